From an optimization exercise on the open Yosys and OpenROAD flow, aimed at small area and a short achievable clock period; shortcuts taken in it are not production practice. At most, simulation tests tie the RTL to the original design; equivalence was not proved. Runs are listed by start time; runs that overlapped did not see each other's results, and the first one shown may already differ from the original design. Some runs may be left out. An edit can pass the tests and still lose a function that they never use. The RTL of run 2 was laid out without a check of its function. Power figures rest on the tool's default switching activity, not on a simulated workload.

==> design.v <==
module scope_trigger_capture #(
   parameter int unsigned DATA_W       = 12,
   parameter int unsigned ADDR_W       = 8,
   parameter int unsigned PRE_TRIG     = 64,
   parameter int unsigned AUTO_TIMEOUT = 4096
) (
   input  logic              clock,
   input  logic              reset_n,
   input  logic              sample_valid,
   input  logic [DATA_W-1:0] sample_data,
   input  logic              arm,
   input  logic [DATA_W-1:0] trig_level,
   input  logic              trig_rising,
   input  logic [ADDR_W-1:0] rd_addr,
   output logic [DATA_W-1:0] rd_data,
   output logic [2:0]        state,
   output logic              busy,
   output logic              capture_done,
   output logic              auto_fired
);
   localparam int unsigned     DEPTH     = 1 << ADDR_W;
   localparam logic [ADDR_W:0] PRE_LAST  = (ADDR_W+1)'(PRE_TRIG - 1);
   localparam logic [ADDR_W:0] POST_LAST = (ADDR_W+1)'(DEPTH - PRE_TRIG - 1);
   localparam logic [ADDR_W-1:0] PRE_OFS = ADDR_W'(PRE_TRIG);
   if (PRE_TRIG < 1 || PRE_TRIG > DEPTH - 2 || AUTO_TIMEOUT < 1) begin : g_param_check
      $error("scope_trigger_capture: PRE_TRIG or AUTO_TIMEOUT out of range");
   end
   typedef enum logic [2:0] {
      S_IDLE    = 3'd0,
      S_PREFILL = 3'd1,
      S_WAIT    = 3'd2,
      S_POST    = 3'd3,
      S_DONE    = 3'd4
   } state_t;
   state_t              r_state;
   logic [ADDR_W-1:0]   r_wr_ptr;
   logic [ADDR_W:0]     r_cnt;
   logic [DATA_W-1:0]   r_prev;
   logic [ADDR_W-1:0]   r_trig_addr;
   logic [DATA_W-1:0]   r_mem [DEPTH];
   logic                w_active;
   logic                w_wr_en;
   logic                w_edge;
   logic                w_fire;
   logic [ADDR_W-1:0]   w_rd_phys;
   assign w_active = (r_state == S_PREFILL) || (r_state == S_WAIT) || (r_state == S_POST);
   assign w_wr_en  = sample_valid && !arm && w_active;
   assign w_edge = trig_rising ? ((r_prev < trig_level) && (sample_data >= trig_level))
                               : ((r_prev > trig_level) && (sample_data <= trig_level));
   localparam int unsigned TO_W    = $clog2(AUTO_TIMEOUT + 1);
   localparam logic [TO_W-1:0] TO_LAST = TO_W'(AUTO_TIMEOUT - 1);
   logic [TO_W-1:0] r_to_cnt;
   logic            r_auto;
   assign w_fire     = w_edge || (r_to_cnt == TO_LAST);
   assign auto_fired = r_auto;
   always_ff @(posedge clock or negedge reset_n) begin
      if (!reset_n) begin
         r_state     <= S_IDLE;
         r_wr_ptr    <= '0;
         r_cnt       <= '0;
         r_prev      <= '0;
         r_trig_addr <= '0;
         r_to_cnt    <= '0;
         r_auto      <= 1'b0;
      end else if (arm) begin
         r_state  <= S_PREFILL;
         r_wr_ptr <= '0;
         r_cnt    <= '0;
         r_to_cnt <= '0;
         r_auto   <= 1'b0;
      end else if (sample_valid && w_active) begin
         r_wr_ptr <= r_wr_ptr + 1'b1;
         r_prev   <= sample_data;
         case (r_state)
            S_PREFILL: begin
               if (r_cnt == PRE_LAST) begin
                  r_state <= S_WAIT;
                  r_cnt   <= '0;
               end else begin
                  r_cnt <= r_cnt + 1'b1;
               end
            end
            S_WAIT: begin
               if (w_fire) begin
                  r_state     <= S_POST;
                  r_trig_addr <= r_wr_ptr;
                  r_cnt       <= (ADDR_W+1)'(1);
                  r_auto      <= !w_edge;
               end
               else begin
                  r_to_cnt <= r_to_cnt + 1'b1;
               end
            end
            S_POST: begin
               if (r_cnt == POST_LAST) r_state <= S_DONE;
               r_cnt <= r_cnt + 1'b1;
            end
            default: ;
         endcase
      end
   end
   always_ff @(posedge clock) begin
      if (w_wr_en) r_mem[r_wr_ptr] <= sample_data;
   end
   assign w_rd_phys = r_trig_addr - PRE_OFS + rd_addr;
   always_ff @(posedge clock or negedge reset_n) begin
      if (!reset_n) rd_data <= '0;
      else          rd_data <= r_mem[w_rd_phys];
   end
   assign state        = r_state;
   assign busy         = w_active;
   assign capture_done = (r_state == S_DONE);
endmodule
==> run.sh <==
#!/bin/bash
# synth_recipe.tcl (not shown) runs the flow's synth.tcl, then flattens the netlist and writes it again
# the make line also repeats each setting of config.mk as NAME=value (left out here)
make -C /OpenROAD-flow-scripts/flow DESIGN_CONFIG=/design/flow/config.mk WORK_HOME=/design/flow/orfs CLKGATE_MAP_FILE= SYNTH_SCRIPT=/design/flow/synth_recipe.tcl finish
==> config.mk <==
export PLATFORM = sky130hd
export DESIGN_NAME = scope_trigger_capture
export DESIGN_NICKNAME = scope_trigger_capture
export VERILOG_FILES = /design/flow/design.v
export SDC_FILE = /design/flow/constraint.sdc
export NUM_CORES = 4
export LEC_CHECK = 0
export CAP_MARGIN = 20
export CORE_MARGIN = 2
export CORE_UTILIZATION = 45
export SLEW_MARGIN = 20
==> constraint.sdc <==
create_clock -name core_clock -period 5.0 [get_ports {clock}]
set_input_delay 1.0000 -clock core_clock [delete_from_list [all_inputs] [get_ports {clock}]]
set_output_delay 1.0000 -clock core_clock [all_outputs]
set_load 0.01 [all_outputs]
==> results of run 1 <==
[power breakdown]
group	switching, uW	internal (uW)	total [uW]
combinational	1870	1200	3070
sequential	64.8	28900	29000
clock	10000	13500	23500
total	11900	43600	55600
[cell families after synthesis]
family,Yosys count
compound gates,267
xor+xnor,17
fa+ha+maj,44
buf+inv,338
flops,3138
mux,955
simple gates,832
[cell usage in the layout, fill, tap and decap left out, types with 22 or more instances in the layout]
cell type	instances
a21oi_1	94
a32oi_1	22
buf_12	80
buf_4	550
bufinv_16	22
clkbuf_1	64
clkbuf_16	335
clkdlybuf4s50_1	41
clkinv_1	69
clkinv_2	54
dfrtp_1	66
edfxtp_1	3072
ha_1	41
inv_1	28
mux2_2	22
mux2i_1	55
mux4_2	878
nand2_1	330
nand3_1	64
nor2_1	300
o21ai_0	42
or3_1	26
[metal layers]
layer	global-route usage (%)	vias up	share of wire, %
met3	3.790	515	8.6
met1	34.98	33050	41
li1	-	24800	-
met2	36.58	3052	47
met4	6.577	2	3.0
met5	0	-	0.0040
[cell type report]
type,instances,share of cell area (%)
flip-flops and latches,3138,66.17
multi-input cells,2115,18.90
clock buffers,405,6.135
repair buffers,684,4.462
well taps,3570,3.148
clock inverters,178,1.089
inverters,29,0.07671
diodes,8,0.01411
[metrics by stage]
stage,util (%),setup TNS [ns]
3_3_place_gp,48.69,-8.309
4_1_cts,52.49,0
3_5_place_dp,48.70,-5.044
6_report,52.50,0
2_1_floorplan,-,0
5_1_grt,52.49,0
[critical path, stage by stage]
cell	delay, ns
clkdlybuf4s50_1	0.51
ha_1	0.37
ha_4	0.13
inv_1	0.06
fa_4	0.56
xor2_4	0.52
buf_12	0.25
buf_12	0.21
mux2i_1	0.50
a221oi_1	0.26
a2111oi_0	0.50
buf_4	0.20
or3b_1	0.33
[path summary, 6_finish.rpt]
path                                                 start                          to  slack, ns  cells after the start
max in group asynchronous                          reset_n        rd_data[9]$_DFF_PN0_       4.28                      1
min in group core_clock                     sample_data[7]     r_mem[184][7]$_DFFE_PP_       0.36                      1
worst min-delay path                               reset_n     r_to_cnt[9]$_DFFE_PN0P_       0.16                      1
worst max register to register  r_trig_addr[1]$_DFFE_PN0P_        rd_data[9]$_DFF_PN0_       0.59                     12
worst max-delay path                            rd_addr[1]        rd_data[9]$_DFF_PN0_       0.29                     13
worst min register to register  r_trig_addr[6]$_DFFE_PN0P_  r_trig_addr[6]$_DFFE_PN0P_       0.52                      1
[state kept, by name, indices dropped and copies added, names as in the netlist]
name,cells
r_mem,3072
r_to_cnt,13
r_prev,12
rd_data,12
r_cnt,9
r_trig_addr,8
r_wr_ptr,8
r_state,3
r_auto,1
==> summary.txt, run 1 <==
Compound-gate portion of the synthesized area: 1.470%
Ports: 55
Syn_nets: 5,672
Adder-Cell Fraction of Synth Area: 0.4569%
Synthesis-stage register bit count: 3,138
Via-per-instance ratio: 6.065
Post-Route WL: 327.3 mm
# port buffers: 54
Worst slew pin tran: 1.090 ns
Post-synthesis cell area: 122,100 sq um
XOR/XNOR share of the synthesized area: 0.1219%
Starting Density: 45.19%
Status: finished clean
Post-Layout Cell Count: 10,130
Nets: 6,380
Antenna Nets Post-Route: 0
Setup crit start kind: input pin
Chip height: 525.0 microns
Fill count: 20,740
Hpwl dp: 211.0 mm
Static Leakage: 0.04560 uW
H-tree levels: 5
Max_cap viols: 0
Die area: 275,600 sq um
Maximum root-to-sink buffer count: 4
Share of post-route cells with drive strength above 1: 31.04%
Placed Cells: 9,536
Largest family of logic cells by synthesized area: multiplexers
Clock skew: 0.07581 ns
Initial antenna violation count: 16
Max VDD drop: 273.2 uV
Final instance area: 141,900 sq um
Post-Syn Instances: 5,591
Synth unique cells: 59
Simple-gate area share of the yosys netlist: 2.878%
CTS Root Cell: clkbuf_16
# DRC: 0
Final Setup Violations: 0
Area leader, netlist: edfxtp_1
Most used flip-flop cell after synthesis: edfxtp_1
Period Utilization, post-route: 94.12%
Syn Area/Cell: 21.85 sq um
Place WS: -0.5965 ns
FMAX: 212.5 MHz
Max-slew headroom: 27.32%
Most frequent cell after synthesis: edfxtp_1
CP Data Required Time: 5.75 ns
PwrDens: 391.6 nW/um^2
Crit Path Class: input pin to register
Placer Congestion: 0.9086
Via count: 61,420
Critical Path Fanout Max: 18
Hold_buf cts: 0
WP data arrival: 5.45 ns
Clock Pin Slew Worst Setup and Hold Paths: 0.06 ns
Number of synthesized flops with an enable pin: 3,072
Warnings, synthesis: 1
Slew Limit Fails: 0
Dominant cells by area after synthesis: edfxtp_1 76%, mux4_2 16%, dfrtp_1 1.4%
Hold Vio Cnt, Final: 0
Yosys top cell area share: 75.53%
Clock Sinks: 3,138
Hold_ws: 0.1648 ns
Fin worst setup slack: 0.2939 ns
Pin count of the biggest net entering global routing: 165
Seq/Total Area, Yosys: 76.88%
Asr flop ratio synth: 2.103%
FP Rows: 191
Hold Crit Class: input pin to asynchronous set/reset pin
Grt total ovfl: 0
Worst-Skew Late Latency: 0.90 ns
Setup crit end kind: register
Most instantiated cells after synthesis: 3,072 x edfxtp_1, 878 x mux4_2, 331 x nand2_1, 303 x nor2_1, 133 x clkbuf_1
Setup bufs post-CTS: 0
Vias in the first global route: 60,820
Die width: 525.0 microns
TritonCTS clock tree: built
Placed cell area: 131,600 sq um
PostCTS Resize Cnt: 0
Total Power: 55,570 uW
DRT iter0 DRCs: 8,541
Area occupied by registers: 93,900 sq um
Area delta synth->final: 16.18%
Core footprint: 270,300 sq um
RSZ-0062 raised after global routing: false
WL/cell: 32.32 microns
Drt pass-1 iters: 6
Area taken by multi-input logic gates: 26,820 sq um
Post-layout min period: 4.706 ns
GRT Util Overall: 23.61%
Multiplexer area fraction after synthesis: 16.84%
CTS Buf Count: 331
First-pass GRT wire length: 465.2 mm
==> inputs of run 2 (changes only) <==
==> design.v (replaced) <==
module scope_trigger_capture #(
   parameter int unsigned DATA_W       = 12,
   parameter int unsigned ADDR_W       = 8,
   parameter int unsigned PRE_TRIG     = 64,
   parameter int unsigned AUTO_TIMEOUT = 4096
) (
   input  logic              clock,
   input  logic              reset_n,
   input  logic              sample_valid,
   input  logic [DATA_W-1:0] sample_data,
   input  logic              arm,
   input  logic [DATA_W-1:0] trig_level,
   input  logic              trig_rising,
   input  logic [ADDR_W-1:0] rd_addr,
   output logic [DATA_W-1:0] rd_data,
   output logic [2:0]        state,
   output logic              busy,
   output logic              capture_done,
   output logic              auto_fired
);
   localparam int unsigned DEPTH = 1 << ADDR_W;
   localparam int unsigned POST  = DEPTH - PRE_TRIG;    
   if (PRE_TRIG < 1 || PRE_TRIG > DEPTH - 2 || AUTO_TIMEOUT < 1) begin : g_param_check
      $error("scope_trigger_capture: PRE_TRIG or AUTO_TIMEOUT out of range");
   end
   localparam int unsigned CNT_MAX = (AUTO_TIMEOUT > DEPTH) ? AUTO_TIMEOUT : DEPTH;
   localparam int unsigned CNT_W = $clog2(CNT_MAX);
   localparam logic [CNT_W-1:0] LD_PRE  = CNT_W'((1 << CNT_W) - PRE_TRIG);
   localparam logic [CNT_W-1:0] LD_WAIT = CNT_W'((1 << CNT_W) - AUTO_TIMEOUT);
   localparam logic [CNT_W-1:0] LD_POST = CNT_W'((1 << CNT_W) - (POST - 1));
   localparam logic [2:0] S_IDLE    = 3'd0;
   localparam logic [2:0] S_PREFILL = 3'd1;
   localparam logic [2:0] S_WAIT    = 3'd2;
   localparam logic [2:0] S_POST    = 3'd3;
   localparam logic [2:0] S_DONE    = 3'd4;
   logic [2:0]        r_state;
   logic              r_busy;
   logic              r_done;
   logic              r_auto;
   logic [CNT_W-1:0]  r_cnt;
   logic [DATA_W-1:0] win [DEPTH];
   logic              w_shift;
   logic              w_acc;
   logic              w_last;
   logic              w_edge;
   logic              w_fire;
   logic [DATA_W-1:0] w_prev;
   assign w_shift = sample_valid && !r_done;
   assign w_acc   = sample_valid && !arm && r_busy;
   assign w_last  = &r_cnt;
   assign w_prev  = win[DEPTH-1];
   assign w_edge = trig_rising ? ((w_prev < trig_level) && (sample_data >= trig_level))
                               : ((w_prev > trig_level) && (sample_data <= trig_level));
   assign w_fire = w_edge || w_last;
   always_ff @(posedge clock or negedge reset_n) begin
      if (!reset_n) begin
         r_state <= S_IDLE;
         r_busy  <= 1'b0;
         r_done  <= 1'b0;
         r_auto  <= 1'b0;
      end else if (arm) begin
         r_state <= S_PREFILL;
         r_busy  <= 1'b1;
         r_done  <= 1'b0;
         r_auto  <= 1'b0;
      end else if (w_acc) begin
         case (r_state)
            S_PREFILL: if (w_last) r_state <= S_WAIT;
            S_WAIT: if (w_fire) begin
               r_state <= S_POST;
               r_auto  <= !w_edge;
            end
            S_POST: if (w_last) begin
               r_state <= S_DONE;
               r_busy  <= 1'b0;
               r_done  <= 1'b1;
            end
            default: ;
         endcase
      end
   end
   always_ff @(posedge clock) begin
      if (arm) begin
         r_cnt <= LD_PRE;
      end else if (w_acc) begin
         if (r_state == S_PREFILL && w_last)     r_cnt <= LD_WAIT;
         else if (r_state == S_WAIT && w_fire)   r_cnt <= LD_POST;
         else                                    r_cnt <= r_cnt + 1'b1;
      end
   end
   for (genvar k = 0; k < DEPTH; k++) begin : g_win
      always_ff @(posedge clock) begin
         if (w_shift) win[k] <= (k == DEPTH - 1) ? sample_data : win[(k + 1) % DEPTH];
      end
   end
   localparam int unsigned LO_W = ADDR_W / 2;
   localparam int unsigned HI_W = ADDR_W - LO_W;
   localparam int unsigned N_LO = 1 << LO_W;
   localparam int unsigned N_HI = 1 << HI_W;
   logic [N_LO-1:0]   w_lo_sel;
   logic [N_HI-1:0]   w_hi_sel;
   logic [DATA_W-1:0] w_grp [N_HI];
   logic [DATA_W-1:0] w_rd;
   always_comb begin
      for (int l = 0; l < N_LO; l++) w_lo_sel[l] = (rd_addr[LO_W-1:0] == LO_W'(l));
      for (int h = 0; h < N_HI; h++) w_hi_sel[h] = (rd_addr[ADDR_W-1:LO_W] == HI_W'(h));
      w_rd = '0;
      for (int h = 0; h < N_HI; h++) begin
         w_grp[h] = '0;
         for (int l = 0; l < N_LO; l++)
            w_grp[h] = w_grp[h] | (win[h*N_LO + l] & {DATA_W{w_lo_sel[l]}});
         w_rd = w_rd | (w_grp[h] & {DATA_W{w_hi_sel[h]}});
      end
   end
   always_ff @(posedge clock) begin
      rd_data <= w_rd;
   end
   assign state        = r_state;
   assign busy         = r_busy;
   assign capture_done = r_done;
   assign auto_fired   = r_auto;
endmodule
--- a/config.mk
+++ b/config.mk
@@ -7,2 +7,3 @@
 export LEC_CHECK = 0
+export ABC_CLOCK_PERIOD_IN_PS = 2000
 export CAP_MARGIN = 20
@@ -10,2 +11,3 @@
 export CORE_UTILIZATION = 45
+export SETUP_SLACK_MARGIN = 2.6
 export SLEW_MARGIN = 20
==> summary.txt, run 2 <==
Clock Sinks: 3,102 (-1.1%)
Initial antenna violation count: 42 (+26)
Syn_nets: 6,158 (+8.6%)
Most common cell after layout, fill and taps aside: edfxtp_1
# DRC: 0 (unchanged)
# port buffers: 54 (unchanged)
Status: finished clean
Nets: 6,838 (+7.2%)
Biggest register: win
FMAX: 356.2 MHz (+68%)
Post-Syn Instances: 6,096 (+9.0%)
Synthesis-stage register bit count: 3,102 (-1.1%)
Most used flip-flop cell after synthesis: edfxtp_1
Share of post-route cells with drive strength above 1: 22.28% (-8.8 points)
Final Setup Violations: 0 (unchanged)
Max_cap viols: 0 (unchanged)
Hold_buf cts: 0 (unchanged)
Post-Route WL: 424.3 mm (+30%)
Critical Path Fanout Max: 10 (-8)
Internal power: 45,160 uW (+3.5%)
Period Utilization, post-route: 56.14% (-38 points)
FP Rows: 184 (-3.7%)
Area delta synth->final: 20.55%
Total negative setup slack: 0 ns (unchanged)
Slew Limit Fails: 0 (unchanged)
GRT Util Overall: 31.80% (+8.2 points)
WL/cell: 40.83 microns (+26%)
Seq/Total Area, Yosys: 81.46% (+4.6 points)
Placed Cells: 9,536 (unchanged)
Placer Congestion: 0.9178 (+1.0%)
Clock Pin Slew Worst Setup and Hold Paths: 0.06 ns (about the same)
Via count: 74,260 (+21%)
Hold EP: win[255][7]$_DFFE_PP_
Fill count: 19,170 (-7.6%)
Core footprint: 251,600 sq um (-6.9%)
Hpwl dp: 246.6 mm (+17%)
Synth unique cells: 77 (+31%)
Final instance area: 137,400 sq um (-3.1%)
CP peak stage delay: 0.54 ns (-0.02 ns)
CP Data Required Time: 5.83 ns (+0.08 ns)
Max VDD drop: 458.2 uV (+68%)
Antenna Nets Post-Route: 0 (unchanged)
Grt total ovfl: 0 (unchanged)
Die area: 257,400 sq um (-6.6%)
Clk pwr share: 40.5% (-1.8 points)
Worst R2R End: rd_data[3]$_DFF_P_
Via-per-instance ratio: 7.145 (+18%)
Clock skew: 0.06831 ns (-0.007499 ns)
Most frequent cells in the layout: 3,072 x edfxtp_1, 760 x a22oi_1, 433 x buf_4, 345 x clkbuf_16, 245 x a22o_1
Most Frequent Cell on Critical Path: buf_12
Ports: 55 (unchanged)
Worst Min Path Start: sample_data[7]
DRT iter0 DRCs: 16,380 (+92%)
Hold Vio Cnt, Final: 0 (unchanged)
FF-to-FF path depth: 7 (-5)
Die width: 507.4 microns (-3.4%)
Starting Density: 45.31% (+0.12 points)
Post-Layout Cell Count: 10,390 (+2.6%)
Setup crit start kind: input pin
Warnings, synthesis: 3 (+2)
Sequential share of power: 53.4% (+1.2 points)
CTS Root Cell: clkbuf_16
Slowest-stage cell, CP: nand4_1
Worst slew pin tran: 1.113 ns (+0.02254 ns)
Most instantiated cells after synthesis: 3,072 x edfxtp_1, 775 x a22oi_1, 245 x a22o_1, 185 x a221oi_1, 180 x clkbuf_1
Crit-path cells: clkbuf_16 > buf_12 > nor4b_4 > buf_12 > a222oi_1 > and3_1 > nand4_1 > a2bb2oi_1 > o2111ai_1 > or4_1
Max reg flops: 3,072 (unchanged)
Static Leakage: 0.04598 uW (+0.83%)
Worst-Skew Late Latency: 0.98 ns (+0.08 ns)
Setup crit end kind: register
Area leader, netlist: edfxtp_1
Dominant cells by area after synthesis: edfxtp_1 81%, a22oi_1 5.1%, a22o_1 1.9%
Most frequent cell after synthesis: edfxtp_1
RSZ-0062 raised after global routing: true
H-tree levels: 5 (unchanged)
CTS Buf Count: 325 (-1.8%)
CP startpoint: rd_addr[2]
WP data arrival: 3.64 ns (-1.81 ns)
Reg2reg start: win[255][3]$_DFFE_PP_
Biggest regs: win: 3072 flops, r_cnt: 12 flops, rd_data: 12 flops
Fin worst setup slack: 2.193 ns (+1.899 ns)
Post-synthesis cell area: 114,000 sq um (-6.7%)
Number of synthesized flops with an enable pin: 3,072 (unchanged)
Max-slew headroom: 25.81% (-1.5 points)
Net switching power: 13,570 uW (+14%)
Hold Crit Class: input pin to register
Vias in the first global route: 68,300 (+12%)
Hold Path Depth: 1
TritonCTS clock tree: built
Crit Path Class: input pin to register
Maximum root-to-sink buffer count: 4 (unchanged)
Chip height: 507.4 microns (-3.4%)
Placed cell area: 121,900 sq um (-7.4%)
Drt pass-1 iters: 9 (+3)
Reg-to-reg setup timing slack: 2.27 ns (+1.68 ns)
PwrDens: 427.3 nW/um^2 (+9.1%)
Switch share: 23.11% (+1.6 points)
Place WS: 0.3273 ns (+0.9237 ns)
First-pass GRT wire length: 566.1 mm (+22%)
Logic pwr share: 6.1% (+0.6 points)
Post-layout min period: 2.807 ns (-1.899 ns)
Yosys top cell area share: 80.91% (+5.4 points)
Asr flop ratio synth: 0.1934% (-1.9 points)
Syn Area/Cell: 18.70 sq um (-14%)
Pin count of the biggest net entering global routing: 129 (-22%)
-- run 2: cell count changes in the layout (fill, tap and decap cells not counted), sizes merged, moves of 60 or more --
cell / previous run / this run
nand2: 331 / 119
o2111ai: 10 / 83
o21ai: 42 / 176
a222oi: 0 / 146
dfrtp: 66 / 6
a221oi: 2 / 185
mux4: 878 / 4
a22o: 0 / 245
nor2: 304 / 92
mux2: 22 / 85
a22oi: 2 / 775
-- run 2: worst max path at each step --
stage	endpoint	slack [ns]	cells after the start
CTS	rd_data[3]$_DFF_P_	2.40	9
floorplan	win[0][0]$_DFFE_PP_	-42.24	1
finish	rd_data[3]$_DFF_P_	2.19	10
detailed placement	rd_data[7]$_DFF_P_	0.33	10
global placement	rd_data[7]$_DFF_P_	0.21	11
global route	rd_data[3]$_DFF_P_	2.24	7
-- run 2: timing repair --
| action | 4_1_cts | 5_1_grt |
|---|---|---|
| pin swaps | 100 | 132 |
| gates resized for setup | 496 | 198 |
| cloned | 41 | 7 |
| setup endpoints to repair | 1598 | 43 |
| setup buffers | 155 | 58 |
-- run 2: final cells by class --
type,count,area (sq um),share of cell area (%)
repair buffers,740,8716,6.341
clock buffers,397,8602,6.259
flip-flops and latches,3102,92930,67.61
well taps,3348,4189,3.048
diodes,38,95.09,0.06919
clock inverters,160,1510,1.099
inverters,23,91.34,0.06646
multi-input cells,2584,21310,15.51
-- run 2: cell families (layout without fill, tap and decap cells) --
family	count (synthesis)	after routing	synth area share (%)
other	0	38	0
multiplexers	131	131	1.287
AND/OR/NAND/NOR	524	532	2.432
buffers and inverters	418	1320	1.595
adder cells (fa/ha/maj)	25	25	0.2744
XOR/XNOR	3	3	0.02305
flip-flops	3102	3102	81.46
AO/OA/AOI/OAI	1893	1893	12.92
-- run 2: power groups by stage --
stage | combinational, uW | clock, uW | sequential [uW]
global placement | 2950 | 0 | 31700
detailed placement | 2980 | 0 | 31700
finish | 3600 | 23800 | 31300
floorplan | 1440 | 0 | 33100
CTS | 3330 | 23900 | 31300
global route | 3640 | 24900 | 31400
-- run 2: metrics by stage --
stage                     hold WS, ns  power (uW)  util [%]
after global routing           0.2517       59900     54.59
final                          0.2659       58730     54.62
after global placement         0.4240       34660     48.45
after CTS                      0.2484       58460     54.02
after detailed placement       0.4293       34720     48.46
after floorplan                0.4180       34540         -
-- run 2: layer usage --
| metal | global-route usage (%) | wire length [microns] | vias to the layer above |
|---|---|---|---|
| met5 | 0.1852 | 367 | - |
| met4 | 16.39 | 25630 | 20 |
| met3 | 10.30 | 67080 | 1186 |
| met2 | 45.06 | 178600 | 7330 |
| met1 | 43.93 | 152700 | 38090 |
| li1 | - | - | 27640 |
-- run 2: worst max-delay path: cells and delay by family --
kind	cells	cell delay, ns
buffers and inverters	3	0.47
AOI/OAI and AO/OA	3	0.82
and+or+nand+nor	4	1.30
==> inputs of run 3 (changes only) <==
--- a/design.v
+++ b/design.v
@@ -21,2 +21,5 @@
    localparam int unsigned DEPTH = 1 << ADDR_W;
+   if (ADDR_W != 8) begin : g_addr_check
+      $error("scope_trigger_capture: the read network is built for ADDR_W = 8");
+   end
    localparam int unsigned POST  = DEPTH - PRE_TRIG;    
@@ -25,7 +28,8 @@
    end
-   localparam int unsigned CNT_MAX = (AUTO_TIMEOUT > DEPTH) ? AUTO_TIMEOUT : DEPTH;
-   localparam int unsigned CNT_W = $clog2(CNT_MAX);
-   localparam logic [CNT_W-1:0] LD_PRE  = CNT_W'((1 << CNT_W) - PRE_TRIG);
-   localparam logic [CNT_W-1:0] LD_WAIT = CNT_W'((1 << CNT_W) - AUTO_TIMEOUT);
-   localparam logic [CNT_W-1:0] LD_POST = CNT_W'((1 << CNT_W) - (POST - 1));
+   localparam int unsigned CNT_MAX = (AUTO_TIMEOUT > PRE_TRIG) ? AUTO_TIMEOUT : PRE_TRIG;
+   localparam int unsigned CNT_W  = (CNT_MAX > 1) ? $clog2(CNT_MAX) : 1;
+   localparam int unsigned PCNT_W = (POST > 2) ? $clog2(POST - 1) : 1;
+   localparam logic [CNT_W-1:0]  LD_PRE  = CNT_W'((1 << CNT_W) - PRE_TRIG);
+   localparam logic [CNT_W-1:0]  LD_WAIT = CNT_W'((1 << CNT_W) - AUTO_TIMEOUT);
+   localparam logic [PCNT_W-1:0] LD_POST = PCNT_W'((1 << PCNT_W) - (POST - 1));
    localparam logic [2:0] S_IDLE    = 3'd0;
@@ -40,2 +44,3 @@
    logic [CNT_W-1:0]  r_cnt;
+   logic [PCNT_W-1:0] r_pcnt;
    logic [DATA_W-1:0] win [DEPTH];
@@ -44,2 +49,3 @@
    logic              w_last;
+   logic              w_plast;
    logic              w_edge;
@@ -50,2 +56,3 @@
    assign w_last  = &r_cnt;
+   assign w_plast = &r_pcnt;
    assign w_prev  = win[DEPTH-1];
@@ -72,3 +79,3 @@
             end
-            S_POST: if (w_last) begin
+            S_POST: if (w_plast) begin
                r_state <= S_DONE;
@@ -85,5 +92,10 @@
       end else if (w_acc) begin
-         if (r_state == S_PREFILL && w_last)     r_cnt <= LD_WAIT;
-         else if (r_state == S_WAIT && w_fire)   r_cnt <= LD_POST;
-         else                                    r_cnt <= r_cnt + 1'b1;
+         if (r_state == S_PREFILL && w_last) r_cnt <= LD_WAIT;
+         else                                r_cnt <= r_cnt + 1'b1;
+      end
+   end
+   always_ff @(posedge clock) begin
+      if (w_acc) begin
+         if (r_state == S_WAIT) r_pcnt <= LD_POST;
+         else                   r_pcnt <= r_pcnt + 1'b1;
       end
@@ -95,20 +107,30 @@
    end
-   localparam int unsigned LO_W = ADDR_W / 2;
-   localparam int unsigned HI_W = ADDR_W - LO_W;
-   localparam int unsigned N_LO = 1 << LO_W;
-   localparam int unsigned N_HI = 1 << HI_W;
-   logic [N_LO-1:0]   w_lo_sel;
-   logic [N_HI-1:0]   w_hi_sel;
-   logic [DATA_W-1:0] w_grp [N_HI];
+   logic [15:0]       w_lo_sel;
+   logic [15:0]       w_hi_sel;
    logic [DATA_W-1:0] w_rd;
    always_comb begin
-      for (int l = 0; l < N_LO; l++) w_lo_sel[l] = (rd_addr[LO_W-1:0] == LO_W'(l));
-      for (int h = 0; h < N_HI; h++) w_hi_sel[h] = (rd_addr[ADDR_W-1:LO_W] == HI_W'(h));
-      w_rd = '0;
-      for (int h = 0; h < N_HI; h++) begin
-         w_grp[h] = '0;
-         for (int l = 0; l < N_LO; l++)
-            w_grp[h] = w_grp[h] | (win[h*N_LO + l] & {DATA_W{w_lo_sel[l]}});
-         w_rd = w_rd | (w_grp[h] & {DATA_W{w_hi_sel[h]}});
+      for (int l = 0; l < 16; l++) w_lo_sel[l] = (rd_addr[3:0] == 4'(l));
+      for (int h = 0; h < 16; h++) w_hi_sel[h] = (rd_addr[7:4] == 4'(h));
+   end
+   for (genvar b = 0; b < DATA_W; b++) begin : g_rd
+      logic [1:0]  p2 [16];    
+      logic [15:0] n3;         
+      logic [3:0]  p4;         
+      logic [1:0]  n5;         
+      for (genvar h = 0; h < 16; h++) begin : g_grp
+         for (genvar o = 0; o < 2; o++) begin : g_oct
+            logic [7:0] d;
+            for (genvar l = 0; l < 8; l++) begin : g_d
+               assign d[l] = win[16*h + 8*o + l][b];
+            end
+            stc_oct u_oct (.sel(w_lo_sel[8*o +: 8]), .d(d), .y(p2[h][o]));
+         end
+         stc_oai21 u_oai (.a1(p2[h][0]), .a2(p2[h][1]), .b(w_hi_sel[h]), .y(n3[h]));
       end
+      for (genvar q = 0; q < 4; q++) begin : g_q
+         stc_nand4 u_nd (.a(n3[4*q]), .b(n3[4*q+1]), .c(n3[4*q+2]), .d(n3[4*q+3]), .y(p4[q]));
+      end
+      stc_nor2  u_nr0 (.a(p4[0]), .b(p4[1]), .y(n5[0]));
+      stc_nor2  u_nr1 (.a(p4[2]), .b(p4[3]), .y(n5[1]));
+      stc_nand2 u_out (.a(n5[0]), .b(n5[1]), .y(w_rd[b]));
    end
@@ -122 +144,23 @@
 endmodule
+module stc_oct (input logic [7:0] sel, input logic [7:0] d, output logic y);
+   logic [3:0] n1;
+   for (genvar i = 0; i < 4; i++) begin : g_pair
+      assign n1[i] = !((sel[2*i] && d[2*i]) || (sel[2*i+1] && d[2*i+1]));
+   end
+   assign y = !(&n1);
+endmodule
+module stc_aoi22 (input logic a1, input logic a2, input logic b1, input logic b2, output logic y);
+   assign y = !((a1 && a2) || (b1 && b2));
+endmodule
+module stc_oai21 (input logic a1, input logic a2, input logic b, output logic y);
+   assign y = !((a1 || a2) && b);
+endmodule
+module stc_nand4 (input logic a, input logic b, input logic c, input logic d, output logic y);
+   assign y = !(a && b && c && d);
+endmodule
+module stc_nor2 (input logic a, input logic b, output logic y);
+   assign y = !(a || b);
+endmodule
+module stc_nand2 (input logic a, input logic b, output logic y);
+   assign y = !(a && b);
+endmodule
--- a/config.mk
+++ b/config.mk
@@ -7,3 +7,2 @@
 export LEC_CHECK = 0
-export ABC_CLOCK_PERIOD_IN_PS = 2000
 export CAP_MARGIN = 20
@@ -11,3 +10,7 @@
 export CORE_UTILIZATION = 45
+export CTS_CLUSTER_DIAMETER = 60
+export CTS_CLUSTER_SIZE = 30
 export SETUP_SLACK_MARGIN = 2.6
 export SLEW_MARGIN = 20
+export SYNTH_HIERARCHICAL = 1
+export SYNTH_MINIMUM_KEEP_SIZE = 0
==> summary.txt, run 3 <==
Worst slew pin tran: 0.8924 ns (-0.2204 ns)
Die width: 498.1 microns (-1.8%)
Most common cell after layout, fill and taps aside: edfxtp_1
Post-Route WL: 262.7 mm (-38%)
Most used flip-flop cell after synthesis: edfxtp_1
DRT iter0 DRCs: 7,282 (-56%)
Ports: 55 (unchanged)
Core footprint: 243,000 sq um (-3.4%)
Hpwl dp: 146.8 mm (-40%)
Share of post-route cells with drive strength above 1: 11.46% (-11 points)
Biggest regs: win: 3072 flops, r_cnt: 12 flops, rd_data: 12 flops
Biggest register: win
Hold Vio Cnt, Final: 0 (unchanged)
Via count: 59,500 (-20%)
Pin count of the biggest net entering global routing: 150 (+16%)
Fill count: 19,200 (+0.15%)
Clock Sinks: 3,110 (+0.26%)
Yosys top cell area share: 84.18% (+3.3 points)
Area leader, netlist: edfxtp_1
Nets: 6,095 (-11%)
Max VDD drop: 305.8 uV (-33%)
Fin worst setup slack: 2.453 ns (+0.2605 ns)
Syn_nets: 5,592 (-9.2%)
XOR/XNOR share of the synthesized area: 0.1036% (+0.081 points)
Largest family of logic cells by synthesized area: compound AO/OA/AOI/OAI gates
Setup crit start kind: input pin
Die area: 248,100 sq um (-3.6%)
Place WS: 0.6527 ns (+0.3255 ns)
CP Data Required Time: 5.77 ns (-0.06 ns)
Compound-gate portion of the synthesized area: 11.59% (-1.3 points)
Crit-path cells: buf_6 > nand2b_4 > nor2_4 > buf_16 > a22oi_1 > nand4_1 > o21ai_1 > nand4_1 > nor2_4 > nand2_1
Adder-Cell Fraction of Synth Area: 0.2961% (+0.022 points)
Starting Density: 45.21% (-0.097 points)
Period Utilization, post-route: 50.93% (-5.2 points)
Via-per-instance ratio: 6.347 (-11%)
First-pass GRT wire length: 385.6 mm (-32%)
Number of synthesized flops with an enable pin: 3,080 (+0.26%)
Multiplexer area fraction after synthesis: 0% (-1.3 points)
Setup crit end kind: register
Max reg flops: 3,072 (unchanged)
FP Rows: 181 (-1.6%)
CTS Buf Count: 162 (-50%)
Crit Path Class: input pin to register
Dominant cells by area after synthesis: edfxtp_1 84%, a22oi_1 10%, nand4_1 2.5%
Clock Pin Slew Worst Setup and Hold Paths: 0.10 ns (+0.04 ns)
Static Leakage: 0.03967 uW (-14%)
Seq/Total Area, Yosys: 84.76% (+3.3 points)
Max-slew headroom: 40.50% (+15 points)
Slowest-stage cell, CP: a22oi_1
FMAX: 392.7 MHz (+10%)
Grt total ovfl: 0 (unchanged)
RSZ-0062 raised after global routing: true
Most frequent cell after synthesis: edfxtp_1
Area delta synth->final: 13.52%
Vias in the first global route: 58,450 (-14%)
PwrDens: 394.1 nW/um^2 (-7.8%)
Post-Syn Instances: 5,529 (-9.3%)
Initial antenna violation count: 2 (-95%)
GRT Util Overall: 20.33% (-11 points)
Synthesis-stage register bit count: 3,110 (+0.26%)
Asr flop ratio synth: 0.1929% (-0.00050 points)
Most instantiated cells after synthesis: 3,080 x edfxtp_1, 1,536 x a22oi_1, 437 x nand4_1, 192 x o21ai_1, 66 x nor2_1
Post-layout min period: 2.547 ns (-0.2605 ns)
Total negative setup slack: 0 ns (unchanged)
Critical Path Fanout Max: 74 (+64)
CP peak stage delay: 0.36 ns (-0.18 ns)
Warnings, synthesis: 21 (+18)
Most frequent cells in the layout: 3,080 x edfxtp_1, 1,526 x a22oi_1, 437 x nand4_1, 180 x clkbuf_16, 174 x o21ai_1
Slew Limit Fails: 0 (unchanged)
Hold_buf cts: 0 (unchanged)
WP data arrival: 3.31 ns (-0.33 ns)
Drt pass-1 iters: 5 (-4)
Syn Area/Cell: 19.87 sq um (+6.2%)
Placer Congestion: 0.7818 (-15%)
Chip height: 498.1 microns (-1.8%)
Status: finished clean
Synth unique cells: 42 (-45%)
Post-synthesis cell area: 109,900 sq um (-3.6%)
Max_cap viols: 0 (unchanged)
TritonCTS clock tree: built
Clock skew: 0.05613 ns (-0.01218 ns)
# port buffers: 54 (unchanged)
H-tree levels: 4 (-1)
Worst-Skew Late Latency: 0.86 ns (-0.12 ns)
Final Setup Violations: 0 (unchanged)
Simple-gate area share of the yosys netlist: 3.180% (+0.75 points)
Maximum root-to-sink buffer count: 3 (-1)
# DRC: 0 (unchanged)
CP bufs+invs: 2 (-1)
CTS Root Cell: clkbuf_16
Hold Crit Class: input pin to asynchronous set/reset pin
WL/cell: 28.03 microns (-31%)
Antenna Nets Post-Route: 0 (unchanged)
Crit-path leading delay family: simple AND/OR/NAND/NOR gates
[run 3: cell count changes after synthesis, moves of 146 or more]
cell	change
a222oi_1	-146
o21ai_1	+192
o21ai_0	-170
clkbuf_1	-177
nand4_1	+379
a22o_1	-245
a221oi_1	-185
a22oi_1	+761
[run 3: metal layers]
layer  global-route usage (%)  share of wire, %  vias to the layer above
met5                        0                 0                        -
met4                    4.788               2.4                        0
met3                    2.864               7.8                      316
li1                         -                 -                    25280
met2                    32.29                47                     2686
met1                    29.88                43                    31230
[run 3: cell type report]
cell class / instances / area [sq um] / share of cell area (%)
flip-flops and latches: 3110 / 93160 / 74.69
clock buffers: 177 / 4237 / 3.397
inverters: 17 / 63.81 / 0.05116
diodes: 3 / 7.507 / 0.006019
repair buffers: 341 / 4496 / 3.604
multi-input cells: 2400 / 17150 / 13.75
clock inverters: 125 / 1604 / 1.286
well taps: 3202 / 4006 / 3.212
[run 3: where the power goes]
group	switching, uW	total, uW	internal (uW)	leakage [uW]
Sequential	817	31100	30300	0.0304
Clock	9180	16000	6860	0.00281
Combinational	1340	1980	634	0.00645
Total	11300	49200	37800	0.0397
[run 3: cell families after synthesis]
group / count (synthesis)
xor gates and xnor gates: 13
and+or+nand+nor: 594
buffers and inverters: 20
AOI/OAI and AO/OA: 1766
DFF: 3110
adders and majority gates: 26
[run 3: per-module statistics from Yosys (local to each module, per instance)]
| module | times used | cell area, sq um | cells inside |
|---|---|---|---|
| stc_oai21 | 192 | 5.005 | 1 |
| scope_trigger_capture | 1 | 94530 | 3333 |
| stc_nor2 | 24 | 3.754 | 1 |
| stc_nand2 | 12 | 3.754 | 1 |
| stc_nand4 | 48 | 6.256 | 1 |
| stc_oct | 384 | 36.28 | 5 |
[run 3: final timing paths]
| check | end | cells past startpoint | startpoint | slack [ns] |
|---|---|---|---|---|
| min in group core_clock | win[248][8]$_DFFE_PP_ | 0 | win[249][8]$_DFFE_PP_ | 0.42 |
| setup reg to reg | r_auto$_DFFE_PN0P_ | 7 | win[255][1]$_DFFE_PP_ | 2.73 |
| hold / removal | r_done$_DFFE_PN0P_ | 1 | reset_n | 0.39 |
| setup / recovery | rd_data[10]$_DFF_P_ | 10 | rd_addr[0] | 2.45 |
| max in group asynchronous | r_state[1]$_DFFE_PN0P_ | 1 | reset_n | 4.37 |
| hold reg to reg | win[248][8]$_DFFE_PP_ | 0 | win[249][8]$_DFFE_PP_ | 0.42 |
[run 3: repair_timing]
action                                  CTS  global route
setup buffers                            37            15
pin swaps                                19            32
gates cloned                              4            13
gates resized for setup                 178            98
endpoints found under the setup margin  299           944
hold endpoints to repair                  0             0
[run 3: worst reg2reg max path, delay by kind of cell, from the launching register on]
| family | cells | cell delay, ns |
|---|---|---|
| flip-flops | 1 | 0.52 |
| AND/OR/NAND/NOR | 1 | 0.06 |
| adder cells (fa/ha/maj) | 1 | 0.34 |
| AO/OA/AOI/OAI | 5 | 1.20 |
[run 3: stage by stage]
| step | total power, uW | hold WS (ns) | cell area [sq um] | instances | util, % |
|---|---|---|---|---|---|
| 2_1_floorplan | 34220 | 0.4268 | 109900 | 5529 | - |
| 3_3_place_gp | 33470 | 0.4273 | 117300 | 9001 | 48.27 |
| 3_5_place_dp | 33560 | 0.4335 | 117300 | 9001 | 48.27 |
| 4_1_cts | 49540 | 0.3198 | 123900 | 9344 | 50.98 |
| 5_1_grt | 50710 | 0.3486 | 124700 | 9373 | 51.32 |
| 6_report | 49160 | 0.3850 | 124700 | 9375 | 51.33 |
==> inputs of run 4 (changes only) <==
--- a/config.mk
+++ b/config.mk
@@ -12,3 +12,3 @@
 export CTS_CLUSTER_SIZE = 30
-export SETUP_SLACK_MARGIN = 2.6
+export SETUP_SLACK_MARGIN = 2.9
 export SLEW_MARGIN = 20
==> summary.txt, run 4 <==
CP peak stage delay: 0.44 ns (+0.08 ns)
Pin count of the biggest net entering global routing: 89 (-41%)
Worst slew pin tran: 0.8759 ns (-0.01650 ns)
FMAX: 412.5 MHz (+5.1%)
Final Setup Violations: 0 (unchanged)
Synth unique cells: 42 (unchanged)
GRT Util Overall: 23.04% (+2.7 points)
Ports: 55 (unchanged)
# DRC: 0 (unchanged)
Total negative setup slack: 0 ns (unchanged)
CTS Buf Count: 162 (unchanged)
Starting Density: 45.21% (unchanged)
Crit-path cells: buf_6
Clock Sinks: 3,110 (unchanged)
Dominant cells by area after synthesis: edfxtp_1 84%, a22oi_1 10%, nand4_1 2.5%
Hold_buf cts: 0 (unchanged)
Core footprint: 243,000 sq um (unchanged)
Nets: 6,371 (+4.5%)
Worst-Skew Late Latency: 0.87 ns (about the same)
TritonCTS clock tree: built
Post-synthesis cell area: 109,900 sq um (unchanged)
# port buffers: 54 (unchanged)
FF-to-FF path depth: 9 (+2)
Hold Crit Class: input pin to asynchronous set/reset pin
Asr flop ratio synth: 0.1929% (unchanged)
Die width: 498.1 microns (unchanged)
Placed cell area: 117,300 sq um (unchanged)
WP data arrival: 1.42 ns (-1.89 ns)
Status: finished clean
Syn_nets: 5,592 (unchanged)
Synthesis-stage register bit count: 3,110 (unchanged)
Yosys top cell area share: 84.18% (unchanged)
Warnings, synthesis: 21 (unchanged)
Slowest-stage cell, CP: dfxtp_4
Final instance area: 131,600 sq um (+5.5%)
Most used flip-flop cell after synthesis: edfxtp_1
First-pass GRT wire length: 424.8 mm (+10%)
Clock Pin Slew Worst Setup and Hold Paths: 0.11 ns (about the same)
Post-Syn Instances: 5,529 (unchanged)
Biggest regs: win: 3072 flops, r_cnt: 12 flops, rd_data: 12 flops
Seq/Total Area, Yosys: 84.76% (unchanged)
Max_cap viols: 0 (unchanged)
CTS Root Cell: clkbuf_16
Share of post-route cells with drive strength above 1: 18.34% (+6.9 points)
Max reg flops: 3,072 (unchanged)
Syn Area/Cell: 19.87 sq um (unchanged)
Biggest register: win
Hpwl dp: 146.8 mm (unchanged)
Worst R2R End: win[117][3]$_DFFE_PP_
CP Data Required Time: 4.00 ns (-1.77 ns)
Clock skew: 0.05897 ns (+0.002838 ns)
RSZ-0062 raised after global routing: true
Most frequent cell after synthesis: edfxtp_1
Post-layout min period: 2.424 ns (-0.1225 ns)
Setup crit start kind: register
Area delta synth->final: 19.75%
Number of synthesized flops with an enable pin: 3,080 (unchanged)
Setup crit end kind: output pin
Initial antenna violation count: 4 (+2)
Placer Congestion: 0.7818 (unchanged)
Via count: 62,590 (+5.2%)
FP Rows: 181 (unchanged)
Critical Path Fanout Max: 1 (-99%)
WL/cell: 30.91 microns (+10%)
WP depth: 1 (-9)
Vias in the first global route: 60,530 (+3.6%)
Most common cell after layout, fill and taps aside: edfxtp_1
Hold Vio Cnt, Final: 0 (unchanged)
Antenna Nets Post-Route: 0 (unchanged)
Most frequent cells in the layout: 3,080 x edfxtp_1, 1,398 x a22oi_1, 437 x nand4_1, 192 x clkbuf_16, 191 x buf_4
Chip height: 498.1 microns (unchanged)
Period Utilization, post-route: 48.48% (-2.5 points)
Via-per-instance ratio: 6.484 (+2.2%)
Die area: 248,100 sq um (unchanged)
Reg2reg start: r_done$_DFFE_PN0P_
Crit-path leading delay family: flip-flops
Max-slew headroom: 41.60% (+1.1 points)
Static Leakage: 0.04252 uW (+7.2%)
Fin worst setup slack: 2.576 ns (+0.1225 ns)
H-tree levels: 4 (unchanged)
Max VDD drop: 303.7 uV (-0.67%)
Maximum root-to-sink buffer count: 3 (unchanged)
Reg-to-reg setup timing slack: 2.87 ns (+0.14 ns)
Post-Route WL: 298.4 mm (+14%)
Crit Path Class: register to output pin
Grt total ovfl: 0 (unchanged)
Slew Limit Fails: 0 (unchanged)
Most instantiated cells after synthesis: 3,080 x edfxtp_1, 1,536 x a22oi_1, 437 x nand4_1, 192 x o21ai_1, 66 x nor2_1
DRT iter0 DRCs: 7,874 (+8.1%)
Place WS: 0.6527 ns (unchanged)
PwrDens: 378.9 nW/um^2 (-3.9%)
Area leader, netlist: edfxtp_1
CP bufs+invs: 1 (-1)
Drt pass-1 iters: 8 (+3)
==> run 4: area by class of cell <==
type / instances / area (sq um)
diodes: 5 / 12.51
clock buffers: 177 / 4237
clock inverters: 125 / 1604
fillers: 18430 / 111400
inverters: 17 / 63.81
multi-input cells: 2400 / 18220
flip-flops and latches: 3110 / 93160
well taps: 3202 / 4006
repair buffers: 617 / 10260
==> run 4: cells by family after synthesis <==
family                     count (synthesis)  share of synthesized area, %
DFF                                     3110                         84.76
xor gates and xnor gates                  13                        0.1036
buffers and inverters                     20                       0.06833
adders and majority gates                 26                        0.2961
and+or+nand+nor                          594                         3.180
AOI/OAI and AO/OA                       1766                         11.59
==> run 4: layer usage <==
layer | share of wire (%) | GRT usage (%) | vias to the layer above
met5 | 0.0090 | 0 | -
met4 | 3.0 | 6.862 | 4
met3 | 8.6 | 3.490 | 414
met2 | 48 | 36.94 | 3300
met1 | 41 | 32.79 | 32980
li1 | - | - | 25900
==> run 4: Yosys stat by module, one instance, submodules excluded <==
module / times used / area [sq um] / cells / flops+latches
stc_oct: 384 / 36.28 / 5 / 0
stc_nand4: 48 / 6.256 / 1 / 0
stc_nor2: 24 / 3.754 / 1 / 0
stc_oai21: 192 / 5.005 / 1 / 0
scope_trigger_capture: 1 / 94530 / 3333 / 3110
stc_nand2: 12 / 3.754 / 1 / 0
==> run 4: timing repair <==
action                     in CTS  in global routing
pin swaps                     217                187
setup endpoints to repair    2158               1253
hold endpoints to repair        0                  0
resized for setup             617                147
setup buffers                 163                 66
gates cloned                   89                 27
==> run 4: power by group <==
| group | total, uW | leakage (uW) | switching (uW) | internal [uW] |
|---|---|---|---|---|
| clock network | 16100 | 0.00281 | 9280 | 6860 |
| registers | 31200 | 0.0304 | 841 | 30300 |
| logic | 2550 | 0.00930 | 1560 | 983 |
| total | 49900 | 0.0425 | 11700 | 38200 |
==> run 4: stage by stage <==
step | cells | utilization (%) | power (uW) | hold slack (ns)
after detailed placement | 9001 | 48.27 | 33560 | 0.4335
after CTS | 9555 | 53.31 | 49990 | 0.3198
after global placement | 9001 | 48.27 | 33470 | 0.4273
final | 9653 | 54.14 | 49850 | 0.3889
after floorplan | 5529 | - | 34220 | 0.4268
after global routing | 9649 | 54.14 | 51280 | 0.3497
==> run 4: worst max-delay path by stage <==
stage                                 from             endpoint  slack, ns
detailed placement              rd_addr[0]   rd_data[6]$_DFF_P_       0.65
global route        r_state[2]$_DFFE_PN0P_             state[2]       2.51
finish                  rd_data[2]$_DFF_P_           rd_data[2]       2.58
global placement                rd_addr[0]   rd_data[6]$_DFF_P_       0.67
floorplan                     sample_valid  win[0][0]$_DFFE_PP_     -42.24
CTS                 r_state[0]$_DFFE_PN0P_             state[0]       2.51
==> inputs of run 5 (changes only) <==
--- a/config.mk
+++ b/config.mk
@@ -9,3 +9,3 @@
 export CORE_MARGIN = 2
-export CORE_UTILIZATION = 45
+export CORE_UTILIZATION = 55
 export CTS_CLUSTER_DIAMETER = 60
==> summary.txt, run 5 <==
Hold Vio Cnt, Final: 0 (unchanged)
Initial antenna violation count: 6 (+2)
Post-Syn Instances: 5,529 (unchanged)
Most common cell after layout, fill and taps aside: edfxtp_1
Vias in the first global route: 60,210 (-0.53%)
Synth unique cells: 42 (unchanged)
PwrDens: 393.0 nW/um^2 (+3.7%)
Area delta synth->final: 18.83%
Internal power: 39,360 uW (+3.1%)
TritonCTS clock tree: built
Critical Path Fanout Max: 7 (+6)
Worst slew pin tran: 0.6758 ns (-0.2001 ns)
H-tree levels: 4 (unchanged)
Final instance area: 130,600 sq um (-0.77%)
Warnings, synthesis: 21 (unchanged)
Reg2reg start: r_done$_DFFE_PN0P_
CP Data Required Time: 5.73 ns (+1.73 ns)
Post-Route WL: 294.3 mm (-1.4%)
CTS Buf Count: 177 (+9.3%)
Setup crit start kind: input pin
FP Rows: 164 (-9.4%)
Logic pwr share: 4.8% (-0.3 points)
Yosys top cell area share: 84.18% (unchanged)
Max_cap viols: 0 (unchanged)
Maximum root-to-sink buffer count: 3 (unchanged)
Area taken by multi-input logic gates: 18,060 sq um (-0.87%)
Core footprint: 199,000 sq um (-18%)
Number of synthesized flops with an enable pin: 3,080 (unchanged)
WP data arrival: 3.21 ns (+1.79 ns)
Hold_buf cts: 0 (unchanged)
Clk pwr share: 34.4% (+2.0 points)
Most instantiated cells after synthesis: 3,080 x edfxtp_1, 1,536 x a22oi_1, 437 x nand4_1, 192 x o21ai_1, 66 x nor2_1
Max-slew headroom: 54.94% (+13 points)
Asr flop ratio synth: 0.1929% (unchanged)
Clock Sinks: 3,110 (unchanged)
Post-layout min period: 2.479 ns (+0.05521 ns)
Biggest register: win
Net switching power: 11,950 uW (+2.2%)
Reg-to-reg setup timing slack: 2.93 ns (+0.06 ns)
Status: finished clean
First-pass GRT wire length: 420.8 mm (-0.95%)
# port buffers: 54 (unchanged)
Via-per-instance ratio: 6.838 (+5.4%)
Static Leakage: 0.04257 uW (+0.12%)
Crit Path Class: input pin to register
Synthesis-stage register bit count: 3,110 (unchanged)
Grt total ovfl: 0 (unchanged)
Worst-Skew Late Latency: 0.87 ns (about the same)
Period Utilization, post-route: 49.59% (+1.1 points)
Area leader, netlist: edfxtp_1
CTS Root Cell: clkbuf_16
FMAX: 403.3 MHz (-2.2%)
Max reg flops: 3,072 (unchanged)
Hold Crit Class: input pin to register
Die area: 203,300 sq um (-18%)
Nets: 6,348 (-0.36%)
Clock skew: 0.03332 ns (-0.02564 ns)
Most frequent cell after synthesis: edfxtp_1
Antenna Nets Post-Route: 0 (unchanged)
Slew Limit Fails: 0 (unchanged)
Clock Pin Slew Worst Setup and Hold Paths: 0.09 ns (-0.02 ns)
Syn Area/Cell: 19.87 sq um (unchanged)
Die width: 450.9 microns (-9.5%)
GRT Util Overall: 28.18% (+5.1 points)
Via count: 62,220 (-0.59%)
Most frequent cells in the layout: 3,080 x edfxtp_1, 1,426 x a22oi_1, 437 x nand4_1, 227 x buf_4, 200 x clkbuf_16
Pin count of the biggest net entering global routing: 108 (+21%)
Most used flip-flop cell after synthesis: edfxtp_1
Ports: 55 (unchanged)
FF-to-FF path depth: 7 (-2)
Seq/Total Area, Yosys: 84.76% (unchanged)
Total negative setup slack: 0 ns (unchanged)
Placer Congestion: 0.7945 (+1.6%)
DRT iter0 DRCs: 8,161 (+3.6%)
Syn_nets: 5,592 (unchanged)
Worst Min Path Start: sample_data[0]
Biggest regs: win: 3072 flops, r_cnt: 12 flops, rd_data: 12 flops
WL/cell: 32.34 microns (+4.6%)
Post-synthesis cell area: 109,900 sq um (unchanged)
RSZ-0062 raised after global routing: true
Sequential share of power: 60.7% (-1.8 points)
Final Setup Violations: 0 (unchanged)
Share of post-route cells with drive strength above 1: 17.92% (-0.41 points)
Placed cell area: 117,000 sq um (-0.24%)
Hold Path Depth: 1
Switch share: 23.29% (-0.16 points)
Hpwl dp: 149.2 mm (+1.6%)
Fill count: 13,350 (-28%)
Chip height: 450.9 microns (-9.5%)
# DRC: 0 (unchanged)
Dominant cells by area after synthesis: edfxtp_1 84%, a22oi_1 10%, nand4_1 2.5%
Hold EP: win[255][0]$_DFFE_PP_
Setup crit end kind: register
Worst R2R End: win[121][8]$_DFFE_PP_
Starting Density: 55.20% (+10 points)
Max VDD drop: 386.0 uV (+27%)
Drt pass-1 iters: 6 (-2)
Area occupied by registers: 93,160 sq um (about the same)
[run 5: changes by cell type in the layout (fill, tap and decap cells not counted), moves of 6 or more]
cell and change:
clkinv_8 -7, dlymetal6s2s_1 +6, bufinv_16 +11, inv_12 +7
a22oi_2 -28, buf_6 -11, buf_16 -31, nor2_2 -7
buf_12 -31, clkbuf_16 +8, clkinvlp_4 +7, bufbuf_16 +19
buf_4 +36, a22oi_1 +28
[run 5: power groups by stage]
stage	clock (uW)	sequential [uW]	combinational, uW
after floorplan	0	33100	1110
after global placement	0	31700	1900
after detailed placement	0	31700	1930
after CTS	18000	31100	2370
after global routing	18900	31300	2610
final	17700	31200	2470
[run 5: what timing repair did]
action / 4_1_cts / 5_1_grt
gates resized for setup: 538 / 157
setup buffers: 126 / 33
cloned: 82 / 15
pin swaps: 176 / 164
endpoints found under the setup margin: 2990 / 707
[run 5: metrics by stage]
step	utilization (%)	cells	power, uW	setup WS, ns	hold WS (ns)
final	65.59	9100	51310	2.521	0.3524
after global routing	65.59	9095	52790	2.436	0.3525
after CTS	64.93	9047	51520	2.504	0.3272
after detailed placement	58.78	8506	33620	0.2009	0.4332
after global placement	58.78	8506	33550	0.2609	0.4271
after floorplan	-	5529	34220	-42.24	0.4268
[run 5: layer usage]
layer / wire (microns) / global-route usage [%]
met1: 121500 / 42.33
met2: 138500 / 43.69
met3: 25820 / 4.097
met4: 8304 / 7.792
met5: 63 / 0
[run 5: worst max path at each step]
| stage | startpoint | to | cells past startpoint |
|---|---|---|---|
| final | rd_addr[3] | rd_data[4]$_DFF_P_ | 12 |
| after global routing | rd_addr[0] | rd_data[8]$_DFF_P_ | 12 |
| after CTS | rd_data[8]$_DFF_P_ | rd_data[8] | 1 |
| after detailed placement | rd_addr[3] | rd_data[4]$_DFF_P_ | 12 |
| after global placement | rd_addr[3] | rd_data[4]$_DFF_P_ | 12 |
| after floorplan | sample_valid | win[0][0]$_DFFE_PP_ | 1 |
[run 5: final cells by class]
cell class              instances  area share (%)
repair buffers                580           7.056
clock buffers                 190           3.576
multi-input cells            2399           13.84
flip-flops and latches       3110           71.36
clock inverters               143           1.569
well taps                    2656           2.545
diodes                          5        0.009584
inverters                      17         0.04888
[run 5: cell families after synthesis]
family | synth area share [%]
xor+xnor | 0.1036
buf+inv | 0.06833
compound gates | 11.59
flops | 84.76
fa+ha+maj | 0.2961
simple gates | 3.180
[run 5: modules after synthesis, one instance, submodules excluded]
module,cell area [sq um],flip-flops and latches,copies in the design
stc_nand4,6.256,0,48
stc_oai21,5.005,0,192
stc_nand2,3.754,0,12
scope_trigger_capture,94530,3110,1
stc_nor2,3.754,0,24
stc_oct,36.28,0,384
[run 5: critical path, stage by stage]
cell and delay (ns):
buf_12 0.12, nand2b_4 0.21, nor3_4 0.10, buf_12 0.16, buf_16 0.16, buf_16 0.16, a22oi_1 0.17, nand4_1 0.13
o21ai_1 0.14, nand4_1 0.29, nor2_4 0.43, nand2_2 0.09
==> inputs of run 6 (changes only) <==
--- a/design.v
+++ b/design.v
@@ -107,3 +107,2 @@
    end
-   logic [15:0]       w_lo_sel;
    logic [15:0]       w_hi_sel;
@@ -111,3 +110,2 @@
    always_comb begin
-      for (int l = 0; l < 16; l++) w_lo_sel[l] = (rd_addr[3:0] == 4'(l));
       for (int h = 0; h < 16; h++) w_hi_sel[h] = (rd_addr[7:4] == 4'(h));
@@ -115,2 +113,4 @@
    for (genvar b = 0; b < DATA_W; b++) begin : g_rd
+      logic [15:0] w_lo_sel;
+      stc_dec4 u_dec (.a(rd_addr[3:0]), .y(w_lo_sel));
       logic [1:0]  p2 [16];    
@@ -144,2 +144,7 @@
 endmodule
+module stc_dec4 (input logic [3:0] a, output logic [15:0] y);
+   always_comb begin
+      for (int i = 0; i < 16; i++) y[i] = (a == 4'(i));
+   end
+endmodule
 module stc_oct (input logic [7:0] sel, input logic [7:0] d, output logic y);
--- a/config.mk
+++ b/config.mk
@@ -9,3 +9,3 @@
 export CORE_MARGIN = 2
-export CORE_UTILIZATION = 55
+export CORE_UTILIZATION = 45
 export CTS_CLUSTER_DIAMETER = 60
==> summary.txt, run 6 <==
Status: finished clean
CTS Buf Count: 172 (-2.8%)
Internal power: 38,890 uW (-1.2%)
Synthesis-stage register bit count: 3,110 (unchanged)
Antenna Nets Post-Route: 0 (unchanged)
CP peak stage delay: 0.42 ns (about the same)
Post-Syn Instances: 5,754 (+4.1%)
Hpwl dp: 155.8 mm (+4.4%)
Crit Path Class: register to output pin
Asr flop ratio synth: 0.1929% (unchanged)
FF-to-FF path depth: 8 (+1)
CP Data Required Time: 4.00 ns (-1.73 ns)
Fin worst setup slack: 2.567 ns (+0.04639 ns)
Most instantiated cells after synthesis: 3,080 x edfxtp_1, 1,537 x a22oi_1, 439 x nand4_1, 192 x o21ai_1, 60 x and4bb_1
Clk pwr share: 33.7% (-0.7 points)
Drt pass-1 iters: 6 (unchanged)
Worst-Skew Late Latency: 0.88 ns (about the same)
Crit-path cells: buf_2
GRT Util Overall: 21.77% (-6.4 points)
Most common cell after layout, fill and taps aside: edfxtp_1
Biggest register: win
Post-synthesis cell area: 113,200 sq um (+3.0%)
Hold Vio Cnt, Final: 0 (unchanged)
TritonCTS clock tree: built
CP bufs+invs: 1 (-3)
Net switching power: 12,250 uW (+2.5%)
Static Leakage: 0.04177 uW (-1.9%)
Die area: 255,600 sq um (+26%)
Worst slew pin tran: 0.7242 ns (+0.04839 ns)
Ports: 55 (unchanged)
Final Setup Violations: 0 (unchanged)
Sequential share of power: 61.1% (+0.4 points)
Syn Area/Cell: 19.67 sq um (-1.0%)
H-tree levels: 4 (unchanged)
Synth unique cells: 57 (+36%)
Starting Density: 45.15% (-10 points)
Reg-to-reg setup timing slack: 2.80 ns (-0.13 ns)
Warnings, synthesis: 22 (+4.8%)
Seq/Total Area, Yosys: 82.27% (-2.5 points)
Pin count of the biggest net entering global routing: 90 (-17%)
PwrDens: 393.0 nW/um^2 (about the same)
Hold_buf cts: 0 (unchanged)
Logic pwr share: 5.2% (+0.4 points)
Total negative setup slack: 0 ns (unchanged)
Max_cap viols: 0 (unchanged)
WL/cell: 29.65 microns (-8.3%)
Most used flip-flop cell after synthesis: edfxtp_1
Number of synthesized flops with an enable pin: 3,080 (unchanged)
Chip height: 505.5 microns (+12%)
Hold Crit Class: input pin to asynchronous set/reset pin
Area leader, netlist: edfxtp_1
Post-Route WL: 291.0 mm (-1.1%)
WP depth: 1 (-11)
Area delta synth->final: 14.98%
Switch share: 23.95% (+0.66 points)
Clock Sinks: 3,110 (unchanged)
Crit-path leading delay family: flip-flops
CTS Root Cell: clkbuf_16
Most frequent cells in the layout: 3,080 x edfxtp_1, 1,514 x a22oi_1, 439 x nand4_1, 225 x buf_4, 191 x clkbuf_16
Yosys top cell area share: 81.71% (-2.5 points)
Max VDD drop: 413.0 uV (+7.0%)
Via-per-instance ratio: 6.421 (-6.1%)
Critical Path Fanout Max: 2 (-5)
Period Utilization, post-route: 48.66% (-0.93 points)
Setup crit start kind: register
Place WS: 0.9843 ns (+0.7834 ns)
Max-slew headroom: 51.64% (-3.3 points)
First-pass GRT wire length: 417.1 mm (-0.88%)
DRT iter0 DRCs: 8,984 (+10%)
Syn_nets: 5,817 (+4.0%)
Max reg flops: 3,072 (unchanged)
Core footprint: 250,700 sq um (+26%)
Slew Limit Fails: 0 (unchanged)
Via count: 63,030 (+1.3%)
Die width: 505.5 microns (+12%)
FP Rows: 184 (+12%)
Clock Pin Slew Worst Setup and Hold Paths: 0.09 ns (about the same)
Nets: 6,383 (+0.55%)
Biggest regs: win: 3072 flops, r_cnt: 12 flops, rd_data: 12 flops
Grt total ovfl: 0 (unchanged)
Maximum root-to-sink buffer count: 3 (unchanged)
Post-layout min period: 2.433 ns (-0.04639 ns)
Slowest-stage cell, CP: dfrtp_1
FMAX: 411.0 MHz (+1.9%)
Setup crit end kind: output pin
# DRC: 0 (unchanged)
RSZ-0062 raised after global routing: true
# port buffers: 54 (unchanged)
WP data arrival: 1.43 ns (-1.78 ns)
Clock skew: 0.04010 ns (+0.006772 ns)
Placer Congestion: 0.8064 (+1.5%)
Initial antenna violation count: 17 (+11)
Dominant cells by area after synthesis: edfxtp_1 82%, a22oi_1 10%, nand4_1 2.4%
Vias in the first global route: 61,240 (+1.7%)
Most frequent cell after synthesis: edfxtp_1
Share of post-route cells with drive strength above 1: 16.19% (-1.7 points)
run 6: what timing repair did:
action / CTS / global route
resized for setup: 466 / 173
endpoints found under the setup margin: 3029 / 1561
setup buffers: 69 / 22
gates cloned: 34 / 22
pin swaps: 46 / 49
run 6: final cells by class:
cell class / instances / area [sq um]
timing repair buffer: 440 / 5692
inverter: 16 / 67.56
tap: 3348 / 4189
sequential: 3110 / 93160
clock inverter: 138 / 2105
fill: 19640 / 120600
antenna: 6 / 15.01
multi-input combinational: 2580 / 20540
clock buffer: 178 / 4369
run 6: Yosys stat by module, one instance, submodules excluded:
| module | area (sq um) | cells | flops+latches | copies in the design |
|---|---|---|---|---|
| stc_nand2 | 3.754 | 1 | 0 | 12 |
| stc_dec4 | 276.5 | 20 | 0 | 12 |
| stc_nor2 | 3.754 | 1 | 0 | 24 |
| stc_oai21 | 5.005 | 1 | 0 | 192 |
| stc_oct | 36.28 | 5 | 0 | 384 |
| scope_trigger_capture | 94540 | 3318 | 3110 | 1 |
| stc_nand4 | 6.256 | 1 | 0 | 48 |
run 6: cell families (layout without fill, tap and decap cells):
logic type | count (synthesis) | in the layout | synth area share (%)
AO/OA/AOI/OAI | 1767 | 1767 | 11.28
XOR/XNOR | 16 | 16 | 0.1238
adder cells (fa/ha/maj) | 26 | 26 | 0.2874
buffers and inverters | 66 | 772 | 0.5472
flip-flops | 3110 | 3110 | 82.27
multiplexers | 1 | 1 | 0.008844
other | 0 | 6 | 0
AND/OR/NAND/NOR | 768 | 770 | 5.481
run 6: layer usage:
metal	GRT usage (%)	routed length, microns
met5	0	8
met4	6.608	9355
met3	4.142	28340
met2	32.74	132200
met1	32.25	121100
run 6: final timing paths:
check | from | end
max | r_auto$_DFFE_PN0P_ | auto_fired
min in group core_clock | win[32][9]$_DFFE_PP_ | win[31][9]$_DFFE_PP_
max reg2reg | win[255][5]$_DFFE_PP_ | r_state[0]$_DFFE_PN0P_
min | reset_n | r_auto$_DFFE_PN0P_
min reg2reg | win[32][9]$_DFFE_PP_ | win[31][9]$_DFFE_PP_
max in group asynchronous | reset_n | r_state[1]$_DFFE_PN0P_
run 6: stage by stage:
stage | hold WS [ns] | total power (uW) | utilization (%) | cell area, sq um | instances
2_1_floorplan | 0.4268 | 34530 | - | 113200 | 5754
3_3_place_gp | 0.4273 | 33890 | 47.81 | 119900 | 9347
3_5_place_dp | 0.4332 | 33990 | 47.81 | 119900 | 9347
4_1_cts | 0.3301 | 51400 | 51.41 | 128900 | 9766
5_1_grt | 0.3627 | 52700 | 51.91 | 130100 | 9813
6_report | 0.3813 | 51140 | 51.91 | 130100 | 9816
run 6: power by group through the flow:
| stage | logic, uW | registers (uW) | clock network [uW] |
|---|---|---|---|
| after floorplan | 1280 | 33300 | 0 |
| after global routing | 2800 | 31400 | 18500 |
| after CTS | 2500 | 31200 | 17600 |
| after detailed placement | 2180 | 31800 | 0 |
| final | 2640 | 31200 | 17300 |
| after global placement | 2130 | 31800 | 0 |
==> inputs of run 7 (changes only) <==
--- a/config.mk
+++ b/config.mk
@@ -12,3 +12,3 @@
 export CTS_CLUSTER_SIZE = 30
-export SETUP_SLACK_MARGIN = 2.9
+export SETUP_SLACK_MARGIN = 2.6
 export SLEW_MARGIN = 20
==> summary.txt, run 7 <==
Slew Limit Fails: 0 (unchanged)
Core footprint: 250,700 sq um (unchanged)
Worst-Skew Late Latency: 0.88 ns (about the same)
Initial antenna violation count: 20 (+3)
CTS Root Cell: clkbuf_16
Setup crit start kind: input pin
H-tree levels: 4 (unchanged)
Worst R2R End: r_state[0]$_DFFE_PN0P_
CTS Buf Count: 172 (unchanged)
End point of the critical path: rd_data[4]$_DFF_P_
Crit Path Class: input pin to register
Place WS: 0.9843 ns (unchanged)
Total Power: 50,790 uW (-0.70%)
Syn_nets: 5,817 (unchanged)
Reg-to-reg setup timing slack: 2.69 ns (-0.11 ns)
Nets: 6,280 (-1.6%)
# port buffers: 54 (unchanged)
Max VDD drop: 400.4 uV (-3.1%)
Placer Congestion: 0.8064 (unchanged)
Seq/Total Area, Yosys: 82.27% (unchanged)
CP Data Required Time: 5.81 ns (+1.81 ns)
Max reg flops: 3,072 (unchanged)
GRT Util Overall: 20.93% (-0.84 points)
Antenna Nets Post-Route: 0 (unchanged)
Area delta synth->final: 12.45%
Max_cap viols: 0 (unchanged)
Worst slew pin tran: 1.144 ns (+0.4198 ns)
Most common cell after layout, fill and taps aside: edfxtp_1
Maximum root-to-sink buffer count: 3 (unchanged)
Critical Path Fanout Max: 53 (+51)
Syn Area/Cell: 19.67 sq um (unchanged)
Share of post-route cells with drive strength above 1: 13.24% (-2.9 points)
Post-synthesis cell area: 113,200 sq um (unchanged)
Warnings, synthesis: 22 (unchanged)
Starting Density: 45.15% (unchanged)
Total negative setup slack: 0 ns (unchanged)
Yosys top cell area share: 81.71% (unchanged)
Via count: 61,920 (-1.8%)
Ports: 55 (unchanged)
Dominant cells by area after synthesis: edfxtp_1 82%, a22oi_1 10%, nand4_1 2.4%
Pin count of the biggest net entering global routing: 140 (+56%)
Static Leakage: 0.04070 uW (-2.5%)
Grt total ovfl: 0 (unchanged)
Area leader, netlist: edfxtp_1
Max-slew headroom: 23.73% (-28 points)
Synth unique cells: 57 (unchanged)
TritonCTS clock tree: built
RSZ-0062 raised after global routing: true
Hold Crit Class: input pin to asynchronous set/reset pin
First-pass GRT wire length: 404.3 mm (-3.1%)
Most frequent cell after synthesis: edfxtp_1
Setup crit end kind: register
CP startpoint: rd_addr[3]
Via-per-instance ratio: 6.372 (-0.77%)
Asr flop ratio synth: 0.1929% (unchanged)
Fill count: 19,960 (+1.6%)
Most used flip-flop cell after synthesis: edfxtp_1
Final Setup Violations: 0 (unchanged)
Number of synthesized flops with an enable pin: 3,080 (unchanged)
Most instantiated cells after synthesis: 3,080 x edfxtp_1, 1,537 x a22oi_1, 439 x nand4_1, 192 x o21ai_1, 60 x and4bb_1
FF-to-FF path depth: 9 (+1)
Die width: 505.5 microns (unchanged)
DRT iter0 DRCs: 8,776 (-2.3%)
Fin worst setup slack: 2.565 ns (-0.001910 ns)
Post-Syn Instances: 5,754 (unchanged)
Chip height: 505.5 microns (unchanged)
Drt pass-1 iters: 7 (+1)
PwrDens: 399.0 nW/um^2 (+1.5%)
WP data arrival: 3.25 ns (+1.82 ns)
Biggest regs: win: 3072 flops, r_cnt: 12 flops, rd_data: 12 flops
Vias in the first global route: 60,560 (-1.1%)
Status: finished clean
FP Rows: 184 (unchanged)
Clock Pin Slew Worst Setup and Hold Paths: 0.10 ns (about the same)
Synthesis-stage register bit count: 3,110 (unchanged)
Most frequent cells in the layout: 3,080 x edfxtp_1, 1,536 x a22oi_1, 439 x nand4_1, 223 x buf_4, 192 x o21ai_1
# DRC: 0 (unchanged)
Clock skew: 0.04612 ns (+0.006027 ns)
Hpwl dp: 155.8 mm (unchanged)
Reg2reg start: win[255][10]$_DFFE_PP_
Post-Route WL: 276.0 mm (-5.2%)
Hold Vio Cnt, Final: 0 (unchanged)
Hold_buf cts: 0 (unchanged)
Post-layout min period: 2.435 ns (+0.001910 ns)
FMAX: 410.7 MHz (about the same)
Biggest register: win
Period Utilization, post-route: 48.70% (about the same)
WL/cell: 28.40 microns (-4.2%)
Clock Sinks: 3,110 (unchanged)
Die area: 255,600 sq um (unchanged)
-- run 7: cell types whose count changed in the layout (fill, tap and decap cells not counted), moves of 19 or more --
cell,previous run,this run
buf_16,63,8
and4bb_4,55,8
and4bb_2,12,48
and4b_4,31,2
buf_6,54,26
a22oi_1,1514,1536
a22oi_2,23,1
o21ai_1,171,192
o21ai_2,22,1
and4b_2,8,27
-- run 7: layout make-up --
cell class	instances	area, sq um	area share (%)
inverters	16	67.56	0.05309
clock buffers	178	4369	3.433
multi-input cells	2578	19910	15.64
diodes	11	27.53	0.02163
clock inverters	138	2105	1.654
well taps	3348	4189	3.291
flip-flops and latches	3110	93160	73.20
repair buffers	339	3447	2.708
-- run 7: cell families (layout without fill, tap and decap cells) --
family,after synthesis,in the layout,synth area share (%)
buffers and inverters,66,671,0.5472
AO/OA/AOI/OAI,1767,1767,11.28
other,0,11,0
flip-flops,3110,3110,82.27
adder cells (fa/ha/maj),26,26,0.2874
AND/OR/NAND/NOR,768,768,5.481
multiplexers,1,1,0.008844
XOR/XNOR,16,16,0.1238
-- run 7: what timing repair did --
item,in CTS,in global routing
pin swaps,11,15
setup endpoints to repair,2533,26
gates resized for setup,182,103
cloned,4,1
setup buffers,29,10
-- run 7: worst min-delay path by stage --
stage                                      from               endpoint  slack [ns]  cells past startpoint
after floorplan           win[101][0]$_DFFE_PP_  win[100][0]$_DFFE_PP_        0.43                      0
after global routing                    reset_n     r_done$_DFFE_PN0P_        0.36                      1
after global placement     win[74][3]$_DFFE_PP_   win[73][3]$_DFFE_PP_        0.43                      0
final                                   reset_n     r_auto$_DFFE_PN0P_        0.38                      1
after detailed placement  win[205][8]$_DFFE_PP_  win[204][8]$_DFFE_PP_        0.43                      0
after CTS                               reset_n     r_auto$_DFFE_PN0P_        0.33                      1
-- run 7: per-stage QoR --
stage          utilization, %  cell area (sq um)  hold slack, ns  cells
2_1_floorplan               -             113200          0.4268   5754
4_1_cts                 50.61             126900          0.3301   9696
5_1_grt                 50.75             127200          0.3641   9707
3_3_place_gp            47.81             119900          0.4273   9347
6_report                50.77             127300          0.3806   9718
3_5_place_dp            47.81             119900          0.4332   9347
-- run 7: per-module statistics from Yosys (local to each module, per instance) --
module | cells inside | times used
stc_dec4 | 20 | 12
stc_nand4 | 1 | 48
stc_nand2 | 1 | 12
stc_nor2 | 1 | 24
stc_oct | 5 | 384
stc_oai21 | 1 | 192
scope_trigger_capture | 3318 | 1
-- run 7: layer usage --
layer | part of all wire (%) | vias to the layer above | global-route usage, %
li1 | - | 26260 | -
met4 | 2.7 | 6 | 6.466
met5 | 0.013 | - | 0
met1 | 42 | 32220 | 30.91
met3 | 9.2 | 394 | 3.756
met2 | 46 | 3046 | 31.71
-- run 7: critical path, cell delays in order --
cell and delay [ns]:
buf_16 0.17, and4bb_1 1.10, a22oi_1 0.22, nand4_1 0.17
o21ai_1 0.13, nand4_1 0.17, nor2_1 0.08, nand2_1 0.11
-- run 7: power by group --
part	internal [uW]	leakage, uW	switching, uW	total [uW]
registers	30400	0.0304	855	31300
logic	742	0.00718	1560	2300
clock network	7560	0.00312	9680	17200
==> inputs of run 8 (changes only) <==
--- a/config.mk
+++ b/config.mk
@@ -12,3 +12,3 @@
 export CTS_CLUSTER_SIZE = 30
-export SETUP_SLACK_MARGIN = 2.6
+export SETUP_SLACK_MARGIN = 3.0
 export SLEW_MARGIN = 20
==> summary.txt, run 8 <==
Ports: 55 (unchanged)
RSZ-0062 raised after global routing: true
Period Utilization, post-route: 48.54% (-0.16 points)
Status: finished clean
Crit-path leading delay family: flip-flops
Post-Syn Instances: 5,754 (unchanged)
Post-Route WL: 298.6 mm (+8.2%)
CP peak stage delay: 0.42 ns (-0.68 ns)
CP Data Required Time: 4.00 ns (-1.81 ns)
TritonCTS clock tree: built
Hold Vio Cnt, Final: 0 (unchanged)
Max-slew headroom: 51.50% (+28 points)
Die area: 255,600 sq um (unchanged)
Placer Congestion: 0.8064 (unchanged)
Logic pwr share: 5.4% (+0.9 points)
Crit Path Class: register to output pin
Core footprint: 250,700 sq um (unchanged)
Net switching power: 12,330 uW (+2.0%)
Number of synthesized flops with an enable pin: 3,080 (unchanged)
Grt total ovfl: 0 (unchanged)
FP Rows: 184 (unchanged)
Die width: 505.5 microns (unchanged)
Most used flip-flop cell after synthesis: edfxtp_1
Slowest-stage cell, CP: dfrtp_1
Maximum root-to-sink buffer count: 3 (unchanged)
Warnings, synthesis: 22 (unchanged)
Seq/Total Area, Yosys: 82.27% (unchanged)
Final Setup Violations: 0 (unchanged)
Hold Crit Class: input pin to asynchronous set/reset pin
Antenna Nets Post-Route: 0 (unchanged)
Via-per-instance ratio: 6.464 (+1.4%)
GRT Util Overall: 21.98% (+1.0 points)
Max reg flops: 3,072 (unchanged)
Asr flop ratio synth: 0.1929% (unchanged)
Yosys top cell area share: 81.71% (unchanged)
WL/cell: 30.17 microns (+6.2%)
Clk pwr share: 33.7% (-0.2 points)
# port buffers: 54 (unchanged)
Most common cell after layout, fill and taps aside: edfxtp_1
Most instantiated cells after synthesis: 3,080 x edfxtp_1, 1,537 x a22oi_1, 439 x nand4_1, 192 x o21ai_1, 60 x and4bb_1
Total Power: 51,300 uW (+1.0%)
Syn_nets: 5,817 (unchanged)
Static Leakage: 0.04243 uW (+4.2%)
Nets: 6,463 (+2.9%)
Clock skew: 0.04597 ns (-0.0001485 ns)
Post-synthesis cell area: 113,200 sq um (unchanged)
Most frequent cells in the layout: 3,080 x edfxtp_1, 1,438 x a22oi_1, 439 x nand4_1, 244 x buf_4, 206 x clkbuf_16
Biggest register: win
Synthesis-stage register bit count: 3,110 (unchanged)
Clock Sinks: 3,110 (unchanged)
WP data arrival: 1.43 ns (-1.82 ns)
Chip height: 505.5 microns (unchanged)
First-pass GRT wire length: 420.6 mm (+4.0%)
DRT iter0 DRCs: 9,188 (+4.7%)
CTS Root Cell: clkbuf_16
Syn Area/Cell: 19.67 sq um (unchanged)
Post-layout min period: 2.427 ns (-0.007840 ns)
# DRC: 0 (unchanged)
Via count: 63,980 (+3.3%)
Share of post-route cells with drive strength above 1: 18.73% (+5.5 points)
Biggest regs: win: 3072 flops, r_cnt: 12 flops, rd_data: 12 flops
Area delta synth->final: 16.57%
CP bufs+invs: 1 (unchanged)
Most frequent cell after synthesis: edfxtp_1
H-tree levels: 4 (unchanged)
Internal power: 38,970 uW (+0.72%)
Pin count of the biggest net entering global routing: 122 (-13%)
Hpwl dp: 155.8 mm (unchanged)
Max VDD drop: 390.5 uV (-2.5%)
Vias in the first global route: 61,500 (+1.6%)
FMAX: 412.0 MHz (+0.32%)
Total negative setup slack: 0 ns (unchanged)
Slew Limit Fails: 0 (unchanged)
Synth unique cells: 57 (unchanged)
Worst-Skew Late Latency: 0.88 ns (about the same)
Starting Density: 45.15% (unchanged)
Switch share: 24.03% (+0.23 points)
Area leader, netlist: edfxtp_1
Drt pass-1 iters: 6 (-1)
PwrDens: 388.8 nW/um^2 (-2.6%)
Critical Path Fanout Max: 2 (-96%)
Setup crit start kind: register
Dominant cells by area after synthesis: edfxtp_1 82%, a22oi_1 10%, nand4_1 2.4%
Clock Pin Slew Worst Setup and Hold Paths: 0.09 ns (about the same)
Initial antenna violation count: 19 (-5.0%)
Crit-path cells: buf_2
CTS Buf Count: 172 (unchanged)
Max_cap viols: 0 (unchanged)
Sequential share of power: 60.9% (-0.6 points)
Setup crit end kind: output pin
Worst slew pin tran: 0.7263 ns (-0.4177 ns)
-- run 8: changes by cell type in the layout (fill, tap and decap cells not counted), sizes merged, moves of 3 or more --
cell and delta:
clkdlybuf4s50 -12, clkdlybuf4s15 +3, dlygate4sd2 +12, dlymetal6s2s -8
buf +147, diode -3, clkbuf +29, bufbuf +9
-- run 8: metrics by stage --
stage,cell area (sq um),util [%],std cells,hold slack [ns],setup WS [ns]
finish,131900,52.63,9898,0.3864,2.573
CTS,129500,51.66,9795,0.3301,2.511
global placement,119900,47.81,9347,0.4273,0.9347
detailed placement,119900,47.81,9347,0.4332,0.9843
floorplan,113200,-,5754,0.4268,-42.24
global route,131900,52.62,9894,0.3612,2.519
-- run 8: area by class of cell --
cell class | instances | area [sq um]
antenna | 8 | 20.02
clock buffer | 178 | 4369
clock inverter | 138 | 2105
fill | 19470 | 118800
inverter | 16 | 67.56
multi-input combinational | 2581 | 21040
sequential | 3110 | 93160
tap | 3348 | 4189
timing repair buffer | 519 | 6984
-- run 8: cell families after synthesis --
group                      count (synthesis)  synth area share, %
AOI/OAI and AO/OA                       1767                11.28
and+or+nand+nor                          768                5.481
adders and majority gates                 26               0.2874
xor gates and xnor gates                  16               0.1238
DFF                                     3110                82.27
buffers and inverters                     66               0.5472
muxes                                      1             0.008844
-- run 8: routing by layer --
layer,part of all wire (%),vias up,track usage (%)
li1,-,26680,-
met1,41,33310,32.52
met2,46,3542,33.11
met3,10,447,4.004
met4,3.2,2,6.965
met5,0.0027,-,0
-- run 8: path summary, 6_finish.rpt --
kind,to,start,cells after the start,slack (ns)
max reg2reg,r_state[0]$_DFFE_PN0P_,win[255][5]$_DFFE_PP_,8,2.80
min in group core_clock,win[31][9]$_DFFE_PP_,win[32][9]$_DFFE_PP_,0,0.43
min reg2reg,win[31][9]$_DFFE_PP_,win[32][9]$_DFFE_PP_,0,0.43
max,auto_fired,r_auto$_DFFE_PN0P_,1,2.57
max in group asynchronous,r_state[1]$_DFFE_PN0P_,reset_n,1,4.37
min,r_auto$_DFFE_PN0P_,reset_n,1,0.39
-- run 8: worst reg2reg max path: cells and delay by family, from the launching register on --
family,cells,cell delay (ns)
DFF,1,0.48
buffers and inverters,1,0.16
and+or+nand+nor,1,0.06
AOI/OAI and AO/OA,5,0.99
adders and majority gates,1,0.36
-- run 8: modules after synthesis (local to each module, per instance) --
module                 cell area, sq um  copies in the design
stc_nand2                         3.754                    12
stc_nand4                         6.256                    48
stc_nor2                          3.754                    24
stc_oct                           36.28                   384
stc_oai21                         5.005                   192
scope_trigger_capture             94540                     1
stc_dec4                          276.5                    12
-- run 8: what timing repair did --
item,CTS,global route
hold buffers,0,0
pin swaps,86,194
gates resized for setup,569,235
setup endpoints to repair,3112,724
gates cloned,35,35
setup buffers,97,60
-- run 8: power groups by stage --
stage / Clock, uW / Combinational [uW] / Sequential, uW
6_report: 17300 / 2770 / 31300
5_1_grt: 18500 / 2930 / 31400
4_1_cts: 17600 / 2540 / 31300
3_5_place_dp: 0 / 2180 / 31800
3_3_place_gp: 0 / 2130 / 31800
2_1_floorplan: 0 / 1280 / 33300
==> inputs of run 9 (changes only) <==
--- a/config.mk
+++ b/config.mk
@@ -12,3 +12,3 @@
 export CTS_CLUSTER_SIZE = 30
-export SETUP_SLACK_MARGIN = 3.0
+export SETUP_SLACK_MARGIN = 2.75
 export SLEW_MARGIN = 20
==> summary.txt, run 9 <==
Syn Area/Cell: 19.67 sq um (unchanged)
Crit-path leading delay family: flip-flops
Ports: 55 (unchanged)
Worst slew pin tran: 1.037 ns (+0.3105 ns)
Chip height: 505.5 microns (unchanged)
Biggest register: win
CP bufs+invs: 1 (unchanged)
# port buffers: 54 (unchanged)
Initial antenna violation count: 20 (+1)
Period Utilization, post-route: 48.35% (-0.19 points)
Most frequent cells in the layout: 3,080 x edfxtp_1, 1,535 x a22oi_1, 439 x nand4_1, 234 x buf_4
Die area: 255,600 sq um (unchanged)
Status: finished clean
Area delta synth->final: 13.36%
Net switching power: 12,140 uW (-1.5%)
Synth unique cells: 57 (unchanged)
Sequential share of power: 61.4% (+0.5 points)
Reg2reg start: win[255][4]$_DFFE_PP_
Worst-Skew Late Latency: 0.88 ns (about the same)
Antenna Nets Post-Route: 0 (unchanged)
Asr flop ratio synth: 0.1929% (unchanged)
Clock Sinks: 3,110 (unchanged)
Max-slew headroom: 30.88% (-21 points)
CP peak stage delay: 0.44 ns (+0.02 ns)
End point of the critical path: state[0]
Post-layout min period: 2.418 ns (-0.009300 ns)
Starting Density: 45.15% (unchanged)
Most frequent cell after synthesis: edfxtp_1
Post-Syn Instances: 5,754 (unchanged)
Core footprint: 250,700 sq um (unchanged)
Hold Crit Class: input pin to register
Hpwl dp: 155.8 mm (unchanged)
Most used flip-flop cell after synthesis: edfxtp_1
Dominant cells by area after synthesis: edfxtp_1 82%, a22oi_1 10%, nand4_1 2.4%
TritonCTS clock tree: built
Crit-path cells: buf_6
Final Setup Violations: 0 (unchanged)
Max reg flops: 3,072 (unchanged)
PwrDens: 396.8 nW/um^2 (+2.0%)
Yosys top cell area share: 81.71% (unchanged)
FP Rows: 184 (unchanged)
Clock Pin Slew Worst Setup and Hold Paths: 0.09 ns (about the same)
WP depth: 1 (unchanged)
DRT iter0 DRCs: 8,594 (-6.5%)
CTS Buf Count: 172 (unchanged)
RSZ-0062 raised after global routing: true
Max_cap viols: 0 (unchanged)
Most common cell after layout, fill and taps aside: edfxtp_1
H-tree levels: 4 (unchanged)
Reg-to-reg setup timing slack: 2.78 ns (-0.02 ns)
Clock skew: 0.04449 ns (-0.001484 ns)
Slowest-stage cell, CP: dfrtp_2
Pin count of the biggest net entering global routing: 140 (+15%)
Seq/Total Area, Yosys: 82.27% (unchanged)
Slew Limit Fails: 0 (unchanged)
Biggest regs: win: 3072 flops, r_cnt: 12 flops, rd_data: 12 flops
Total negative setup slack: 0 ns (unchanged)
# DRC: 0 (unchanged)
Warnings, synthesis: 22 (unchanged)
WP data arrival: 1.42 ns (about the same)
GRT Util Overall: 21.05% (-0.92 points)
CTS Root Cell: clkbuf_16
First-pass GRT wire length: 406.2 mm (-3.4%)
Crit Path Class: register to output pin
FF-to-FF path depth: 8 (unchanged)
WL/cell: 28.85 microns (-4.4%)
Setup crit start kind: register
Max VDD drop: 396.2 uV (+1.5%)
Drt pass-1 iters: 6 (unchanged)
Clk pwr share: 33.9% (+0.2 points)
Number of synthesized flops with an enable pin: 3,080 (unchanged)
CP startpoint: r_state[0]$_DFFE_PN0P_
Worst R2R End: r_state[0]$_DFFE_PN0P_
Static Leakage: 0.04110 uW (-3.1%)
Internal power: 38,760 uW (-0.54%)
Synthesis-stage register bit count: 3,110 (unchanged)
Setup crit end kind: output pin
Placer Congestion: 0.8064 (unchanged)
Hold Vio Cnt, Final: 0 (unchanged)
Post-synthesis cell area: 113,200 sq um (unchanged)
FMAX: 413.6 MHz (+0.38%)
Maximum root-to-sink buffer count: 3 (unchanged)
Switch share: 23.85% (-0.18 points)
Die width: 505.5 microns (unchanged)
CP Data Required Time: 4.00 ns (about the same)
Grt total ovfl: 0 (unchanged)
Most instantiated cells after synthesis: 3,080 x edfxtp_1, 1,537 x a22oi_1, 439 x nand4_1, 192 x o21ai_1, 60 x and4bb_1
Via-per-instance ratio: 6.387 (-1.2%)
Fin worst setup slack: 2.582 ns (+0.009300 ns)
Area leader, netlist: edfxtp_1
Post-Route WL: 281.9 mm (-5.6%)
Nets: 6,320 (-2.2%)
Share of post-route cells with drive strength above 1: 14.44% (-4.3 points)
Syn_nets: 5,817 (unchanged)
Place WS: 0.9843 ns (unchanged)
Fill count: 19,850 (+1.9%)
Logic pwr share: 4.8% (-0.6 points)
Via count: 62,400 (-2.5%)
Vias in the first global route: 60,710 (-1.3%)
Critical Path Fanout Max: 2 (unchanged)
run 9: cell counts after synthesis:
No cell type changed its count.
run 9: worst min path at each step:
stage | start | end | slack, ns | cells past startpoint
2_1_floorplan | win[101][0]$_DFFE_PP_ | win[100][0]$_DFFE_PP_ | 0.43 | 0
3_5_place_dp | win[205][8]$_DFFE_PP_ | win[204][8]$_DFFE_PP_ | 0.43 | 0
6_report | sample_data[1] | win[255][1]$_DFFE_PP_ | 0.38 | 1
5_1_grt | sample_data[1] | win[255][1]$_DFFE_PP_ | 0.34 | 1
3_3_place_gp | win[74][3]$_DFFE_PP_ | win[73][3]$_DFFE_PP_ | 0.43 | 0
4_1_cts | reset_n | r_auto$_DFFE_PN0P_ | 0.33 | 1
run 9: power by group through the flow:
stage          Combinational, uW  Clock [uW]  Sequential (uW)
2_1_floorplan               1280           0            33300
3_3_place_gp                2130           0            31800
3_5_place_dp                2180           0            31800
4_1_cts                     2320       17600            31300
5_1_grt                     2590       18500            31400
6_report                    2420       17200            31200
run 9: cells by family after synthesis:
| family | count (synthesis) | synth area share, % |
|---|---|---|
| AOI/OAI and AO/OA | 1767 | 11.28 |
| xor gates and xnor gates | 16 | 0.1238 |
| adders and majority gates | 26 | 0.2874 |
| buffers and inverters | 66 | 0.5472 |
| DFF | 3110 | 82.27 |
| muxes | 1 | 0.008844 |
| and+or+nand+nor | 768 | 5.481 |
run 9: per-layer routing:
layer | routed length, microns | part of all wire [%] | GRT usage [%] | vias up
li1 | - | - | - | 26380
met5 | 22 | 0.0078 | 0 | -
met1 | 117900 | 42 | 31.17 | 32440
met3 | 26770 | 9.5 | 3.783 | 408
met2 | 129300 | 46 | 31.93 | 3178
met4 | 7879 | 2.8 | 6.254 | 4
run 9: Yosys stat by module (local to each module, per instance):
module / cells inside / cell area (sq um) / copies in the design / flops+latches
stc_nand4: 1 / 6.256 / 48 / 0
stc_nand2: 1 / 3.754 / 12 / 0
stc_nor2: 1 / 3.754 / 24 / 0
stc_oct: 5 / 36.28 / 384 / 0
stc_oai21: 1 / 5.005 / 192 / 0
scope_trigger_capture: 3318 / 94540 / 1 / 3110
stc_dec4: 20 / 276.5 / 12 / 0
run 9: area by class of cell:
cell class | count | area, sq um | share of cell area [%]
Sequential cell | 3110 | 93160 | 72.61
Multi-Input combinational cell | 2578 | 20140 | 15.70
Clock buffer | 178 | 4369 | 3.405
Timing Repair Buffer | 379 | 4219 | 3.288
Tap cell | 3348 | 4189 | 3.265
Clock inverter | 138 | 2105 | 1.640
Inverter | 16 | 67.56 | 0.05266
Antenna cell | 23 | 57.56 | 0.04486
run 9: timing repair:
item / in CTS / in global routing
setup buffers: 44 / 20
cloned: 6 / 14
endpoints found under the setup margin: 2834 / 972
resized for setup: 311 / 107
hold buffers: 0 / 0
pin swaps: 24 / 24
run 9: per-stage QoR:
step	area (sq um)	hold WS [ns]	cells	util (%)	total power, uW
2_1_floorplan	113200	0.4268	5754	-	34530
3_3_place_gp	119900	0.4273	9347	47.81	33890
3_5_place_dp	119900	0.4332	9347	47.81	33990
4_1_cts	127400	0.3301	9713	50.82	51220
5_1_grt	128300	0.3420	9750	51.16	52500
6_report	128300	0.3800	9770	51.18	50910
==> inputs of run 10 (changes only) <==
--- a/design.v
+++ b/design.v
@@ -120,9 +120,15 @@
       for (genvar h = 0; h < 16; h++) begin : g_grp
-         for (genvar o = 0; o < 2; o++) begin : g_oct
-            logic [7:0] d;
-            for (genvar l = 0; l < 8; l++) begin : g_d
-               assign d[l] = win[16*h + 8*o + l][b];
-            end
-            stc_oct u_oct (.sel(w_lo_sel[8*o +: 8]), .d(d), .y(p2[h][o]));
+         logic [15:0] d;
+         for (genvar l = 0; l < 16; l++) begin : g_d
+            assign d[l] = win[16*h + l][b];
          end
+         logic [5:0] n1;
+         for (genvar i = 0; i < 5; i++) begin : g_tri
+            stc_aoi222 u_aoi (.a1(w_lo_sel[3*i]),   .a2(d[3*i]),
+                              .b1(w_lo_sel[3*i+1]), .b2(d[3*i+1]),
+                              .c1(w_lo_sel[3*i+2]), .c2(d[3*i+2]), .y(n1[i]));
+         end
+         stc_nand2 u_last (.a(w_lo_sel[15]), .b(d[15]), .y(n1[5]));
+         stc_nand3 u_nd0 (.a(n1[0]), .b(n1[1]), .c(n1[2]), .y(p2[h][0]));
+         stc_nand3 u_nd1 (.a(n1[3]), .b(n1[4]), .c(n1[5]), .y(p2[h][1]));
          stc_oai21 u_oai (.a1(p2[h][0]), .a2(p2[h][1]), .b(w_hi_sel[h]), .y(n3[h]));
@@ -149,8 +155,8 @@
 endmodule
-module stc_oct (input logic [7:0] sel, input logic [7:0] d, output logic y);
-   logic [3:0] n1;
-   for (genvar i = 0; i < 4; i++) begin : g_pair
-      assign n1[i] = !((sel[2*i] && d[2*i]) || (sel[2*i+1] && d[2*i+1]));
-   end
-   assign y = !(&n1);
+module stc_aoi222 (input logic a1, input logic a2, input logic b1, input logic b2,
+                   input logic c1, input logic c2, output logic y);
+   assign y = !((a1 && a2) || (b1 && b2) || (c1 && c2));
+endmodule
+module stc_nand3 (input logic a, input logic b, input logic c, output logic y);
+   assign y = !(a && b && c);
 endmodule
--- a/config.mk
+++ b/config.mk
@@ -12,3 +12,3 @@
 export CTS_CLUSTER_SIZE = 30
-export SETUP_SLACK_MARGIN = 2.75
+export SETUP_SLACK_MARGIN = 2.9
 export SLEW_MARGIN = 20
==> summary.txt, run 10 <==
Placer Congestion: 0.7810 (-3.1%)
Hold Vio Cnt, Final: 0 (unchanged)
Area delta synth->final: 16.22%
Core footprint: 246,200 sq um (-1.8%)
Syn Area/Cell: 20.76 sq um (+5.6%)
CP peak stage delay: 0.42 ns (-0.02 ns)
Fill count: 19,040 (-4.0%)
Number of synthesized flops with an enable pin: 3,080 (unchanged)
Post-Route WL: 298.1 mm (+5.8%)
Drt pass-1 iters: 14 (+8)
Hpwl dp: 145.7 mm (-6.5%)
H-tree levels: 4 (unchanged)
Vias in the first global route: 60,040 (-1.1%)
Most instantiated cells after synthesis: 3,080 x edfxtp_1, 960 x a222oi_1, 392 x nand3_1, 225 x nand2_1, 192 x o21ai_1
WL/cell: 31.23 microns (+8.3%)
Via count: 63,680 (+2.0%)
Hold_buf cts: 0 (unchanged)
First-pass GRT wire length: 406.4 mm (about the same)
Die width: 501.8 microns (-0.74%)
RSZ-0062 raised after global routing: true
Chip height: 501.8 microns (-0.74%)
CP startpoint: rd_data[0]$_DFF_P_
PwrDens: 385.5 nW/um^2 (-2.8%)
Grt total ovfl: 0 (unchanged)
Hold Crit Class: input pin to asynchronous set/reset pin
Final instance area: 129,600 sq um (+1.0%)
FMAX: 418.1 MHz (+1.1%)
Share of post-route cells with drive strength above 1: 18.74% (+4.3 points)
Maximum root-to-sink buffer count: 3 (unchanged)
Warnings, synthesis: 22 (unchanged)
Pin count of the biggest net entering global routing: 117 (-16%)
Crit Path Class: register to output pin
Clock Sinks: 3,110 (unchanged)
Most frequent cell after synthesis: edfxtp_1
Via-per-instance ratio: 6.671 (+4.4%)
CTS Buf Count: 162 (-5.8%)
Die area: 251,800 sq um (-1.5%)
DRT iter0 DRCs: 12,590 (+46%)
Most used flip-flop cell after synthesis: edfxtp_1
Slew Limit Fails: 0 (unchanged)
Status: finished clean
Setup crit end kind: output pin
Antenna Nets Post-Route: 0 (unchanged)
WP data arrival: 1.39 ns (-0.03 ns)
Starting Density: 45.30% (+0.15 points)
Critical Path Fanout Max: 1 (-1)
Area leader, netlist: edfxtp_1
Most frequent cells in the layout: 3,080 x edfxtp_1, 960 x a222oi_1, 392 x nand3_1, 253 x buf_4, 221 x nand2_1
Period Utilization, post-route: 47.84% (-0.52 points)
Setup crit start kind: register
Crit-path leading delay family: flip-flops
Max VDD drop: 302.2 uV (-24%)
Biggest register: win
Post-synthesis cell area: 111,500 sq um (-1.5%)
Static Leakage: 0.04274 uW (+4.0%)
Seq/Total Area, Yosys: 83.51% (+1.2 points)
Max_cap viols: 0 (unchanged)
TritonCTS clock tree: built
Reg2reg start: win[255][5]$_DFFE_PP_
Post-Syn Instances: 5,370 (-6.7%)
Total negative setup slack: 0 ns (unchanged)
FP Rows: 182 (-1.1%)
Worst slew pin tran: 0.9004 ns (-0.1364 ns)
Synthesis-stage register bit count: 3,110 (unchanged)
Syn_nets: 5,433 (-6.6%)
GRT Util Overall: 21.59% (+0.54 points)
Clock skew: 0.03449 ns (-0.009999 ns)
Synth unique cells: 58 (+1.8%)
Place WS: 0.9503 ns (-0.03401 ns)
CP bufs+invs: 1 (unchanged)
Placed cell area: 118,100 sq um (-1.5%)
Yosys top cell area share: 82.95% (+1.2 points)
Initial antenna violation count: 19 (-5.0%)
Asr flop ratio synth: 0.1929% (unchanged)
Max-slew headroom: 39.97% (+9.1 points)
Max reg flops: 3,072 (unchanged)
# DRC: 0 (unchanged)
Slowest-stage cell, CP: dfxtp_4
Dominant cells by area after synthesis: edfxtp_1 83%, a222oi_1 8.6%, nand3_1 1.8%
Post-layout min period: 2.392 ns (-0.02591 ns)
CTS Root Cell: clkbuf_16
CP Data Required Time: 4.00 ns (about the same)
Ports: 55 (unchanged)
Fin worst setup slack: 2.608 ns (+0.02591 ns)
Most common cell after layout, fill and taps aside: edfxtp_1
Final Setup Violations: 0 (unchanged)
Clock Pin Slew Worst Setup and Hold Paths: 0.10 ns (about the same)
Hold_ws: 0.3923 ns (+0.01234 ns)
# port buffers: 54 (unchanged)
Nets: 6,132 (-3.0%)
Crit-path cells: buf_6
Biggest regs: win: 3072 flops, r_cnt: 12 flops, rd_data: 12 flops
Worst-Skew Late Latency: 0.86 ns (-0.02 ns)
[run 10: changes by cell type in the layout (fill, tap and decap cells not counted), moves of 19 or more]
cell	change
a222oi_1	+960
o21ai_2	+32
buf_12	+63
nand2_1	+191
nand3_1	+384
a22oi_1	-1534
and4bb_4	+49
o21ai_1	-32
nand4_1	-384
buf_4	+19
buf_16	+19
and4b_4	+31
buf_6	+34
[run 10: per-stage QoR]
stage | std cells | utilization [%] | power [uW]
floorplan | 5370 | - | 34540
global placement | 8899 | 47.95 | 33870
detailed placement | 8903 | 47.98 | 33980
CTS | 9346 | 51.54 | 49990
global route | 9522 | 52.62 | 51490
finish | 9546 | 52.64 | 49950
[run 10: worst paths after layout]
| check | end | slack (ns) | depth (start not counted) |
|---|---|---|---|
| setup / recovery | rd_data[0] | 2.61 | 1 |
| hold / removal | r_auto$_DFFE_PN0P_ | 0.39 | 1 |
| setup reg to reg | r_state[0]$_DFFE_PN0P_ | 2.76 | 8 |
| hold reg to reg | win[197][10]$_DFFE_PP_ | 0.44 | 0 |
| max in group asynchronous | r_state[0]$_DFFE_PN0P_ | 4.36 | 1 |
| min in group core_clock | win[197][10]$_DFFE_PP_ | 0.44 | 0 |
[run 10: cell type report]
class / instances / area, sq um / share of cell area, %
Multi-Input combinational cell: 2234 / 19320 / 14.91
Clock inverter: 127 / 1519 / 1.172
Inverter: 16 / 67.56 / 0.05214
Antenna cell: 27 / 67.56 / 0.05214
Tap cell: 3312 / 4144 / 3.198
Clock buffer: 175 / 4175 / 3.222
Sequential cell: 3110 / 93160 / 71.89
Timing Repair Buffer: 545 / 7134 / 5.505
[run 10: metal layers]
metal	track usage, %	routed length, microns	vias to the layer above
met5	0	112	-
met3	4.240	35300	459
met2	32.94	136100	4110
li1	-	-	26150
met4	7.417	10090	10
met1	31.14	116500	32950
[run 10: power breakdown]
group / switching [uW] / leakage [uW] / internal [uW]
logic: 1780 / 0.00958 / 1050
clock network: 9080 / 0.00275 / 6820
registers: 834 / 0.0304 / 30400
total: 11700 / 0.0427 / 38300
[run 10: cell families after synthesis]
kind of cell | after synthesis | synth area share, %
AOI/OAI and AO/OA | 1191 | 9.728
xor gates and xnor gates | 16 | 0.1257
adders and majority gates | 26 | 0.2917
buffers and inverters | 66 | 0.5554
DFF | 3110 | 83.51
muxes | 1 | 0.008977
and+or+nand+nor | 960 | 5.779
[run 10: Yosys stat by module (local to each module, per instance)]
module / cells / flip-flops and latches / cell area [sq um] / times used
scope_trigger_capture: 3318 / 3110 / 94540 / 1
stc_nand4: 1 / 0 / 6.256 / 48
stc_oai21: 1 / 0 / 5.005 / 192
stc_dec4: 20 / 0 / 276.5 / 12
stc_aoi222: 1 / 0 / 10.01 / 960
stc_nand3: 1 / 0 / 5.005 / 384
stc_nor2: 1 / 0 / 3.754 / 24
stc_nand2: 1 / 0 / 3.754 / 204
[run 10: what timing repair did]
action                      CTS  global route
gates cloned                 34            65
setup buffers               107           108
setup endpoints to repair  3089           165
pin swaps                   125           266
resized for setup           526           150

port drivers added, routing unchanged:
How much do the figures lean on ideal ports? The routed layouts below were timed once more, with nothing changed but the port constraints.
Step 1 assumes that a clkbuf_16 drives the clock port and a buf_2 every other input.
Step 2 also shifts input and output timing later by t, the mid clock arrival at the registers, as if the neighbouring blocks saw the same clock.
Slacks: no drivers / after step 1 / after step 2; pairs: no drivers / after step 1.
| run | t, ns | setup WS [ns] | worst setup path after step 2 | pins driven straight from the clock port |
|---|---|---|---|---|
| run 1 | 0.957 | 0.294 / 0.361 / -0.595 | input to register | 1 |
| run 2 | 1.048 | 2.193 / 1.982 / 0.934 | input to register | 1 |
| run 3 | 0.929 | 2.453 / 2.495 / 1.567 | input to register | 1 |
| run 4 | 0.934 | 2.576 / 2.489 / 1.694 | input to register | 1 |
| run 5 | 0.945 | 2.521 / 2.479 / 1.606 | input to register | 1 |
| run 6 | 0.956 | 2.567 / 2.466 / 1.510 | input to register | 1 |
| run 7 | 0.953 | 2.565 / 2.262 / 1.309 | input to register | 1 |
| run 8 | 0.954 | 2.573 / 2.349 / 1.396 | input to register | 1 |
| run 9 | 0.949 | 2.582 / 2.359 / 1.411 | input to register | 1 |
| run 10 | 0.932 | 2.608 / 2.108 / 1.176 | input to register | 1 |
With both steps, setup timing fails in run 1, where it was met with ideal ports. The setup slack of run 10, which loses most, moves by -0.500 ns with the drivers and by -1.432 ns with both steps.
